This is an optimization exercise on Yosys and OpenROAD, whose aim is small area and few clock cycles per item, not a production implementation.
RTL that was checked went through simulation tests only; none was proved equivalent to the original.
Runs are listed by start time; runs that overlapped did not see each other's results, and the first one shown may already differ from the original design.
Not every run is shown, and edits may drop behaviour that the tests do not exercise.
No functional check of the RTL was part of run 3.
No activity file was given, so power comes from the tool's default toggle rates. The clock port is modelled as an ideal driver; clocking choices that lean on that would not hold on a real chip.

<file path="config.mk">
export PLATFORM = sky130hd
export DESIGN_NAME = boardRenderer
export DESIGN_NICKNAME = boardRenderer
export VERILOG_FILES = /design/flow/design.v
export SDC_FILE = /design/flow/constraint.sdc
export NUM_CORES = 4
export LEC_CHECK = 0
export CAP_MARGIN = 20
export CORE_MARGIN = 2
export CORE_UTILIZATION = 40
export SLEW_MARGIN = 20
</file>
<file path="constraint.sdc">
create_clock -name core_clock -period 6.0 [get_ports {clock}]
set_input_delay 1.2000 -clock core_clock [delete_from_list [all_inputs] [get_ports {clock}]]
set_output_delay 1.2000 -clock core_clock [all_outputs]
set_load 0.01 [all_outputs]
</file>
<file path="design.v">
package boardPkg;
    typedef logic [2:0] colour_t;   
    typedef logic [$clog2(16)-1:0] tileCoord_t;
    typedef struct packed {
        tileCoord_t row;            
        tileCoord_t column;         
    } tileField_t;
    typedef union packed {
        logic [$clog2(256)-1:0] index;
        tileField_t field;
    } tileAddress_u;
    typedef logic [10-1:0] pixelX_t;
    typedef logic [9-1:0] pixelY_t;
endpackage
package renderPkg;
    typedef enum logic [2:0] {
        Clear,        
        Idle,
        WriteRed,
        WriteBlue,
        Scan          
    } renderState_t;
endpackage
module tileMemory (
    input  logic         clock,
    input  logic         writeEnable,
    input  boardPkg::tileAddress_u writeAddress,
    input  boardPkg::colour_t      writeColour,
    input  boardPkg::tileAddress_u readAddress,
    output boardPkg::colour_t      tileColour
);
    boardPkg::colour_t board [256];
    always_ff @(posedge clock) begin
        if (writeEnable) begin
            board[writeAddress.index] <= writeColour;
        end
    end
    always_ff @(posedge clock) begin
        tileColour <= board[readAddress.index];
    end
endmodule
module tileScanner (
    input  logic         clock,
    input  logic         reset,
    input  logic         scanStart,
    output boardPkg::tileAddress_u readAddress,
    input  boardPkg::colour_t      tileColour,
    output boardPkg::pixelX_t      x,
    output boardPkg::pixelY_t      y,
    output boardPkg::colour_t      colour,
    output logic         plotEnable,
    output logic         scanDone
);
    typedef logic [$clog2(10)-1:0] offset_t;
    localparam offset_t lastOffset = offset_t'(10 - 1);
    logic         active;       
    logic         fetch;        
    boardPkg::tileAddress_u tile;
    offset_t      dx;
    offset_t      dy;
    logic         lastTile;
    assign lastTile = tile.index == 8'(256 - 1);
    always_ff @(posedge clock) begin
        if (reset) begin
            active   <= 1'b0;
            fetch    <= 1'b0;
            tile     <= '0;
            dx       <= '0;
            dy       <= '0;
            scanDone <= 1'b0;
        end else begin
            scanDone <= 1'b0;
            if (scanStart) begin
                active     <= 1'b1;
                fetch      <= 1'b1;
                tile.index <= '0;
                dx         <= '0;
                dy         <= '0;
            end else if (active) begin
                if (fetch) begin
                    fetch <= 1'b0;       
                end else if (dx == lastOffset) begin
                    dx <= '0;
                    if (dy == lastOffset) begin
                        dy <= '0;
                        if (lastTile) begin
                            active   <= 1'b0;
                            scanDone <= 1'b1;
                        end else begin
                            tile.index <= tile.index + 1'b1;
                            fetch      <= 1'b1;
                        end
                    end else begin
                        dy <= dy + 1'b1;
                    end
                end else begin
                    dx <= dx + 1'b1;
                end
            end
        end
    end
    assign readAddress = tile;    
    assign plotEnable  = active && !fetch;
    assign colour      = tileColour;
    assign x = boardPkg::pixelX_t'(tile.field.column) * boardPkg::pixelX_t'(10) + boardPkg::pixelX_t'(dx);
    assign y = boardPkg::pixelY_t'(tile.field.row) * boardPkg::pixelY_t'(10) + boardPkg::pixelY_t'(dy);
endmodule
module renderController (
    input  logic         clock,
    input  logic         reset,
    input  logic         trigger,
    input  boardPkg::tileCoord_t   redX,
    input  boardPkg::tileCoord_t   redY,
    input  boardPkg::tileCoord_t   blueX,
    input  boardPkg::tileCoord_t   blueY,
    output logic         writeEnable,
    output boardPkg::tileAddress_u writeAddress,
    output boardPkg::colour_t      writeColour,
    output logic         scanStart,
    input  logic         scanDone,
    output logic         busy
);
    renderPkg::renderState_t state;
    renderPkg::renderState_t nextState;
    boardPkg::tileAddress_u clearCount;   
    boardPkg::tileAddress_u redAddress;
    boardPkg::tileAddress_u blueAddress;
    boardPkg::tileAddress_u redTile;      
    boardPkg::tileAddress_u blueTile;
    logic         accept;
    logic         collision;
    always_comb begin
        redAddress.field.row     = redY;
        redAddress.field.column  = redX;
        blueAddress.field.row    = blueY;
        blueAddress.field.column = blueX;
    end
    assign accept    = (state == renderPkg::Idle) && trigger;
    assign collision = redTile.index == blueTile.index;
    always_ff @(posedge clock) begin
        if (accept) begin
            redTile  <= redAddress;
            blueTile <= blueAddress;
        end
    end
    always_ff @(posedge clock) begin
        if (reset) begin
            state <= renderPkg::Clear;
        end else begin
            state <= nextState;
        end
    end
    always_comb begin
        nextState = state;
        case (state)
            renderPkg::Clear: begin
                if (clearCount.index == 8'(256 - 1)) begin
                    nextState = renderPkg::Idle;
                end
            end
            renderPkg::Idle: begin
                if (trigger) begin
                    nextState = renderPkg::WriteRed;
                end
            end
            renderPkg::WriteRed:  nextState = renderPkg::WriteBlue;
            renderPkg::WriteBlue: nextState = renderPkg::Scan;
            renderPkg::Scan: begin
                if (scanDone) begin
                    nextState = renderPkg::Idle;
                end
            end
            default:   nextState = renderPkg::Clear;
        endcase
    end
    always_ff @(posedge clock) begin
        if (reset) begin
            clearCount <= '0;
        end else if (state == renderPkg::Clear) begin
            clearCount.index <= clearCount.index + 1'b1;
        end
    end
    always_comb begin
        writeEnable  = 1'b0;
        writeAddress = clearCount;
        writeColour  = 3'b000;
        case (state)
            renderPkg::Clear: writeEnable = 1'b1;
            renderPkg::WriteRed: begin
                writeEnable  = 1'b1;
                writeAddress = redTile;
                writeColour  = collision ? 3'b111 : 3'b100;
            end
            renderPkg::WriteBlue: begin
                writeEnable  = 1'b1;
                writeAddress = blueTile;
                writeColour  = collision ? 3'b111 : 3'b001;
            end
            default: ;
        endcase
    end
    assign scanStart = state == renderPkg::WriteBlue;
    assign busy      = state != renderPkg::Idle;
endmodule
module boardRenderer (
    input  logic       clock,
    input  logic       reset,
    input  logic       trigger,
    input  boardPkg::tileCoord_t redX,
    input  boardPkg::tileCoord_t redY,
    input  boardPkg::tileCoord_t blueX,
    input  boardPkg::tileCoord_t blueY,
    output boardPkg::pixelX_t    x,
    output boardPkg::pixelY_t    y,
    output boardPkg::colour_t    colour,
    output logic       plotEnable,
    output logic       busy
);
    logic         writeEnable;
    boardPkg::tileAddress_u writeAddress;
    boardPkg::colour_t      writeColour;
    boardPkg::tileAddress_u readAddress;
    boardPkg::colour_t      tileColour;
    logic         scanStart;
    logic         scanDone;
    renderController controller (
        .clock        (clock),
        .reset        (reset),
        .trigger      (trigger),
        .redX         (redX),
        .redY         (redY),
        .blueX        (blueX),
        .blueY        (blueY),
        .writeEnable  (writeEnable),
        .writeAddress (writeAddress),
        .writeColour  (writeColour),
        .scanStart    (scanStart),
        .scanDone     (scanDone),
        .busy         (busy)
    );
    tileMemory memory (
        .clock        (clock),
        .writeEnable  (writeEnable),
        .writeAddress (writeAddress),
        .writeColour  (writeColour),
        .readAddress  (readAddress),
        .tileColour   (tileColour)
    );
    tileScanner scanner (
        .clock        (clock),
        .reset        (reset),
        .scanStart    (scanStart),
        .readAddress  (readAddress),
        .tileColour   (tileColour),
        .x            (x),
        .y            (y),
        .colour       (colour),
        .plotEnable   (plotEnable),
        .scanDone     (scanDone)
    );
endmodule
</file>
<file path="run.sh">
#!/bin/bash
# synth_recipe.tcl (not shown) runs the flow's synth.tcl, then flattens the netlist and writes it again
# the make line also repeats each setting of config.mk as NAME=value (left out here)
make -C /OpenROAD-flow-scripts/flow DESIGN_CONFIG=/design/flow/config.mk WORK_HOME=/design/flow/orfs CLKGATE_MAP_FILE= SYNTH_SCRIPT=/design/flow/synth_recipe.tcl finish
</file>
==> run_results.csv, run 1 <==
group,metric,value,unit
status,status,"finished clean",
die,die-area,86740,um^2
worst_setup_path,rr_worst_depth,7,
timing,period_minus_slack,4.833,ns
timing,drv_slew,0,
worst_setup_path,r2r-start,"scanner.tile[0]$_SDFFE_PP0P_",
routing,wl_per_cell,26.36,um
worst_setup_path,path_depth,8,
final_layout,antenna_cells,0,
clocking,cts_setup_buffers,0,
grt,grt_pass1_wl,123400,um
clocking,htree_num_levels,3,
routing,via_per_inst,5.718,
worst_setup_path,reg2reg_to,"memory.tileColour[1]$_DFF_P_",
die,die_w,294.5,um
die,die_h,294.5,um
logic_synthesis,synth-edff-count,784,
power,power_frac_clock,0.456,
worst_setup_path,crit_type,"register to output pin",
clocking,hold_buffers,0,
clocking,numCtsBuffers,81,
routing,drtIter0Drc,1757,
power,p_per_area,304.5,nW/um^2
final_layout,drive_above_1_share,0.1618,
logic_synthesis,avgSynthCellArea,17.11,um^2
worst_hold_path,worstHoldStart,"controller.clearCount[7]$_SDFFE_PP0N_",
logic_synthesis,synth_cells,1973,
worst_setup_path,arrival,3.63,ns
clocking,cts_tree,"done",
grt,grt_usage,0.1946,
worst_setup_path,critPathMaxStageDelay,0.75,ns
timing,whs,0.5026,ns
power,seqPwrFrac,0.534,
power,switching_power,2.201,mW
worst_hold_path,min_path_cells,2,
final_layout,layout_commonest_cell,"edfxtp_1",
logic_synthesis,syn-cell-area,33760,um^2
placed_design,portBuffers,41,
logic_synthesis,ys.flop_type,"edfxtp_1",
clocking,clk-insertion-delay-late,0.63,ns
final_layout,syn_to_final_growth,12.43,%
die,core_region_area,83560,um^2
run,max-cap-violations,0,
timing,rsz0062_at_grt,"false",
grt,antenna_found_initial,1,
power,p_leak,9.995,nW
timing,finalCritPeriodShare,0.8055,
worst_setup_path,crit_path_start_kind,"register",
final_layout,final_cell_mix,"784 x edfxtp_1, 297 x nor2_1, 143 x mux4_2",
clocking,path_clk_slew,0.06,ns
logic_synthesis,ys_types,72,
timing,max_freq,0.2069,GHz
clocking,postCtsResizedCells,0,
die,core.rowCount,106,
routing,ant_nets,0,
timing,max-slew-margin-rel,0.2608,
worst_setup_path,crit_chain,"ha_1 > ha_1 > fa_1 > nand2_1 > or3_1 > a21oi_1 > a21oi_1 > clkdlybuf4s50_1",
routing,drc,0,
timing,tightestPinTransition,1.109,ns
worst_setup_path,critPathBufInv,1,
power,combPwrFrac,0.010,
worst_hold_path,hold_path_end,"controller.clearCount[7]$_SDFFE_PP0N_",
power,ir_drop,0.2091,mV
grt,grt_pass1_vias,18690,
routing,routed_wl,83210,um
timing,finalSetupViolCount,0,
logic_synthesis,ys_warn_count,3,
final_layout,nets,2052,
grt,overflow,0,
die,ios,43,
logic_synthesis,ys_seq_elements,817,
worst_setup_path,cp-end-kind,"output pin",
timing,finalHoldViolCount,0,
die,start_util,0.4041,
timing,finClkSkew,0.02070,ns
logic_synthesis,seq_area_frac_synth,0.7169,
placed_design,hpwlAfterDp,49270,um
routing,vias,18050,
logic_synthesis,ys_async_sr_fraction,0,
worst_setup_path,cp_top_family,"adder cells",
grt,grt_start_max_net_pins,257,
clocking,clock_sinks,817,
clocking,clk_path_buf_depth,3,
routing,drtPass1Iterations,5,
worst_setup_path,crit_fanout,14,
worst_hold_path,hold_class,"register to register",
clocking,cts_root_buf,"clkbuf_16",
power,intPower,9.356,mW
placed_design,place_congestion,0.8238,
power,switching_share,0.1905,
timing,setup_tns,0,ns
worst_setup_path,reg2reg_slack,1.77,ns
worst_setup_path,crit_required,4.80,ns
worst_setup_path,slowest_stage,"dfxtp_1",
-- cell families (layout without fill, tap and decap cells) --
family / count (synthesis) / after routing / synth area share
buf+inv: 133 / 237 / 0.02439
xor+xnor: 34 / 34 / 0.008820
simple gates: 501 / 501 / 0.06419
flops: 817 / 817 / 0.7169
fa+ha+maj: 20 / 20 / 0.008302
compound gates: 192 / 192 / 0.03947
other cells: 1 / 1 / 0.0001111
mux: 275 / 275 / 0.1378
-- metal layers --
metal,GRT usage,routed length [um],vias to the layer above
li1,-,-,7865
met5,0,0,-
met2,0.3338,41830,709
met3,0.03228,5660,122
met1,0.2526,33550,9355
met4,0.06272,2169,0
-- worst max-delay path by stage --
stage / start / endpoint
3_5_place_dp: scanner.tile[0]$_SDFFE_PP0P_ / memory.tileColour[1]$_DFF_P_
5_1_grt: scanner.tile[7]$_SDFFE_PP0P_ / y[7]
2_1_floorplan: controller.blueTile[1]$_DFFE_PP_ / memory.board[0][0]$_DFFE_PP_
4_1_cts: scanner.tile[7]$_SDFFE_PP0P_ / y[7]
6_report: scanner.tile[7]$_SDFFE_PP0P_ / y[7]
3_3_place_gp: scanner.tile[7]$_SDFFE_PP0P_ / y[7]
-- power by group through the flow --
stage	combinational [mW]	sequential [mW]	clock, mW
3_3_place_gp	0.117	6.29	0
3_5_place_dp	0.118	6.29	0
5_1_grt	0.124	6.17	5.57
4_1_cts	0.119	6.17	5.35
2_1_floorplan	0.0464	6.29	0
6_report	0.118	6.17	5.27
-- worst reg2reg max path: stages, from the launching register on --
cell	delay [ns]
dfxtp_4	0.36
buf_4	0.56
buf_12	0.69
or3b_1	1.11
o221ai_1	0.21
a211oi_1	0.64
o311ai_0	0.25
a32o_1	0.30
-- per-stage QoR --
step           worst slack [ns]  area [um^2]  cells  utilization  power, mW
2_1_floorplan            -3.359        33760   1973            -      6.337
3_3_place_gp              1.822        35130   3008       0.4204      6.408
3_5_place_dp              1.783        35130   3008       0.4205      6.410
4_1_cts                   1.157        37900   3155       0.4536      11.63
5_1_grt                  0.9560        37960   3157       0.4543      11.87
6_report                  1.167        37960   3157       0.4543      11.56
-- cell type report --
type | instances | area, um^2
fillers | 7115 | 45600
flip-flops and latches | 817 | 24220
multi-input cells | 1023 | 8800
clock buffers | 95 | 2186
well taps | 1080 | 1351
repair buffers | 78 | 778.2
clock inverters | 52 | 581.8
inverters | 12 | 45.04
-- synth_stat cells, types with 7 or more instances --
master      n  share of area
ha_1       16         0.0059
buf_2      18         0.0027
nor3_1     17         0.0025
nor2b_1    16         0.0030
o22ai_1    11         0.0020
dfxtp_1    33          0.020
clkbuf_1   53         0.0059
nand3_1    20         0.0030
buf_6      10         0.0033
xnor2_1    15         0.0039
inv_1      10         0.0011
o21ai_0    14         0.0021
a21o_1      7         0.0016
nor2_1    300          0.033
buf_4      25         0.0056
nand2_1    86         0.0096
a221oi_1   18         0.0047
and2_1     11         0.0020
mux2_2     11         0.0037
o221ai_1   28         0.0073
a21oi_1    57         0.0084
nand2b_1    8         0.0015
mux2i_1   115          0.034
xor2_1     19         0.0049
edfxtp_1  784           0.70
a22oi_1    11         0.0024
mux4_2    143          0.095
nand4_1     9         0.0017
-- registers in the layout, summed over array words and instances (netlist names) --
| signal | flops |
|---|---|
| memory.board | 768 |
| scanner.scanDone | 1 |
| controller.blueTile | 8 |
| memory.tileColour | 3 |
| controller.clearCount | 8 |
| scanner.dx | 4 |
| scanner.active | 1 |
| controller.redTile | 8 |
| scanner.dy | 4 |
| scanner.tile | 8 |
| scanner.fetch | 1 |
| controller.state | 3 |
Testbench counts, summed over its fixed seeds: cycles 6,620,152, passes 256.
==> inputs of run 2 (changes only) <==
==> design.v (replaced) <==
module boardRenderer (
    input  logic       clock,
    input  logic       reset,
    input  logic       trigger,
    input  logic [3:0] redX,
    input  logic [3:0] redY,
    input  logic [3:0] blueX,
    input  logic [3:0] blueY,
    output logic [9:0] x,
    output logic [8:0] y,
    output logic [2:0] colour,
    output logic       plotEnable,
    output logic       busy
);
    logic         clearing;      
    logic         active;        
    logic [5:0]   phase;         
    logic [7:0]   nextTile;      
    logic [7:0]   redTile;
    logic [7:0]   blueTile;
    logic [1:0]   nextColour;
    logic [1:0]   tileColour;
    logic [3:0]   dx;
    logic [3:0]   dy;
    logic [127:0] ring [4];
    logic         accept;
    logic         rowEnd;
    logic         tileEnd;
    logic         lastTile;
    logic [1:0]   head  [4];
    logic [1:0]   store [4];
    logic [7:0]   redIn;
    logic [7:0]   blueIn;
    logic         red0;
    logic         blue0;
    assign redIn    = {redY, redX};
    assign blueIn   = {blueY, blueX};
    assign accept   = !clearing && !active && trigger;
    assign rowEnd   = dx == 4'd9;
    assign tileEnd  = rowEnd && dy == 4'd9;
    assign lastTile = nextTile == 8'd0;
    always_comb begin
        for (int r = 0; r < 4; r++) begin
            head[r]  = ring[r][1:0];
            store[r] = head[r];
            if (clearing) begin
                store[r] = 2'b00;
            end else if (active && ({2'(r), phase} == redTile || {2'(r), phase} == blueTile)) begin
                store[r] = {{2'(r), phase} == redTile, {2'(r), phase} == blueTile};
            end
        end
    end
    always_ff @(posedge clock) begin
        for (int r = 0; r < 4; r++) begin
            ring[r] <= {store[r], ring[r][127:2]};
        end
    end
    always_ff @(posedge clock) begin
        if (reset) begin
            phase <= '0;
        end else begin
            phase <= phase + 1'b1;
        end
    end
    always_ff @(posedge clock) begin
        if (phase == nextTile[5:0]) begin
            nextColour <= store[nextTile[7:6]];
        end
    end
    assign red0  = redIn == 8'd0;
    assign blue0 = blueIn == 8'd0;
    always_ff @(posedge clock) begin
        if (reset) begin
            clearing <= 1'b1;
            active   <= 1'b0;
            nextTile <= '0;
        end else begin
            if (clearing && phase == 6'd63) begin
                clearing <= 1'b0;
            end
            if (accept) begin
                active   <= 1'b1;
                nextTile <= 8'd1;
            end else if (active && tileEnd) begin
                if (lastTile) begin
                    active <= 1'b0;
                end else begin
                    nextTile <= nextTile + 1'b1;
                end
            end
        end
    end
    always_ff @(posedge clock) begin
        if (accept) begin
            redTile  <= redIn;
            blueTile <= blueIn;
            tileColour <= (red0 || blue0) ? {red0, blue0} : nextColour;
            dx <= '0;
            dy <= '0;
            x  <= '0;
            y  <= '0;
        end else if (active) begin
            if (!rowEnd) begin
                dx <= dx + 1'b1;
                x  <= x + 1'b1;
            end else begin
                dx <= '0;
                if (dy != 4'd9) begin
                    dy <= dy + 1'b1;
                    y  <= y + 1'b1;
                    x  <= x - 10'd9;
                end else begin
                    dy <= '0;
                    tileColour <= nextColour;
                    if (nextTile[3:0] == 4'd0) begin
                        x <= '0;
                        y <= y + 1'b1;
                    end else begin
                        x <= x + 1'b1;
                        y <= y - 9'd9;
                    end
                end
            end
        end
    end
    assign colour     = {tileColour[1], tileColour[1] & tileColour[0], tileColour[0]};
    assign plotEnable = active;
    assign busy       = clearing || active;
endmodule
==> run 2 against run 1 <==
Against the previous run:
- count of clock-buffer cells in the layout down 19
- cell count is 53% lower
- fmax is 50% higher
- flip-flop and latch count fell by 242
- critical endpoint is now busy
==> run_results.csv, run 2 <==
group,metric,value,unit
routing,routed_wl,18850,um
die,start_util,0.4043,
timing,period_minus_slack,3.214,ns
die,ios,43,
worst_setup_path,critPathMaxStageDelay,0.64,ns
logic_synthesis,ys_types,63,
final_layout,top_register,"ring",
routing,drtIter0Drc,350,
routing,via_per_inst,4.294,
timing,finalCritPeriodShare,0.5356,
die,core_region_area,34460,um^2
routing,ant_nets,0,
timing,rsz0062_at_grt,"false",
final_layout,nets,1022,
logic_synthesis,syn-cell-area,13930,um^2
final_layout,layout_commonest_cell,"dfxtp_1",
clocking,hold_buffers,0,
worst_setup_path,crit_fanout,14,
final_layout,final_util,0.4821,
final_layout,fillers,2971,
worst_setup_path,arrival,2.01,ns
die,die_h,190.6,um
clocking,clock_sinks,575,
status,status,"finished clean",
logic_synthesis,synthTopCellsByCount,"555 x dfxtp_1, 43 x nor2_1, 31 x nand2_1",
timing,max-slew-margin-rel,0.5798,
final_layout,syn_to_final_growth,19.24,%
logic_synthesis,yosysMostFrequentCell,"dfxtp_1",
clocking,path_clk_slew,0.06,ns
logic_synthesis,seq_area_frac_synth,0.8407,
logic_synthesis,ys.flop_type,"dfxtp_1",
worst_setup_path,crit_path_start_kind,"register",
clocking,cts_tree,"done",
logic_synthesis,ys_seq_elements,575,
worst_hold_path,hold_class,"register to register",
placed_design,portBuffers,42,
logic_synthesis,avgSynthCellArea,15.13,um^2
worst_setup_path,cp-end-kind,"output pin",
routing,wl_per_cell,12.65,um
logic_synthesis,synth.top_cell.area_share,0.7976,
final_layout,final-seq-area,11710,um^2
logic_synthesis,synth-edff-count,20,
worst_setup_path,crit_required,4.80,ns
die,core.rowCount,68,
worst_setup_path,crit_type,"register to output pin",
final_layout,drive_above_1_share,0.09469,
routing,drtPass1Iterations,4,
grt,grt_start_max_net_pins,31,
clocking,postCtsResizedCells,0,
timing,finalHoldViolCount,0,
timing,finClkSkew,0.01830,ns
worst_setup_path,slowest_stage,"dfxtp_1",
timing,finalSetupViolCount,0,
logic_synthesis,synth.largest_area_cell,"dfxtp_1",
clocking,cts_root_buf,"clkbuf_16",
final_layout,largest_register_ffs,512,
clocking,htree_num_levels,2,
routing,vias,6398,
grt,grt_pass1_wl,31840,um
grt,overflow,0,
logic_synthesis,ys_async_sr_fraction,0,
timing,tightestPinTransition,0.6144,ns
clocking,clk_path_buf_depth,3,
timing,max_freq,0.3112,GHz
run,max-cap-violations,0,
clocking,clk-insertion-delay-late,0.57,ns
timing,setup_tns,0,ns
timing,drv_slew,0,
die,die_w,190.6,um
final_layout,multiInputGateArea,2011,um^2
logic_synthesis,netlist_top_cells_area,"dfxtp_1 80%, edfxtp_1 4.3%, xnor2_1 1.4%, nor2_1 1.2%, xor2_1 0.88%",
grt,grt_pass1_vias,6343,
clocking,numCtsBuffers,52,
final_layout,final_cell_mix,"555 x dfxtp_1, 55 x clkbuf_16, 43 x nor2_1",
grt,antenna_found_initial,0,
logic_synthesis,ys_warn_count,4,
final_layout,antenna_cells,0,
clocking,cts_setup_buffers,0,
die,die-area,36340,um^2
worst_setup_path,crit_chain,"nor2_1 > inv_1 > clkdlybuf4s50_1",
grt,grt_usage,0.1082,
logic_synthesis,synth_cells,921,
placed_design,hpwlAfterDp,10390,um
placed_design,place_congestion,0.8015,
routing,drc,0,
final_layout,top_regs,"ring (512), x (10), y (9)",
## run 2: worst paths after layout
| kind | depth (start not counted) | from | to | slack [ns] |
|---|---|---|---|---|
| setup reg to reg | 7 | clearing$_SDFFE_PP1P_ | y[2]$_SDFFE_PP0P_ | 3.44 |
| setup / recovery | 3 | clearing$_SDFFE_PP1P_ | busy | 2.79 |
| hold / removal | 0 | ring[1][36]$_DFF_P_ | ring[1][34]$_DFF_P_ | 0.31 |
| hold reg to reg | 0 | ring[1][36]$_DFF_P_ | ring[1][34]$_DFF_P_ | 0.31 |
## run 2: per-stage QoR
stage | area, um^2 | cells | worst slack [ns] | hold WS [ns]
CTS | 16610 | 1490 | 2.761 | 0.3096
finish | 16610 | 1490 | 2.787 | 0.3088
global route | 16610 | 1490 | 2.693 | 0.3188
detailed placement | 14810 | 1397 | 2.605 | 0.3121
global placement | 14810 | 1397 | 2.694 | 0.3097
floorplan | 13930 | 921 | 3.508 | 0.3096
## run 2: cells by family after synthesis
logic type      Yosys count  share of synthesized area
xor+xnor                 37                    0.02326
simple gates            162                    0.06197
compound gates           91                    0.04895
flops                   575                     0.8407
mux                       5                   0.003862
buf+inv                  44                    0.01500
fa+ha+maj                 7                   0.006287
## run 2: cell type report
| type | count | area share |
|---|---|---|
| well taps | 455 | 0.03427 |
| clock inverters | 17 | 0.01506 |
| multi-input cells | 302 | 0.1210 |
| repair buffers | 44 | 0.02621 |
| inverters | 21 | 0.004745 |
| flip-flops and latches | 575 | 0.7050 |
| clock buffers | 76 | 0.09363 |
## run 2: per-layer routing
| layer | up-vias | track usage | wire [um] |
|---|---|---|---|
| met1 | 2983 | 0.1616 | 10100 |
| met2 | 132 | 0.1455 | 7174 |
| met3 | 42 | 0.02834 | 1019 |
| li1 | 3241 | - | - |
| met4 | 0 | 0.04800 | 551 |
| met5 | - | 0 | 0 |
## run 2: critical path: cells and delay by family (launching register included)
family                 cells  cell delay, ns
buffers and inverters      2            0.62
flip-flops                 1            0.64
AND/OR/NAND/NOR            1            0.19
Testbench counts for the RTL of run 2, summed over its fixed seeds: cycles 6,553,856, passes 256.
Power of run 2 is not shown: the default activity estimate is doubtful for this run.
==> inputs of run 3 (changes only) <==
==> design.v (replaced) <==
module boardRenderer (
    input  logic       clock,
    input  logic       reset,
    input  logic       trigger,
    input  logic [3:0] redX,
    input  logic [3:0] redY,
    input  logic [3:0] blueX,
    input  logic [3:0] blueY,
    output logic [9:0] x,
    output logic [8:0] y,
    output logic [2:0] colour,
    output logic       plotEnable,
    output logic       busy
);
    logic         clearing;      
    logic         active;        
    logic [5:0]   phase;         
    logic [7:0]   tile;          
    logic [7:0]   redTile;
    logic [7:0]   blueTile;
    logic [1:0]   nextColour;
    logic [1:0]   tileColour;
    logic [3:0]   dx;
    logic [3:0]   dy;
    logic [127:0] ring [4];
    logic         accept;
    logic         rowEnd;
    logic         tileEnd;
    logic [7:0]   nextTile;
    logic [1:0]   head  [4];
    logic [1:0]   store [4];
    logic [7:0]   redIn;
    logic [7:0]   blueIn;
    logic         red0;
    logic         blue0;
    assign redIn    = {redY, redX};
    assign blueIn   = {blueY, blueX};
    assign accept   = !clearing && !active && trigger;
    assign rowEnd   = dx == 4'd9;
    assign tileEnd  = rowEnd && dy == 4'd9;
    assign nextTile = tile + 1'b1;
    always_comb begin
        for (int r = 0; r < 4; r++) begin
            head[r]  = ring[r][1:0];
            store[r] = head[r];
            if (clearing) begin
                store[r] = 2'b00;
            end else if (active && ({2'(r), phase} == redTile || {2'(r), phase} == blueTile)) begin
                store[r] = {{2'(r), phase} == redTile, {2'(r), phase} == blueTile};
            end
        end
    end
    always_ff @(posedge clock) begin
        for (int r = 0; r < 4; r++) begin
            ring[r] <= {store[r], ring[r][127:2]};
        end
    end
    always_ff @(posedge clock) begin
        if (reset) begin
            phase <= '0;
        end else begin
            phase <= phase + 1'b1;
        end
    end
    always_ff @(posedge clock) begin
        if ((clearing || active) && phase == nextTile[5:0]) begin
            nextColour <= store[nextTile[7:6]];
        end
    end
    assign red0  = redIn == 8'd0;
    assign blue0 = blueIn == 8'd0;
    always_ff @(posedge clock) begin
        if (reset) begin
            clearing <= 1'b1;
            active   <= 1'b0;
            tile     <= '0;
            dx       <= '0;
            dy       <= '0;
        end else begin
            if (clearing && phase == 6'd63) begin
                clearing <= 1'b0;
            end
            if (accept) begin
                active <= 1'b1;
            end else if (active) begin
                if (!rowEnd) begin
                    dx <= dx + 1'b1;
                end else begin
                    dx <= '0;
                    if (dy != 4'd9) begin
                        dy <= dy + 1'b1;
                    end else begin
                        dy   <= '0;
                        tile <= nextTile;
                        if (tile == 8'd255) begin
                            active <= 1'b0;
                        end
                    end
                end
            end
        end
    end
    always_ff @(posedge clock) begin
        if (accept) begin
            redTile    <= redIn;
            blueTile   <= blueIn;
            tileColour <= (red0 || blue0) ? {red0, blue0} : nextColour;
        end else if (active && tileEnd) begin
            tileColour <= nextColour;
        end
    end
    assign x          = 10'(tile[3:0]) * 10'd10 + 10'(dx);
    assign y          = 9'(tile[7:4]) * 9'd10 + 9'(dy);
    assign colour     = {tileColour[1], tileColour[1] & tileColour[0], tileColour[0]};
    assign plotEnable = active;
    assign busy       = clearing || active;
endmodule
--- a/config.mk
+++ b/config.mk
@@ -7,5 +7,7 @@
 export LEC_CHECK = 0
 export CAP_MARGIN = 20
 export CORE_MARGIN = 2
-export CORE_UTILIZATION = 40
+export CORE_UTILIZATION = 70
+export CTS_BUF_LIST = sky130_fd_sc_hd__clkbuf_8 sky130_fd_sc_hd__clkbuf_4
+export CTS_CLUSTER_SIZE = 20
 export SLEW_MARGIN = 20
==> run 3 against run 2 <==
Against the previous run:
- first-iteration DRC count shrank 33%
- critical path depth grew 5
- wire length increased by 11%
- critical endpoint is now y[7]
- register-to-register slack gained 0.12 ns
- worst setup slack got worse by 1.4 ns
- clock skew increased by 0.0045 ns
- fmax is 30% lower
- via count down 7.2%
- die area fell by 45%
- cell count shrank 18%
- non-clock buffer count down 3
==> run_results.csv, run 3 <==
group,metric,value,unit
placed_design,hpwlAfterDp,10460,um
logic_synthesis,synth.largest_area_cell,"dfxtp_1",
final_layout,syn_to_final_growth,17.12,%
timing,period_minus_slack,4.588,ns
worst_setup_path,slowest_stage,"dfxtp_1",
clocking,path_clk_slew,0.06,ns
die,core.rowCount,50,
timing,max-slew-margin-rel,0.3491,
worst_hold_path,worstHoldStart,"ring[1][23]$_DFF_P_",
status,status,"finished clean",
timing,tightestPinTransition,0.9517,ns
worst_setup_path,reg2reg_to,"nextColour[1]$_DFFE_PP_",
die,core_region_area,18580,um^2
worst_setup_path,crit_chain,"ha_1 > ha_1 > fa_1 > nand2_1 > or3_1 > a21oi_1 > a21oi_1 > clkdlybuf4s50_1",
timing,whs,0.3145,ns
placed_design,place_congestion,0.8193,
worst_setup_path,rr_worst_depth,6,
placed_design,place_inst,1082,
routing,drtIter0Drc,235,
worst_setup_path,critPathBufInv,1,
logic_synthesis,syn-cell-area,13140,um^2
timing,finalHoldViolCount,0,
logic_synthesis,ys_seq_elements,556,
worst_setup_path,crit_type,"register to output pin",
logic_synthesis,ys_async_sr_fraction,0,
logic_synthesis,ys_types,45,
clocking,hold_buffers,0,
worst_setup_path,crit_fanout,9,
worst_setup_path,cp_top_family,"adder cells",
timing,finClkSkew,0.02279,ns
logic_synthesis,netlist_top_cells_area,"dfxtp_1 82%, edfxtp_1 4.6%, xnor2_1 2.5%, ha_1 1.5%, nor2_1 1.2%",
logic_synthesis,yosysMostFrequentCell,"dfxtp_1",
routing,wl_met2,10360,um
routing,wl_per_cell,17.17,um
logic_synthesis,ys.flop_type,"dfxtp_1",
die,ios,43,
grt,antenna_found_initial,0,
final_layout,nets,966,
grt,grt_start_max_net_pins,25,
routing,vias,5938,
grt,grt_usage,0.2251,
grt,overflow,0,
die,die_w,141,um
final_layout,final_cells,1215,
timing,max_freq,0.2180,GHz
die,die-area,19880,um^2
logic_synthesis,synthTopCellsByCount,"536 x dfxtp_1, 41 x nor2_1, 37 x xnor2_1",
logic_synthesis,synth.top_cell.area_share,0.8167,
routing,drt-met1-wl,9025,um
final_layout,layout_commonest_cell,"dfxtp_1",
routing,via_per_inst,4.887,
timing,setup_tns,0,ns
logic_synthesis,synth_cells,824,
worst_setup_path,cp-end-kind,"output pin",
final_layout,largest_register_ffs,512,
worst_setup_path,arrival,3.39,ns
clocking,cts_root_buf,"clkbuf_8",
worst_setup_path,crit_path_start_kind,"register",
clocking,numCtsBuffers,77,
worst_hold_path,min_path_cells,0,
routing,ant_nets,0,
timing,finalSetupViolCount,0,
grt,grt_pass1_wl,34330,um
final_layout,final_cell_mix,"536 x dfxtp_1, 99 x clkbuf_8, 41 x nor2_1, 41 x clkdlybuf4s50_1, 37 x xnor2_1",
run,max-cap-violations,0,
die,die_h,141,um
placed_design,portBuffers,41,
timing,drv_slew,0,
worst_hold_path,hold_class,"register to register",
clocking,postCtsResizedCells,0,
final_layout,top_register,"ring",
worst_setup_path,reg2reg_slack,3.56,ns
clocking,clock_sinks,556,
clocking,cts_setup_buffers,0,
clocking,cts_tree,"done",
logic_synthesis,ys_warn_count,4,
logic_synthesis,avgSynthCellArea,15.95,um^2
worst_setup_path,critPathMaxStageDelay,0.56,ns
worst_setup_path,crit_required,4.80,ns
logic_synthesis,synth-edff-count,20,
routing,top_layer,"met4",
final_layout,drive_above_1_share,0.1427,
routing,drc,0,
worst_setup_path,r2r-start,"tile[0]$_SDFFE_PP0P_",
routing,routed_wl,20860,um
final_layout,antenna_cells,0,
grt,grt_pass1_vias,6513,
timing,rsz0062_at_grt,"false",
clocking,clk-insertion-delay-late,0.60,ns
final_layout,fillers,845,
logic_synthesis,seq_area_frac_synth,0.8624,
clocking,htree_num_levels,3,
routing,dr_wl_met3,981,um
clocking,clk_path_buf_depth,3,
die,start_util,0.7071,
timing,finalCritPeriodShare,0.7646,
worst_hold_path,hold_path_end,"ring[1][21]$_DFF_P_",
routing,drtPass1Iterations,6,
[run 3: cell families after synthesis]
| group | Yosys count | share of synthesized area |
|---|---|---|
| XOR/XNOR | 49 | 0.03324 |
| multiplexers | 1 | 0.0007619 |
| buffers and inverters | 32 | 0.01143 |
| AND/OR/NAND/NOR | 120 | 0.04581 |
| other | 1 | 0.0002854 |
| flip-flops | 556 | 0.8624 |
| AO/OA/AOI/OAI | 45 | 0.02476 |
| adder cells (fa/ha/maj) | 20 | 0.02133 |
[run 3: metal layers]
metal  vias up  GRT usage
li1       2895          -
met1      2853     0.2863
met2       153     0.3679
met3        37    0.05707
met4         0     0.1032
met5         -          0
[run 3: cell type report]
cell class                      count  area [um^2]  area share
Multi-Input combinational cell    236         1658      0.1077
Inverter                           15        56.30    0.003659
Tap cell                          234        292.8     0.01903
Timing Repair Buffer               41        410.4     0.02667
Sequential cell                   556        11330      0.7363
Clock inverter                     12        112.6    0.007318
Clock buffer                      121         1528     0.09928
[run 3: worst register-to-register path, cell delays in order (launching register included)]
cell and delay [ns]:
dfxtp_1 0.49, ha_1 0.29, and3_1 0.25, nand3_1 0.18, xor2_1 0.56, a2111o_1 0.22, nand4_1 0.16
[run 3: through the flow]
stage | instance area [um^2] | util | worst slack [ns]
floorplan | 13140 | - | 2.762
global placement | 13750 | 0.7399 | 2.113
detailed placement | 13750 | 0.7399 | 2.050
CTS | 15390 | 0.8282 | 1.401
global route | 15390 | 0.8282 | 1.231
finish | 15390 | 0.8282 | 1.412
[run 3: how the worst max path moves through the flow]
stage	from	endpoint	slack [ns]	depth (start not counted)
global route	tile[7]$_SDFFE_PP0P_	y[7]	1.23	8
finish	tile[7]$_SDFFE_PP0P_	y[7]	1.41	8
CTS	tile[7]$_SDFFE_PP0P_	y[7]	1.40	8
global placement	tile[7]$_SDFFE_PP0P_	y[7]	2.11	8
detailed placement	tile[7]$_SDFFE_PP0P_	y[7]	2.05	8
floorplan	tile[5]$_SDFFE_PP0P_	y[7]	2.76	7
Power of run 3 is not shown: the default activity estimate is doubtful for this run.
==> inputs of run 4 (changes only) <==
==> design.v (replaced) <==
module boardRenderer (
    input  logic       clock,
    input  logic       reset,
    input  logic       trigger,
    input  logic [3:0] redX,
    input  logic [3:0] redY,
    input  logic [3:0] blueX,
    input  logic [3:0] blueY,
    output logic [9:0] x,
    output logic [8:0] y,
    output logic [2:0] colour,
    output logic       plotEnable,
    output logic       busy
);
    logic         clearing;      
    logic         pending;       
    logic         running;       
    logic [8:0]   tile;          
    logic [3:0]   dy;            
    logic [3:0]   dx;            
    logic [7:0]   redTile;
    logic [7:0]   blueTile;
    logic [1:0]   tileColour;    
    logic [513:0] ring;
    logic         plotting;
    logic         accept;
    logic         rowEnd;
    logic         tileEnd;
    logic         first;
    logic         wrap;
    logic         isRed;
    logic         isBlue;
    logic [1:0]   head;
    logic [1:0]   store;
    assign rowEnd  = dx[3] & dx[0];                               
    assign tileEnd = rowEnd & dy[3] & dy[0];                      
    assign first   = dx == 4'd0 && dy == 4'd0;
    assign wrap    = (tileEnd & tile[8])
                   | (!running & tile[1] & dy[2] & !dy[1] & dy[0] & dx[2] & dx[1] & dx[0]);
    assign plotting = running & !tile[8];
    assign busy     = clearing | pending | plotting;
    assign accept   = trigger & !busy;
    assign head   = ring[1:0];
    assign isRed  = tile[7:0] == redTile;
    assign isBlue = tile[7:0] == blueTile;
    always_comb begin
        store = head;
        if (clearing) begin
            store = 2'b00;
        end else if (running && first && (isRed || isBlue)) begin
            store = {isRed, isBlue};
        end
    end
    always_ff @(posedge clock) begin
        ring <= {store, ring[513:2]};
    end
    always_ff @(posedge clock) begin
        if (first) begin
            tileColour <= store;
        end
    end
    always_ff @(posedge clock) begin
        if (reset) begin
            clearing <= 1'b1;
            pending  <= 1'b0;
            running  <= 1'b0;
            tile     <= '0;
            dy       <= '0;
            dx       <= '0;
        end else begin
            if (wrap) begin
                clearing <= 1'b0;
                running  <= pending | accept;
                pending  <= 1'b0;
                tile     <= '0;
                dy       <= '0;
                dx       <= '0;
            end else begin
                if (accept) begin
                    pending <= 1'b1;
                end
                if (!rowEnd) begin
                    dx <= dx + 1'b1;
                end else begin
                    dx <= '0;
                    if (!tileEnd) begin
                        dy <= dy + 1'b1;
                    end else begin
                        dy   <= '0;
                        tile <= tile + 1'b1;
                    end
                end
            end
        end
    end
    always_ff @(posedge clock) begin
        if (accept) begin
            redTile  <= {redY, redX};
            blueTile <= {blueY, blueX};
        end
    end
    logic [1:0] shown;
    assign shown = first ? store : tileColour;
    assign x          = 10'(tile[3:0]) * 10'd10 + 10'(dx);
    assign y          = 9'(tile[7:4]) * 9'd10 + 9'(dy);
    assign colour     = {shown[1], shown[1] & shown[0], shown[0]};
    assign plotEnable = plotting;
endmodule
==> run 4 against run 3 <==
Against the previous run:
- worst hold slack got worse by 0.0020 ns
- area after synthesis decreased by 4.6%
- count of clock-buffer cells in the layout fell by 5
- largest cell class unchanged
==> run_results.csv, run 4 <==
group,metric,value,unit
status,status,"finished clean",
worst_setup_path,cp-end-kind,"output pin",
final_layout,final_util,0.8479,
final_layout,largest_register_ffs,514,
routing,drc,0,
worst_setup_path,crit_fanout,9,
die,die_w,137.8,um
placed_design,place_congestion,0.8650,
grt,antenna_found_initial,1,
final_layout,fillers,677,
worst_setup_path,crit_path_start_kind,"register",
final_layout,nets,888,
grt,overflow,0,
timing,max-slew-margin-rel,0.5680,
timing,whs,0.3124,ns
logic_synthesis,yosys.area_share.adder,0.02535,
worst_setup_path,crit_required,4.80,ns
final_layout,final-seq-area,11210,um^2
logic_synthesis,synth-edff-count,16,
routing,drtPass1Iterations,4,
final_layout,final_cell_mix,"536 x dfxtp_1, 93 x clkbuf_8, 41 x clkdlybuf4s50_1",
worst_hold_path,hold_class,"register to register",
clocking,cts_tree,"done",
grt,grt_start_max_net_pins,17,
timing,period_minus_slack,4.617,ns
placed_design,hpwlAfterDp,9140,um
routing,drtIter0Drc,223,
clocking,path_clk_slew,0.07,ns
logic_synthesis,synth_cells,738,
timing,finalSetupViolCount,0,
timing,finalCritPeriodShare,0.7695,
worst_setup_path,arrival,3.42,ns
clocking,cts_setup_buffers,0,
grt,grt_pass1_wl,31010,um
logic_synthesis,ys_types,42,
logic_synthesis,synthMuxAreaShare,0.0008982,
timing,max_freq,0.2166,GHz
logic_synthesis,synthTopCellsByCount,"536 x dfxtp_1, 32 x xnor2_1, 25 x nor2_1",
final_layout,syn_to_final_growth,17.79,%
run,max-cap-violations,0,
timing,setup_tns,0,ns
timing,finClkSkew,0.02356,ns
timing,rsz0062_at_grt,"false",
grt,grt_usage,0.2233,
clocking,clock_sinks,552,
routing,vias,5233,
worst_hold_path,min_path_cells,0,
final_layout,layout_commonest_cell,"dfxtp_1",
clocking,htree_num_levels,3,
final_layout,multiInputGateArea,1199,um^2
logic_synthesis,netlist_top_cells_area,"dfxtp_1 86%, edfxtp_1 3.8%, xnor2_1 2.2%, ha_1 1.9%, nor2_1 0.75%",
die,core_region_area,17420,um^2
worst_setup_path,rr_worst_depth,5,
die,start_util,0.7198,
final_layout,top_register,"ring",
logic_synthesis,synth.largest_area_cell,"dfxtp_1",
worst_hold_path,worstHoldStart,"ring[127]$_DFF_P_",
clocking,clk-insertion-delay-late,0.58,ns
worst_setup_path,reg2reg_to,"dy[3]$_SDFFE_PP0N_",
final_layout,top_regs,"ring (514), tile (9)",
logic_synthesis,synth_comb_area_leader,"simple AND/OR/NAND/NOR gates",
timing,tightestPinTransition,0.6480,ns
logic_synthesis,synth-simple-area-share,0.03064,
logic_synthesis,ys_warn_count,1,
logic_synthesis,avgSynthCellArea,16.99,um^2
routing,routed_wl,19410,um
die,die_h,137.8,um
worst_hold_path,hold_path_end,"ring[125]$_DFF_P_",
timing,drv_slew,0,
logic_synthesis,synth_xor_area_frac,0.02585,
grt,grt_pass1_vias,5826,
worst_setup_path,reg2reg_slack,3.79,ns
placed_design,portBuffers,41,
routing,via_per_inst,4.660,
die,ios,43,
logic_synthesis,yosysMostFrequentCell,"dfxtp_1",
worst_setup_path,crit_start,"tile[7]$_SDFFE_PP0P_",
logic_synthesis,ys_seq_elements,552,
logic_synthesis,synth_compound_area_frac,0.01257,
timing,finalHoldViolCount,0,
clocking,postCtsResizedCells,0,
logic_synthesis,synth.top_cell.area_share,0.8559,
routing,wl_per_cell,17.28,um
clocking,numCtsBuffers,73,
clocking,clk_path_buf_depth,3,
die,core.rowCount,48,
logic_synthesis,seq_area_frac_synth,0.8942,
worst_setup_path,r2r-start,"dx[0]$_SDFF_PP0_",
logic_synthesis,syn-cell-area,12540,um^2
logic_synthesis,ys.flop_type,"dfxtp_1",
clocking,hold_buffers,0,
clocking,cts_root_buf,"clkbuf_8",
logic_synthesis,ys_async_sr_fraction,0,
die,die-area,19000,um^2
worst_setup_path,crit_type,"register to output pin",
final_layout,antenna_cells,0,
final_layout,drive_above_1_share,0.1481,
routing,ant_nets,0,
## run 4: critical path: stages (launching register included)
cell             delay, ns
dfxtp_1               0.54
ha_1                  0.31
ha_1                  0.23
fa_1                  0.53
nand2_1               0.11
or3_1                 0.41
a21oi_1               0.18
a21oi_1               0.06
clkdlybuf4s50_1       0.47
## run 4: worst max path at each step
stage | endpoint | cells after the start
5_1_grt | x[7] | 7
6_report | y[7] | 8
3_5_place_dp | x[7] | 7
2_1_floorplan | x[7] | 6
3_3_place_gp | x[7] | 7
4_1_cts | x[7] | 7
## run 4: cell families (layout without fill, tap and decap cells)
family	after synthesis	count (layout)
DFF	552	552
and+or+nand+nor	75	75
xor gates and xnor gates	37	37
AOI/OAI and AO/OA	25	25
buffers and inverters	24	184
adders and majority gates	23	23
other	1	1
muxes	1	1
## run 4: routing by layer
metal | part of all wire | up-vias | global-route usage
met3 | 0.047 | 41 | 0.05629
met1 | 0.46 | 2482 | 0.2974
met2 | 0.47 | 135 | 0.3455
met5 | 0 | - | 0
met4 | 0.024 | 0 | 0.1100
li1 | - | 2575 | -
## run 4: per-stage QoR
stage,std cells,cell area [um^2],setup slack (ns)
global placement,996,13170,1.999
global route,1123,14770,1.188
detailed placement,996,13170,1.962
CTS,1123,14770,1.342
finish,1123,14770,1.383
floorplan,738,12540,2.630
## run 4: area by class of cell
type                    instances  area share
clock buffers                 116     0.09836
repair buffers                 42     0.02830
multi-input cells             162     0.08117
inverters                      15    0.003813
flip-flops and latches        552      0.7591
well taps                     225     0.01906
clock inverters                11     0.01017
Testbench counts for the RTL of run 4, summed over its fixed seeds: cycles 6,579,184, passes 256.
Power of run 4 is not shown: the default activity estimate is doubtful for this run.
==> inputs of run 5 (changes only) <==
--- a/config.mk
+++ b/config.mk
@@ -8,6 +8,7 @@
 export CAP_MARGIN = 20
 export CORE_MARGIN = 2
 export CORE_UTILIZATION = 70
-export CTS_BUF_LIST = sky130_fd_sc_hd__clkbuf_8 sky130_fd_sc_hd__clkbuf_4
-export CTS_CLUSTER_SIZE = 20
+export CTS_BUF_LIST = sky130_fd_sc_hd__clkbuf_16
+export CTS_CLUSTER_DIAMETER = 100
+export CTS_CLUSTER_SIZE = 30
 export SLEW_MARGIN = 20
==> run 5 against run 4 <==
Against the previous run:
- flip-flop and latch count unchanged
- via count decreased by 4.7%
- worst hold slack improved by 0.0089 ns
- wire length decreased by 1.0%
- critical path depth decreased by 1
- area after synthesis unchanged
- synthesized cell count unchanged
- fmax decreased by 0.12%
- non-clock buffer count unchanged
- final area decreased by 6.8%
==> run_results.csv, run 5 <==
group,metric,value,unit
routing,vias,4988,
clocking,numCtsBuffers,22,
clocking,clk-insertion-delay-late,0.55,ns
final_layout,antenna_cells,0,
grt,grt_pass1_wl,29730,um
placed_design,portBuffers,41,
logic_synthesis,ys.flop_type,"dfxtp_1",
clocking,hold_buffers,0,
worst_setup_path,cp-end-kind,"output pin",
die,start_util,0.7198,
clocking,postCtsResizedCells,0,
die,die_h,137.8,um
worst_setup_path,crit_chain,"ha_1 > ha_1 > fa_1 > xnor2_1 > or3b_2 > xor2_1 > clkdlybuf4s50_1",
timing,finClkSkew,0.02427,ns
worst_setup_path,arrival,3.42,ns
routing,drtPass1Iterations,5,
die,ios,43,
die,core_region_area,17420,um^2
worst_setup_path,crit_path_start_kind,"register",
timing,tightestPinTransition,0.6490,ns
clocking,path_clk_slew,0.12,ns
logic_synthesis,yosysMostFrequentCell,"dfxtp_1",
logic_synthesis,seq_area_frac_synth,0.8942,
timing,drv_slew,0,
worst_setup_path,crit_type,"register to output pin",
logic_synthesis,ys_types,42,
final_layout,nets,837,
final_layout,top_regs,"ring (514), tile (9)",
clocking,cts_root_buf,"clkbuf_16",
logic_synthesis,synth_cells,738,
run,max-cap-violations,0,
logic_synthesis,synth_xor_area_frac,0.02585,
clocking,cts_setup_buffers,0,
timing,period_minus_slack,4.623,ns
final_layout,multiInputGateArea,1199,um^2
final_layout,largest_register_ffs,514,
timing,max-slew-margin-rel,0.5673,
worst_setup_path,slowest_stage,"dfxtp_1",
routing,drtIter0Drc,334,
worst_setup_path,critPathMaxStageDelay,0.58,ns
logic_synthesis,synth.top_cell.area_share,0.8559,
grt,grt_usage,0.2121,
routing,routed_wl,19200,um
final_layout,syn_to_final_growth,9.780,%
logic_synthesis,synth_compound_area_frac,0.01257,
logic_synthesis,ys_async_sr_fraction,0,
timing,finalCritPeriodShare,0.7704,
grt,antenna_found_initial,1,
clocking,clock_sinks,552,
logic_synthesis,synth_comb_area_leader,"simple AND/OR/NAND/NOR gates",
logic_synthesis,ys_seq_elements,552,
grt,grt_pass1_vias,5192,
timing,setup_tns,0,ns
final_layout,final-seq-area,11210,um^2
grt,grt_start_max_net_pins,32,
placed_design,place_congestion,0.8650,
clocking,clk_path_buf_depth,3,
final_layout,fillers,842,
routing,ant_nets,0,
logic_synthesis,synthTopCellsByCount,"536 x dfxtp_1, 32 x xnor2_1, 25 x nor2_1",
die,die_w,137.8,um
routing,wl_per_cell,18.77,um
placed_design,hpwlAfterDp,9140,um
logic_synthesis,synth.largest_area_cell,"dfxtp_1",
worst_setup_path,crit_top_cell,"ha_1",
clocking,htree_num_levels,1,
logic_synthesis,synth-edff-count,16,
logic_synthesis,yosys.area_share.adder,0.02535,
worst_hold_path,worstHoldStart,"ring[368]$_DFF_P_",
logic_synthesis,syn-cell-area,12540,um^2
die,core.rowCount,48,
worst_hold_path,hold_class,"register to register",
worst_setup_path,crit_required,4.80,ns
logic_synthesis,synthMuxAreaShare,0.0008982,
worst_setup_path,crit_fanout,9,
logic_synthesis,ys_warn_count,1,
logic_synthesis,synth-simple-area-share,0.03064,
final_layout,top_register,"ring",
timing,rsz0062_at_grt,"false",
final_layout,final_cell_mix,"536 x dfxtp_1, 41 x clkdlybuf4s50_1, 32 x xnor2_1",
timing,max_freq,0.2163,GHz
routing,via_per_inst,4.876,
worst_setup_path,crit_start,"tile[3]$_SDFFE_PP0P_",
final_layout,layout_commonest_cell,"dfxtp_1",
worst_setup_path,cp_top_family,"adder cells",
routing,drc,0,
timing,finalSetupViolCount,0,
logic_synthesis,netlist_top_cells_area,"dfxtp_1 86%, edfxtp_1 3.8%, xnor2_1 2.2%, ha_1 1.9%, nor2_1 0.75%",
die,die-area,19000,um^2
worst_setup_path,r2r-start,"dx[0]$_SDFF_PP0_",
clocking,cts_tree,"done",
logic_synthesis,avgSynthCellArea,16.99,um^2
timing,finalHoldViolCount,0,
final_layout,drive_above_1_share,0.03759,
grt,overflow,0,
status,status,"finished clean",
worst_setup_path,critPathBufInv,1,
[run 5: cells by family after synthesis]
logic type / Yosys count
xor gates and xnor gates: 37
AOI/OAI and AO/OA: 25
buffers and inverters: 24
and+or+nand+nor: 75
adders and majority gates: 23
DFF: 552
other: 1
muxes: 1
[run 5: stage by stage]
step / util / cells / hold WS (ns) / area, um^2 / worst slack (ns)
2_1_floorplan: - / 738 / 0.3096 / 12540 / 2.630
3_3_place_gp: 0.7559 / 996 / 0.3128 / 13170 / 1.999
3_5_place_dp: 0.7559 / 996 / 0.3121 / 13170 / 1.962
4_1_cts: 0.7902 / 1023 / 0.3162 / 13760 / 1.361
5_1_grt: 0.7902 / 1023 / 0.3267 / 13760 / 1.200
6_report: 0.7902 / 1023 / 0.3214 / 13760 / 1.377
[run 5: area by class of cell]
type / count / share of cell area
flip-flops and latches: 552 / 0.8145
multi-input cells: 162 / 0.08709
clock buffers: 22 / 0.04000
repair buffers: 42 / 0.03036
well taps: 225 / 0.02045
inverters: 15 / 0.004091
clock inverters: 5 / 0.003455
[run 5: path summary, 6_finish.rpt]
path	to	slack (ns)	depth (start not counted)
setup reg to reg	dy[3]$_SDFFE_PP0N_	3.68	5
hold reg to reg	ring[366]$_DFF_P_	0.32	0
setup / recovery	x[7]	1.38	7
hold / removal	ring[366]$_DFF_P_	0.32	0
[run 5: worst register-to-register path: cells and delay by family, from the launching register on]
| kind | cells | cell delay, ns |
|---|---|---|
| and+or+nand+nor | 4 | 1.41 |
| AOI/OAI and AO/OA | 1 | 0.24 |
| DFF | 1 | 0.52 |
[run 5: per-layer routing]
layer  wire length (um)  vias up  part of all wire  global-route usage
li1                   -     2424                 -                   -
met1               8526     2375              0.44              0.2941
met2               8948      147              0.47              0.3488
met3               1149       42             0.060             0.03458
met4                578        0             0.030             0.06463
met5                  0        -                 0                   0
Power of run 5 is not shown: the default activity estimate is doubtful for this run.
==> inputs of run 6 (changes only) <==
--- a/design.v
+++ b/design.v
@@ -101,8 +101,8 @@
     end
     logic [1:0] shown;
     assign shown = first ? store : tileColour;
-    assign x          = 10'(tile[3:0]) * 10'd10 + 10'(dx);
-    assign y          = 9'(tile[7:4]) * 9'd10 + 9'(dy);
+    assign x          = {7'(tile[3:0]) + {tile[3:0], 2'b00} + 7'(dx[3:1]), dx[0]};
+    assign y          = 9'({7'(tile[7:4]) + {1'b0, tile[7:4], 2'b00} + 7'(dy[3:1]), dy[0]});
     assign colour     = {shown[1], shown[1] & shown[0], shown[0]};
     assign plotEnable = plotting;
 endmodule
==> flow/run.sh (new file) <==
#!/bin/bash
# The standard layout (standard.sh, standard synthesis included) with two changes:
# - the port buffers are sky130_fd_sc_hd__buf_1 cells (the smallest buffer);
# - clock tree synthesis uses clkbuf_16 only, sink clusters of up to 30 within
#   100 um, and no dummy loads.
# standard.sh's full output goes to standard.log; ORFS keeps each step's log
# under orfs/logs/.
set -euo pipefail
export BUFFER_PORTS_ARGS="-buffer_cell sky130_fd_sc_hd__buf_1"
export CTS_ARGS="-sink_clustering_enable -repair_clock_nets -sink_clustering_size 30 -sink_clustering_max_diameter 100 -buf_list sky130_fd_sc_hd__clkbuf_16 -dont_use_dummy_load"
bash standard.sh > standard.log 2>&1
==> standard.sh (new file) <==
#!/bin/bash
# synth_recipe.tcl (not shown) runs the flow's synth.tcl, then flattens the netlist and writes it again
# the make line also repeats each setting of config.mk as NAME=value (left out here)
make -C /OpenROAD-flow-scripts/flow DESIGN_CONFIG=/design/flow/config.mk WORK_HOME=/design/flow/orfs CLKGATE_MAP_FILE= SYNTH_SCRIPT=/design/flow/synth_recipe.tcl "${@:-finish}"
--- a/config.mk
+++ b/config.mk
@@ -8,7 +8,4 @@
 export CAP_MARGIN = 20
 export CORE_MARGIN = 2
 export CORE_UTILIZATION = 70
-export CTS_BUF_LIST = sky130_fd_sc_hd__clkbuf_16
-export CTS_CLUSTER_DIAMETER = 100
-export CTS_CLUSTER_SIZE = 30
 export SLEW_MARGIN = 20
removed: run.sh
==> run 6 against run 5 <==
Against the previous run:
- final area shrank 2.8%
- sequential share of layout area grew 2.4 points
- cell count shrank 1.7%
- die area shrank 0.51%
- wire length shrank 4.9%
- count of clock-buffer cells in the layout is the same
==> run_results.csv, run 6 <==
group,metric,value,unit
worst_setup_path,crit_type,"register to output pin",
power,p_total,5.350,mW
clocking,clk_path_buf_depth,3,
worst_hold_path,hold_class,"register to register",
timing,finClkSkew,0.07381,ns
routing,drc,0,
logic_synthesis,synth.largest_area_cell,"dfxtp_1",
clocking,clock_sinks,552,
logic_synthesis,netlist_top_cells_area,"dfxtp_1 86%, edfxtp_1 3.9%, ha_1 1.9%, xnor2_1 1.9%, nor2_1 0.66%",
grt,grt_pass1_vias,5014,
grt,overflow,0,
worst_hold_path,min_path_cells,0,
final_layout,syn_to_final_growth,7.244,%
placed_design,hpwlAfterDp,9514,um
status,status,"finished clean",
worst_setup_path,cp-end-kind,"output pin",
logic_synthesis,synthTopCellsByCount,"536 x dfxtp_1, 27 x xnor2_1, 22 x nor2_1",
routing,wl_per_cell,18.15,um
worst_setup_path,rr_worst_depth,7,
timing,finalCritPeriodShare,0.6773,
power,switching_power,1.000,mW
timing,period_minus_slack,4.064,ns
final_layout,largest_register_ffs,514,
power,switching_share,0.1870,
grt,grt_start_max_net_pins,31,
logic_synthesis,synth-edff-count,16,
placed_design,pre_cts_ws,2.433,ns
logic_synthesis,seq_area_frac_synth,0.8990,
die,start_util,0.7185,
timing,final_critical_path_setup_slack,1.936,ns
clocking,htree_num_levels,1,
power,ir_drop,0.3282,mV
die,ios,43,
die,die_w,137.5,um
logic_synthesis,avgSynthCellArea,17.04,um^2
clocking,hold_buffers,0,
grt,grt_usage,0.2052,
timing,finalSetupViolCount,0,
power,p_per_area,400.0,nW/um^2
clocking,cts_tree,"done",
logic_synthesis,yosysMostFrequentCell,"dfxtp_1",
power,combPwrFrac,0.004,
final_layout,final_cell_mix,"536 x dfxtp_1, 39 x buf_1, 27 x xnor2_1",
power,seqPwrFrac,0.688,
final_layout,layout_commonest_cell,"dfxtp_1",
logic_synthesis,syn-cell-area,12470,um^2
timing,tightestPinTransition,0.7409,ns
final_layout,final_cells,1006,
placed_design,place_inst,984,
clocking,path_clk_slew,0.11,ns
routing,via_per_inst,4.763,
grt,antenna_found_initial,0,
clocking,numCtsBuffers,22,
timing,drv_slew,0,
power,p_leak,5.300,nW
placed_design,place_congestion,0.8125,
worst_setup_path,crit_fanout,8,
timing,finalHoldViolCount,0,
grt,grt_pass1_wl,28580,um
clocking,clk-insertion-delay-late,0.55,ns
logic_synthesis,synth_cells,732,
logic_synthesis,ys_types,37,
final_layout,nets,825,
final_layout,antenna_cells,0,
clocking,cts_root_buf,"clkbuf_16",
timing,max_freq,0.2461,GHz
routing,ant_nets,0,
power,power_frac_clock,0.308,
clocking,postCtsResizedCells,0,
logic_synthesis,ys_seq_elements,552,
placed_design,portBuffers,39,
die,core_region_area,17360,um^2
final_layout,top_regs,"ring (514), tile (9)",
timing,rsz0062_at_grt,"false",
timing,max-slew-margin-rel,0.5061,
final_layout,top_register,"ring",
die,core.rowCount,48,
routing,drtPass1Iterations,4,
logic_synthesis,ys.flop_type,"dfxtp_1",
logic_synthesis,ys_warn_count,1,
final_layout,drive_above_1_share,0.03457,
worst_setup_path,crit_path_start_kind,"register",
logic_synthesis,ys_async_sr_fraction,0,
die,die_h,137.5,um
worst_setup_path,crit_required,4.80,ns
worst_setup_path,arrival,2.86,ns
logic_synthesis,synth.top_cell.area_share,0.8604,
die,die-area,18900,um^2
run,max-cap-violations,0,
clocking,cts_setup_buffers,0,
power,intPower,4.349,mW
timing,whs,0.2998,ns
routing,routed_wl,18260,um
routing,drtIter0Drc,235,
routing,vias,4792,
timing,setup_tns,0,ns
## run 6: changes by cell type after synthesis, sizes merged, moves of 3 or more
cell,delta
nand2,-4
nor2,-3
nor4,-3
and3,-3
nor3,+4
o21ai,-3
xnor2,-5
buf,+4
## run 6: final timing paths
| path | startpoint | to | slack, ns |
|---|---|---|---|
| setup / recovery | tile[0]$_SDFFE_PP0P_ | x[6] | 1.94 |
| hold / removal | ring[58]$_DFF_P_ | ring[56]$_DFF_P_ | 0.30 |
| setup reg to reg | dy[0]$_SDFFE_PP0N_ | tileColour[1]$_DFF_P_ | 3.92 |
| hold reg to reg | ring[58]$_DFF_P_ | ring[56]$_DFF_P_ | 0.30 |
## run 6: kinds of logic after synthesis
kind of cell,share of synthesized area
adders and majority gates,0.02548
other,0.0003007
xor gates and xnor gates,0.02247
DFF,0.8990
and+or+nand+nor,0.02829
muxes,0.0008027
AOI/OAI and AO/OA,0.01164
buffers and inverters,0.01204
## run 6: through the flow
| stage | utilization | instance area [um^2] |
|---|---|---|
| after floorplan | - | 12480 |
| after global routing | 0.7705 | 13370 |
| final | 0.7705 | 13370 |
| after global placement | 0.7388 | 12820 |
| after CTS | 0.7705 | 13370 |
| after detailed placement | 0.7388 | 12820 |
## run 6: power groups by stage
stage          combinational, mW  clock, mW  sequential [mW]
2_1_floorplan             0.0120          0             3.77
3_3_place_gp              0.0174          0             3.77
3_5_place_dp              0.0175          0             3.77
4_1_cts                   0.0187       1.68             3.68
5_1_grt                   0.0213       1.78             3.68
6_report                  0.0190       1.65             3.68
## run 6: final cells by class
| type | instances | area, um^2 |
|---|---|---|
| Clock buffer | 22 | 550.5 |
| Fill cell | 848 | 3983 |
| Inverter | 16 | 60.06 |
| Multi-Input combinational cell | 151 | 1117 |
| Sequential cell | 552 | 11210 |
| Tap cell | 225 | 281.5 |
| Timing Repair Buffer | 40 | 153.9 |
## run 6: routing by layer
metal,vias to the layer above,track usage,part of all wire
met4,0,0.06873,0.029
met5,-,0,0
met3,40,0.03201,0.040
met2,110,0.3367,0.47
li1,2377,-,-
met1,2265,0.2835,0.46
## run 6: critical path: stages (launching register included)
cell	delay, ns
dfxtp_1	0.51
inv_1	0.12
fa_1	0.56
inv_1	0.08
fa_1	0.45
a21o_1	0.20
a21oi_1	0.17
xnor2_1	0.13
buf_1	0.16
Testbench counts for the RTL of run 6, summed over its fixed seeds: cycles 6,579,184, passes 256.
==> inputs of run 7 (changes only) <==
==> flow/run.sh (replaced) <==
#!/bin/bash
# The standard layout (standard.sh, standard synthesis included) with two changes:
# - the port buffers are sky130_fd_sc_hd__buf_1 cells (the smallest buffer);
# - clock tree synthesis uses clkbuf_8 only, sink clusters of up to 20 within
#   60 um, and no dummy loads.
# standard.sh's full output goes to standard.log; ORFS keeps each step's log
# under orfs/logs/.
set -euo pipefail
export BUFFER_PORTS_ARGS="-buffer_cell sky130_fd_sc_hd__buf_1"
export CTS_ARGS="-sink_clustering_enable -repair_clock_nets -sink_clustering_size 20 -sink_clustering_max_diameter 60 -buf_list sky130_fd_sc_hd__clkbuf_8 -dont_use_dummy_load"
bash standard.sh > standard.log 2>&1
==> run 7 against run 6 <==
Against the previous run:
- flip-flop and latch count is the same
- sequential power about the same
- still clean
- critical endpoint unchanged
- fmax is 2.7% lower
- worst setup slack lost 0.11 ns
==> run_results.csv, run 7 <==
group,metric,value,unit
grt,grt_pass1_vias,4766,
routing,routed_wl,15490,um
placed_design,place_inst,984,
final_layout,layout_commonest_cell,"dfxtp_1",
clocking,clock_sinks,552,
grt,grt_pass1_wl,24570,um
timing,finalCritPeriodShare,0.6961,
clocking,cts_tree,"done",
grt,grt_usage,0.1701,
routing,via_per_inst,4.626,
routing,wl_per_cell,15.26,um
clocking,postCtsResizedCells,0,
grt,grt_use_met1,0.2523,
die,core.rowCount,48,
worst_setup_path,arrival,2.98,ns
logic_synthesis,ys.flop_type,"dfxtp_1",
timing,finClkSkew,0.05732,ns
logic_synthesis,synth.largest_area_cell,"dfxtp_1",
logic_synthesis,seq_area_frac_synth,0.8990,
die,ios,43,
logic_synthesis,synth_cells,732,
worst_setup_path,crit_type,"register to output pin",
clocking,hold_buffers,0,
clocking,clk_path_buf_depth,3,
routing,drc,0,
logic_synthesis,avgSynthCellArea,17.04,um^2
die,die-area,18900,um^2
routing,drtIter0Drc,170,
routing,ant_nets,0,
timing,finalSetupViolCount,0,
timing,max-slew-margin-rel,0.5411,
final_layout,top_regs,"ring (514), tile (9)",
logic_synthesis,ys_seq_elements,552,
final_layout,nets,834,
final_layout,multiInputGateArea,1117,um^2
die,start_util,0.7185,
worst_setup_path,crit_required,4.80,ns
grt,grt_use_met3,0.03201,
die,die_w,137.5,um
logic_synthesis,netlist_top_cells_area,"dfxtp_1 86%, edfxtp_1 3.9%, ha_1 1.9%, xnor2_1 1.9%, nor2_1 0.66%",
final_layout,final_cell_mix,"536 x dfxtp_1, 39 x buf_1, 31 x clkbuf_8",
timing,drv_slew,0,
logic_synthesis,ys_warn_count,1,
placed_design,hpwlAfterDp,9514,um
logic_synthesis,ys_types,37,
power,ir_drop,0.2768,mV
power,power_frac_clock,0.275,
power,switching_power,0.9511,mW
power,combPwrFrac,0.004,
die,core_region_area,17360,um^2
final_layout,top_register,"ring",
power,switching_share,0.1864,
timing,tightestPinTransition,0.6883,ns
routing,vias,4695,
clocking,cts_setup_buffers,0,
logic_synthesis,yosysMostFrequentCell,"dfxtp_1",
logic_synthesis,syn-cell-area,12470,um^2
placed_design,pre_cts_ws,2.433,ns
power,p_total,5.103,mW
grt,antenna_found_initial,0,
clocking,cts_root_buf,"clkbuf_8",
clocking,path_clk_slew,0.12,ns
die,die_h,137.5,um
run,max-cap-violations,0,
worst_hold_path,hold_class,"register to register",
grt,overflow,0,
routing,drtPass1Iterations,4,
final_layout,largest_register_ffs,514,
power,p_leak,5.252,nW
final_layout,final_util,0.7634,
clocking,clk-insertion-delay-late,0.59,ns
worst_setup_path,cp-end-kind,"output pin",
power,intPower,4.151,mW
clocking,numCtsBuffers,31,
logic_synthesis,synth-edff-count,16,
power,p_per_area,385.1,nW/um^2
power,seqPwrFrac,0.722,
placed_design,portBuffers,39,
worst_setup_path,crit_path_start_kind,"register",
timing,setup_tns,0,ns
timing,final_critical_path_setup_slack,1.823,ns
logic_synthesis,synth.top_cell.area_share,0.8604,
timing,rsz0062_at_grt,"false",
grt,grt_use_met2,0.2573,
final_layout,final-seq-area,11210,um^2
placed_design,place_congestion,0.8125,
worst_setup_path,crit_fanout,8,
final_layout,final_cells,1015,
clocking,htree_num_levels,1,
timing,max_freq,0.2394,GHz
grt,top_usage_layer,"met2",
logic_synthesis,synthTopCellsByCount,"536 x dfxtp_1, 27 x xnor2_1, 22 x nor2_1",
grt,grt_start_max_net_pins,21,
timing,finalHoldViolCount,0,
final_layout,fillers,887,
final_layout,antenna_cells,0,
timing,period_minus_slack,4.177,ns
final_layout,drive_above_1_share,0.04557,
logic_synthesis,ys_async_sr_fraction,0,
status,status,"finished clean",
final_layout,syn_to_final_growth,6.251,%
## run 7: cell count changes in the layout (fill, tap and decap cells not counted)
cell,before,now
clkbuf_16,22,0
clkbuf_8,0,31
## run 7: path summary, 6_finish.rpt
| check | end | start | slack, ns | cells after the start |
|---|---|---|---|---|
| worst max register to register | tileColour[1]$_DFF_P_ | dx[0]$_SDFF_PP0_ | 4.00 | 7 |
| worst max-delay path | x[6] | tile[0]$_SDFFE_PP0P_ | 1.82 | 8 |
| worst min-delay path | ring[171]$_DFF_P_ | ring[173]$_DFF_P_ | 0.30 | 0 |
| worst min register to register | ring[171]$_DFF_P_ | ring[173]$_DFF_P_ | 0.30 | 0 |
## run 7: critical path, stage by stage (launching register included)
cell and delay [ns]:
dfxtp_1 0.54, inv_1 0.12, fa_1 0.56, inv_1 0.08
fa_1 0.45, a21o_1 0.20, a21oi_1 0.17, xnor2_1 0.13
buf_1 0.16
## run 7: cell families after synthesis
group,Yosys count,share of synthesized area
xor+xnor,32,0.02247
mux,1,0.0008027
buf+inv,31,0.01204
flops,552,0.8990
other cells,1,0.0003007
fa+ha+maj,23,0.02548
simple gates,69,0.02829
compound gates,23,0.01164
## run 7: per-layer routing
| metal | vias to the layer above | routed length (um) |
|---|---|---|
| met3 | 36 | 596 |
| met5 | - | 0 |
| li1 | 2383 | - |
| met2 | 92 | 6580 |
| met1 | 2184 | 7859 |
| met4 | 0 | 456 |
## run 7: final cells by class
cell class              count  share of cell area
inverters                  16            0.004533
repair buffers             40             0.01161
clock buffers              31             0.03220
well taps                 225             0.02125
flip-flops and latches    552              0.8461
multi-input cells         151             0.08432
## run 7: metrics by stage
| stage | hold WS, ns | instance area, um^2 |
|---|---|---|
| floorplan | 0.3096 | 12480 |
| global placement | 0.3113 | 12820 |
| detailed placement | 0.3121 | 12820 |
| CTS | 0.3148 | 13250 |
| global route | 0.3102 | 13250 |
| finish | 0.3003 | 13250 |
## run 7: power groups by stage
stage	Sequential [mW]	Combinational, mW	Clock [mW]
3_3_place_gp	3.77	0.0174	0
4_1_cts	3.68	0.0180	1.43
6_report	3.68	0.0181	1.40
5_1_grt	3.68	0.0206	1.54
3_5_place_dp	3.77	0.0175	0
2_1_floorplan	3.77	0.0120	0
==> inputs of run 8 (changes only) <==
==> flow/run.sh (replaced) <==
#!/bin/bash
# The standard layout (standard.sh, standard synthesis included) with two changes:
# - the port buffers are sky130_fd_sc_hd__buf_1 cells (the smallest buffer);
# - clock tree synthesis uses clkbuf_4 only, sink clusters of up to 12 within
#   40 um, and no dummy loads.
# standard.sh's full output goes to standard.log; ORFS keeps each step's log
# under orfs/logs/.
set -euo pipefail
export BUFFER_PORTS_ARGS="-buffer_cell sky130_fd_sc_hd__buf_1"
export CTS_ARGS="-sink_clustering_enable -repair_clock_nets -sink_clustering_size 12 -sink_clustering_max_diameter 40 -buf_list sky130_fd_sc_hd__clkbuf_4 -dont_use_dummy_load"
bash standard.sh > standard.log 2>&1
==> run 8 against run 7 <==
Against the previous run:
- largest cell class unchanged
- final area is 0.14% lower
- worst hold slack worse by 0.044 ns
- fmax is 1.3% lower
- sequential share of layout area is 0.12 points higher
==> run_results.csv, run 8 <==
group,metric,value,unit
logic_synthesis,synth_cells,732,
clocking,clk-insertion-delay-late,0.69,ns
logic_synthesis,ys.flop_type,"dfxtp_1",
grt,grt_pass1_wl,25430,um
logic_synthesis,avgSynthCellArea,17.04,um^2
power,p_total,5.072,mW
worst_setup_path,cp-end-kind,"output pin",
power,ir_drop,0.2641,mV
logic_synthesis,seq_area_frac_synth,0.8990,
run,max-cap-violations,0,
timing,setup_tns,0,ns
timing,max-slew-margin-rel,0.5355,
clocking,clock_sinks,552,
power,intPower,4.102,mW
grt,antenna_found_initial,1,
die,die-area,18900,um^2
final_layout,layout_commonest_cell,"dfxtp_1",
placed_design,portBuffers,39,
final_layout,syn_to_final_growth,6.100,%
placed_design,pre_cts_ws,2.433,ns
worst_setup_path,crit_required,4.80,ns
routing,vias,4865,
placed_design,place_congestion,0.8125,
clocking,path_clk_slew,0.10,ns
die,die_w,137.5,um
logic_synthesis,synth.top_cell.area_share,0.8604,
timing,rsz0062_at_grt,"false",
routing,drtIter0Drc,180,
clocking,clk_path_buf_depth,3,
clocking,cts_setup_buffers,0,
worst_setup_path,arrival,3.03,ns
clocking,cts_root_buf,"clkbuf_4",
logic_synthesis,ys_warn_count,1,
logic_synthesis,ys_seq_elements,552,
timing,period_minus_slack,4.231,ns
logic_synthesis,yosysMostFrequentCell,"dfxtp_1",
power,combPwrFrac,0.004,
clocking,hold_buffers,0,
final_layout,final_util,0.7623,
die,die_h,137.5,um
routing,ant_nets,0,
clocking,postCtsResizedCells,0,
final_layout,final_cells,1039,
final_layout,design_area,13230,um^2
placed_design,hpwlAfterDp,9514,um
clocking,cts_tree,"done",
worst_setup_path,slowest_stage,"fa_1",
final_layout,nets,857,
timing,finalHoldViolCount,0,
power,p_per_area,383.3,nW/um^2
logic_synthesis,netlist_top_cells_area,"dfxtp_1 86%, edfxtp_1 3.9%, ha_1 1.9%, xnor2_1 1.9%, nor2_1 0.66%",
grt,grt_start_max_net_pins,18,
final_layout,top_register,"ring",
placed_design,post_dp_cell_area,12820,um^2
timing,finalCritPeriodShare,0.7052,
routing,routed_wl,15740,um
status,status,"finished clean",
final_layout,top_regs,"ring (514), tile (9)",
logic_synthesis,syn-cell-area,12470,um^2
routing,drc,0,
worst_setup_path,critPathMaxStageDelay,0.55,ns
die,core_region_area,17360,um^2
clocking,numCtsBuffers,54,
worst_setup_path,crit_fanout,8,
placed_design,place_inst,984,
worst_setup_path,crit_path_start_kind,"register",
worst_hold_path,hold_class,"register to register",
logic_synthesis,ys_async_sr_fraction,0,
worst_setup_path,crit_type,"register to output pin",
worst_setup_path,crit_chain,"inv_1 > fa_1 > inv_1 > fa_1 > a21o_1 > a21oi_1 > xnor2_1 > buf_1",
routing,via_per_inst,4.682,
grt,overflow,0,
power,switching_power,0.9692,mW
power,power_frac_clock,0.270,
final_layout,drive_above_1_share,0.07257,
timing,finalSetupViolCount,0,
final_layout,largest_register_ffs,514,
routing,wl_per_cell,15.15,um
power,p_leak,5.278,nW
die,ios,43,
die,start_util,0.7185,
power,switching_share,0.1911,
timing,whs,0.2564,ns
timing,finClkSkew,0.07448,ns
die,core.rowCount,48,
timing,max_freq,0.2363,GHz
logic_synthesis,ys_types,37,
routing,drtPass1Iterations,7,
logic_synthesis,synthTopCellsByCount,"536 x dfxtp_1, 27 x xnor2_1, 22 x nor2_1",
timing,drv_slew,0,
grt,grt_usage,0.1789,
timing,tightestPinTransition,0.6967,ns
timing,final_critical_path_setup_slack,1.769,ns
logic_synthesis,synth.largest_area_cell,"dfxtp_1",
power,seqPwrFrac,0.726,
logic_synthesis,synth-edff-count,16,
grt,grt_pass1_vias,5005,
clocking,htree_num_levels,2,
final_layout,final_cell_mix,"536 x dfxtp_1, 54 x clkbuf_4, 39 x buf_1",
==> run 8: cell counts after synthesis <==
No cell type changed its count.
==> run 8: final timing paths <==
| path | start | to | depth (start not counted) | slack (ns) |
|---|---|---|---|---|
| setup / recovery | tile[0]$_SDFFE_PP0P_ | x[6] | 8 | 1.77 |
| hold / removal | ring[482]$_DFF_P_ | ring[480]$_DFF_P_ | 0 | 0.26 |
| setup reg to reg | dx[0]$_SDFF_PP0_ | tileColour[1]$_DFF_P_ | 7 | 3.99 |
| hold reg to reg | ring[482]$_DFF_P_ | ring[480]$_DFF_P_ | 0 | 0.26 |
==> run 8: worst max-delay path, delay by kind of cell, from the launching register on <==
family | cells | cell delay [ns]
xor gates and xnor gates | 1 | 0.13
AOI/OAI and AO/OA | 2 | 0.37
buffers and inverters | 3 | 0.36
DFF | 1 | 0.52
adders and majority gates | 2 | 1.00
==> run 8: power by group through the flow <==
stage | Combinational (mW) | Clock (mW) | Sequential (mW)
floorplan | 0.0120 | 0 | 3.77
global placement | 0.0174 | 0 | 3.77
detailed placement | 0.0175 | 0 | 3.77
CTS | 0.0181 | 1.42 | 3.68
global route | 0.0206 | 1.54 | 3.69
finish | 0.0181 | 1.37 | 3.68
==> run 8: metal layers <==
| metal | vias to the layer above | global-route usage | wire [um] |
|---|---|---|---|
| met2 | 110 | 0.2615 | 6846 |
| met1 | 2263 | 0.2541 | 7723 |
| met4 | 0 | 0.09049 | 457 |
| li1 | 2454 | - | - |
| met5 | - | 0 | 0 |
| met3 | 38 | 0.04047 | 715 |
==> run 8: logic make-up (layout without fill, tap and decap cells) <==
kind of cell	after synthesis	count (layout)	share of synthesized area
multiplexers	1	1	0.0008027
flip-flops	552	552	0.8990
other	1	4	0.0003007
AND/OR/NAND/NOR	69	69	0.02829
AO/OA/AOI/OAI	23	23	0.01164
adder cells (fa/ha/maj)	23	23	0.02548
XOR/XNOR	32	32	0.02247
buffers and inverters	31	110	0.01204
==> run 8: final cells by class <==
type / instances / area (um^2)
Sequential cell: 552 / 11210
Fill cell: 941 / 4125
Multi-Input combinational cell: 151 / 1117
Clock buffer: 54 / 405.4
Tap cell: 225 / 281.5
Timing Repair Buffer: 40 / 153.9
Inverter: 16 / 60.06
Antenna cell: 1 / 2.502
==> inputs of run 9 (changes only) <==
--- a/design.v
+++ b/design.v
@@ -36,7 +36,7 @@
     assign tileEnd = rowEnd & dy[3] & dy[0];                      
     assign first   = dx == 4'd0 && dy == 4'd0;
     assign wrap    = (tileEnd & tile[8])
-                   | (!running & tile[1] & dy[2] & !dy[1] & dy[0] & dx[2] & dx[1] & dx[0]);
+                   | (!running & tile[1] & dy[2] & !dy[1] & dy[0] & dx[2] & dx[1] & !dx[0]);
     assign plotting = running & !tile[8];
     assign busy     = clearing | pending | plotting;
     assign accept   = trigger & !busy;
==> run 9 against run 8 <==
Against the previous run:
- critical path depth is the same
- sequential power is essentially flat
- fmax grew 1.2%
- wire length shrank 1.2%
- core utilization is essentially flat
- still clean on timing, DRC and antenna
- power is essentially flat
- highest routed layer unchanged
- cell count shrank 0.38%
- via count shrank 0.72%
- first-iteration DRC count grew 1.1%
==> run_results.csv, run 9 <==
group,metric,value,unit
routing,via_per_inst,4.667,
grt,grt_start_max_net_pins,18,
clocking,hold_buffers,0,
worst_setup_path,slowest_stage,"fa_1",
die,die_h,137.5,um
logic_synthesis,ys_async_sr_fraction,0,
timing,drv_slew,0,
logic_synthesis,synth.top_cell.area_share,0.8599,
die,die-area,18910,um^2
final_layout,syn_to_final_growth,6.096,%
logic_synthesis,ys_types,40,
power,switching_power,0.9681,mW
final_layout,drive_above_1_share,0.07540,
power,p_leak,5.292,nW
logic_synthesis,synth-edff-count,16,
logic_synthesis,ys.flop_type,"dfxtp_1",
worst_setup_path,crit_fanout,6,
die,core_region_area,17360,um^2
placed_design,place_congestion,0.8229,
final_layout,final_cell_mix,"536 x dfxtp_1, 54 x clkbuf_4, 39 x buf_1",
logic_synthesis,ys_seq_elements,552,
logic_synthesis,yosysMostFrequentCell,"dfxtp_1",
power,ir_drop,0.2590,mV
worst_setup_path,cp_top_family,"adder cells",
worst_setup_path,crit_chain,"inv_1 > fa_1 > inv_1 > fa_1 > a21o_1 > a21oi_1 > xnor2_1 > buf_1",
routing,drtIter0Drc,182,
timing,rsz0062_at_grt,"false",
timing,finalSetupViolCount,0,
logic_synthesis,syn-cell-area,12480,um^2
timing,max_freq,0.2392,GHz
power,p_per_area,383.0,nW/um^2
die,die_w,137.5,um
logic_synthesis,ys_warn_count,1,
final_layout,largest_register_ffs,514,
die,start_util,0.7189,
timing,setup_tns,0,ns
logic_synthesis,avgSynthCellArea,17.24,um^2
timing,period_minus_slack,4.181,ns
placed_design,portBuffers,39,
routing,wl_per_cell,15.02,um
clocking,htree_num_levels,2,
clocking,cts_setup_buffers,0,
final_layout,top_regs,"ring (514), tile (9)",
die,ios,43,
worst_setup_path,crit_path_start_kind,"register",
power,power_frac_clock,0.270,
worst_setup_path,crit_type,"register to output pin",
clocking,numCtsBuffers,54,
clocking,clock_sinks,552,
worst_hold_path,hold_class,"register to register",
placed_design,hpwlAfterDp,9491,um
timing,finalCritPeriodShare,0.6968,
logic_synthesis,synth_cells,724,
timing,finClkSkew,0.09336,ns
timing,finalHoldViolCount,0,
final_layout,nets,853,
power,seqPwrFrac,0.726,
power,intPower,4.103,mW
timing,final_critical_path_setup_slack,1.819,ns
routing,ant_nets,0,
clocking,clk_path_buf_depth,3,
clocking,clk-insertion-delay-late,0.67,ns
logic_synthesis,seq_area_frac_synth,0.8984,
clocking,postCtsResizedCells,0,
status,status,"finished clean",
clocking,cts_tree,"done",
grt,overflow,0,
worst_setup_path,arrival,2.98,ns
clocking,path_clk_slew,0.11,ns
routing,routed_wl,15550,um
routing,drtPass1Iterations,4,
placed_design,post_dp_cell_area,12830,um^2
routing,vias,4830,
die,core.rowCount,48,
worst_setup_path,cp-end-kind,"output pin",
final_layout,design_area,13240,um^2
run,max-cap-violations,0,
power,combPwrFrac,0.004,
power,switching_share,0.1909,
routing,drc,0,
final_layout,layout_commonest_cell,"dfxtp_1",
timing,max-slew-margin-rel,0.5073,
worst_setup_path,crit_required,4.80,ns
logic_synthesis,netlist_top_cells_area,"dfxtp_1 86%, edfxtp_1 3.9%, ha_1 1.9%, xnor2_1 1.9%, nor2_1 0.66%",
final_layout,top_register,"ring",
grt,grt_pass1_vias,4962,
grt,grt_usage,0.1752,
worst_setup_path,critPathMaxStageDelay,0.55,ns
logic_synthesis,synth.largest_area_cell,"dfxtp_1",
logic_synthesis,synthTopCellsByCount,"536 x dfxtp_1, 27 x xnor2_1, 22 x nor2_1",
placed_design,pre_cts_ws,2.460,ns
grt,antenna_found_initial,1,
grt,grt_pass1_wl,25050,um
worst_setup_path,critPathBufInv,3,
clocking,cts_root_buf,"clkbuf_4",
timing,tightestPinTransition,0.7390,ns
run 9: worst paths after layout:
kind | from | endpoint | slack [ns] | depth (start not counted)
min | ring[151]$_DFF_P_ | ring[149]$_DFF_P_ | 0.29 | 0
max reg2reg | tile[1]$_SDFFE_PP0P_ | dx[2]$_SDFF_PP0_ | 3.82 | 5
max | tile[4]$_SDFFE_PP0P_ | y[6] | 1.82 | 8
min reg2reg | ring[151]$_DFF_P_ | ring[149]$_DFF_P_ | 0.29 | 0
run 9: logic make-up (layout without fill, tap and decap cells):
kind of cell	after synthesis	after routing	synth area share
fa+ha+maj	23	23	0.02547
simple gates	64	64	0.02697
flops	552	552	0.8984
other cells	1	4	0.0003005
xor+xnor	32	32	0.02246
buf+inv	27	110	0.01203
compound gates	24	24	0.01354
mux	1	1	0.0008022
run 9: power groups by stage:
stage | clock network (mW) | registers, mW | logic [mW]
after floorplan | 0 | 3.77 | 0.0142
after global placement | 0 | 3.77 | 0.0196
after detailed placement | 0 | 3.77 | 0.0194
after CTS | 1.42 | 3.68 | 0.0197
after global routing | 1.54 | 3.69 | 0.0221
final | 1.37 | 3.68 | 0.0196
run 9: routing by layer:
layer	global-route usage	wire, um	part of all wire	vias to the layer above
met5	0	0	0	-
met4	0.07617	413	0.027	0
met3	0.04305	846	0.054	42
met2	0.2554	6622	0.43	112
met1	0.2530	7668	0.49	2227
li1	-	-	-	2449
run 9: through the flow:
step,hold slack (ns),util,power (mW),cells
CTS,0.2937,0.7626,5.127,1034
detailed placement,0.3121,0.7393,3.786,980
global placement,0.3127,0.7393,3.787,980
finish,0.2949,0.7628,5.071,1035
floorplan,0.3096,-,3.781,726
global route,0.2895,0.7628,5.249,1035
run 9: layout make-up:
class	instances	area (um^2)
inverters	16	60.06
repair buffers	40	153.9
well taps	225	281.5
multi-input cells	147	1125
clock buffers	54	405.4
flip-flops and latches	552	11210
fillers	954	4118
diodes	1	2.502
Testbench counts for the RTL of run 9, summed over its fixed seeds: cycles 6,579,184, passes 256.
==> inputs of run 10 (changes only) <==
==> flow/run.sh (replaced) <==
#!/bin/bash
# The standard layout (standard.sh, standard synthesis included) with two changes:
# - the port buffers are sky130_fd_sc_hd__buf_1 cells (the smallest buffer);
# - clock tree synthesis uses clkbuf_4 only, sink clusters of up to 10 within
#   35 um, and no dummy loads.
# standard.sh's full output goes to standard.log; ORFS keeps each step's log
# under orfs/logs/.
set -euo pipefail
export BUFFER_PORTS_ARGS="-buffer_cell sky130_fd_sc_hd__buf_1"
export CTS_ARGS="-sink_clustering_enable -repair_clock_nets -sink_clustering_size 10 -sink_clustering_max_diameter 35 -buf_list sky130_fd_sc_hd__clkbuf_4 -dont_use_dummy_load"
bash standard.sh > standard.log 2>&1
==> run 10 against run 9 <==
Against the previous run:
- fmax grew 0.91%
- critical path depth stayed put
- sequential share of layout area decreased by 0.62 points
- global-route usage up 0.43 points
- core utilization is 0.56 points higher
- wire length grew 1.5%
- highest routed layer unchanged
- synthesized cell count is the same
- first-iteration DRC count is 1.1% higher
- via count increased by 0.91%
==> run_results.csv, run 10 <==
group,metric,value,unit
worst_setup_path,reg2reg_to,"dx[2]$_SDFF_PP0_",
power,p_total,5.208,mW
die,die_w,137.5,um
final_layout,drive_above_1_share,0.09002,
power,seqPwrFrac,0.707,
logic_synthesis,ys_async_sr_fraction,0,
placed_design,place_inst,980,
logic_synthesis,yosysMostFrequentCell,"dfxtp_1",
grt,grt_use_met3,0.05335,
clocking,htree_num_levels,3,
final_layout,syn_to_final_growth,6.878,%
routing,ant_nets,0,
final_layout,largest_register_ffs,514,
worst_setup_path,rr_worst_depth,5,
clocking,clock_sinks,552,
logic_synthesis,ys_seq_elements,552,
final_layout,nets,866,
logic_synthesis,ys.flop_type,"dfxtp_1",
grt,grt_use_met2,0.2562,
logic_synthesis,seq_area_frac_synth,0.8984,
clocking,numCtsBuffers,67,
timing,finClkSkew,0.06546,ns
worst_setup_path,crit_type,"register to output pin",
worst_setup_path,crit_required,4.80,ns
grt,grt_pass1_wl,25290,um
grt,top_usage_layer,"met2",
die,core.rowCount,48,
grt,grt_pass1_vias,5086,
timing,tightestPinTransition,0.7395,ns
logic_synthesis,synthTopCellsByCount,"536 x dfxtp_1, 27 x xnor2_1, 22 x nor2_1",
routing,vias,4874,
power,p_per_area,390.5,nW/um^2
logic_synthesis,ys_types,40,
worst_setup_path,cp-end-kind,"output pin",
placed_design,place_congestion,0.8229,
worst_setup_path,crit_path_end,"y[6]",
final_layout,fillers,938,
timing,finalSetupViolCount,0,
timing,rsz0062_at_grt,"false",
timing,max_freq,0.2414,GHz
routing,drtIter0Drc,184,
routing,routed_wl,15780,um
clocking,hold_buffers,0,
worst_setup_path,reg2reg_slack,3.85,ns
routing,drtPass1Iterations,4,
grt,grt_usage,0.1795,
logic_synthesis,synth.largest_area_cell,"dfxtp_1",
die,die_h,137.5,um
die,ios,43,
routing,wl_per_cell,15.06,um
die,start_util,0.7189,
clocking,cts_root_buf,"clkbuf_4",
placed_design,portBuffers,39,
routing,drc,0,
die,core_region_area,17360,um^2
power,ir_drop,0.3097,mV
placed_design,hpwlAfterDp,9491,um
worst_setup_path,crit_fanout,6,
final_layout,top_regs,"ring (514), tile (9)",
grt,antenna_found_initial,1,
clocking,cts_setup_buffers,0,
logic_synthesis,syn-cell-area,12480,um^2
worst_setup_path,crit_path_start_kind,"register",
power,p_leak,5.352,nW
final_layout,top_register,"ring",
timing,max-slew-margin-rel,0.5070,
clocking,path_clk_slew,0.10,ns
die,die-area,18910,um^2
final_layout,layout_commonest_cell,"dfxtp_1",
clocking,clk-insertion-delay-late,0.64,ns
grt,grt_use_met1,0.2517,
final_layout,final_cell_mix,"536 x dfxtp_1, 67 x clkbuf_4, 39 x buf_1",
clocking,cts_tree,"done",
timing,period_minus_slack,4.143,ns
timing,finalCritPeriodShare,0.6905,
clocking,clk_path_buf_depth,3,
routing,via_per_inst,4.651,
power,switching_share,0.1928,
run,max-cap-violations,0,
grt,grt_start_max_net_pins,18,
power,switching_power,1.004,mW
clocking,postCtsResizedCells,0,
power,combPwrFrac,0.004,
logic_synthesis,netlist_top_cells_area,"dfxtp_1 86%, edfxtp_1 3.9%, ha_1 1.9%, xnor2_1 1.9%, nor2_1 0.66%",
logic_synthesis,synth_cells,724,
worst_hold_path,hold_class,"register to register",
worst_setup_path,arrival,2.94,ns
worst_setup_path,r2r-start,"tile[1]$_SDFFE_PP0P_",
timing,drv_slew,0,
logic_synthesis,avgSynthCellArea,17.24,um^2
grt,overflow,0,
worst_setup_path,crit_start,"tile[4]$_SDFFE_PP0P_",
power,intPower,4.204,mW
final_layout,final_cells,1048,
logic_synthesis,synth-edff-count,16,
timing,setup_tns,0,ns
timing,finalHoldViolCount,0,
status,status,"finished clean",
logic_synthesis,ys_warn_count,1,
logic_synthesis,synth.top_cell.area_share,0.8599,
power,power_frac_clock,0.289,
final_layout,final_util,0.7684,
## run 10: metal layers
layer / share of wire / up-vias / routed length (um)
li1: - / 2473 / -
met1: 0.49 / 2256 / 7804
met2: 0.43 / 101 / 6722
met3: 0.050 / 44 / 794
met4: 0.029 / 0 / 462
met5: 0 / - / 0
## run 10: cells by family (layout without fill, tap and decap cells)
family | Yosys count | count (layout) | synth area share
simple gates | 64 | 64 | 0.02697
mux | 1 | 1 | 0.0008022
buf+inv | 27 | 123 | 0.01203
flops | 552 | 552 | 0.8984
compound gates | 24 | 24 | 0.01354
other cells | 1 | 4 | 0.0003005
xor+xnor | 32 | 32 | 0.02246
fa+ha+maj | 23 | 23 | 0.02547
## run 10: area by class of cell
type	count	area, um^2	share of cell area
diodes	1	2.502	0.0001876
clock buffers	67	503.0	0.03771
repair buffers	40	153.9	0.01154
flip-flops and latches	552	11210	0.8406
inverters	16	60.06	0.004503
multi-input cells	147	1125	0.08434
well taps	225	281.5	0.02111
## run 10: power by group through the flow
stage,Sequential (mW),Clock [mW],Combinational [mW]
after detailed placement,3.77,0,0.0194
after global placement,3.77,0,0.0196
after CTS,3.68,1.57,0.0197
after global routing,3.68,1.68,0.0221
final,3.68,1.51,0.0195
after floorplan,3.77,0,0.0142
## run 10: metrics by stage
| stage | hold WS [ns] | setup WS, ns | area, um^2 |
|---|---|---|---|
| after floorplan | 0.3096 | 2.719 | 12490 |
| after global placement | 0.3127 | 2.516 | 12830 |
| after detailed placement | 0.3121 | 2.460 | 12830 |
| after CTS | 0.3106 | 1.780 | 13330 |
| after global routing | 0.3120 | 1.640 | 13340 |
| final | 0.3062 | 1.857 | 13340 |
## run 10: worst min-delay path by stage
stage	cells past startpoint	slack, ns	start	end
3_3_place_gp	0	0.31	ring[415]$_DFF_P_	ring[413]$_DFF_P_
2_1_floorplan	0	0.31	ring[2]$_DFF_P_	ring[0]$_DFF_P_
6_report	0	0.31	ring[422]$_DFF_P_	ring[420]$_DFF_P_
3_5_place_dp	0	0.31	ring[3]$_DFF_P_	ring[1]$_DFF_P_
4_1_cts	0	0.31	ring[7]$_DFF_P_	ring[5]$_DFF_P_
5_1_grt	0	0.31	ring[7]$_DFF_P_	ring[5]$_DFF_P_
## run 10: worst max-delay path, cell delays in order (launching register included)
cell and delay [ns]:
dfxtp_1 0.46, inv_1 0.13, fa_1 0.55, inv_1 0.07, fa_1 0.46, a21o_1 0.19
a21oi_1 0.19, xnor2_1 0.13, buf_1 0.16

-- port drivers added, routing unchanged --
No port has a modelled driver above. Below, the same layouts with a new extraction and two added sets of constraints.
Step 1 assumes that a clkbuf_16 drives the clock port and a buf_2 every other input.
Step 2 times the ports against the registers' clock, not the clock port: input delays grow and output delays shrink by t, the midpoint of the rising clock arrivals with the driver on.
Slacks: ideal / step 1 / step 2; pairs: ideal / step 1.
run | t (ns) | setup WS [ns] | latest minus earliest clock arrival (ns) | worst register clock-pin slew, ns
run 1 | 0.681 | 1.167 / 1.101 / 1.769 | 0.021 / 0.021 | 0.06 / 0.06
run 2 | 0.605 | 2.787 / 2.739 / 2.654 | 0.020 / 0.019 | 0.06 / 0.06
run 3 | 0.631 | 1.412 / 1.368 / 1.999 | 0.026 / 0.025 | 0.08 / 0.08
run 4 | 0.607 | 1.383 / 1.340 / 1.947 | 0.032 / 0.031 | 0.07 / 0.07
run 5 | 0.580 | 1.377 / 1.334 / 1.914 | 0.038 / 0.038 | 0.12 / 0.12
run 6 | 0.560 | 1.936 / 1.889 / 2.449 | 0.079 / 0.079 | 0.11 / 0.11
run 7 | 0.601 | 1.823 / 1.787 / 2.388 | 0.059 / 0.059 | 0.12 / 0.12
run 8 | 0.690 | 1.769 / 1.730 / 2.420 | 0.077 / 0.077 | 0.12 / 0.12
run 9 | 0.662 | 1.819 / 1.781 / 2.443 | 0.095 / 0.095 | 0.12 / 0.12
run 10 | 0.655 | 1.857 / 1.819 / 2.474 | 0.087 / 0.087 | 0.10 / 0.10
After both steps every run listed still meets setup and hold. The setup slack of run 2, which loses most, moves by -0.048 ns with the drivers and by -0.133 ns with both steps.
